This design comes from an exercise in tuning for a short achievable clock period on the open sky130 flow, not from production work. Only simulation tests tie the RTL to the original design; equivalence was not proved. Order is by start time. A run may have started before the one above it ended, and the first run may already hold edits. Not every run is shown, and edits may drop behaviour that the tests do not exercise. No activity file was given, so power comes from the tool's default toggle rates.

[design/flow/run.sh]
#!/bin/bash
# synth_recipe.tcl (not shown) runs the flow's synth.tcl, then flattens the netlist and writes it again
# the make line also repeats each setting of config.mk as NAME=value (left out here)
make -C /OpenROAD-flow-scripts/flow DESIGN_CONFIG=/design/flow/config.mk WORK_HOME=/design/flow/orfs CLKGATE_MAP_FILE= SYNTH_SCRIPT=/design/flow/synth_recipe.tcl finish
[design/flow/config.mk]
export PLATFORM = sky130hd
export DESIGN_NAME = shared_fifo_bank_top
export DESIGN_NICKNAME = shared_fifo_bank_top
export VERILOG_FILES = /design/flow/design.v
export SDC_FILE = /design/flow/constraint.sdc
export NUM_CORES = 4
export LEC_CHECK = 0
export CAP_MARGIN = 20
export CORE_MARGIN = 2
export CORE_UTILIZATION = 40
export SETUP_SLACK_MARGIN = 0.3
export SLEW_MARGIN = 20
[design/flow/constraint.sdc]
create_clock -name core_clock -period 9.0 [get_ports {clk}]
set_input_delay 1.8000 -clock core_clock [delete_from_list [all_inputs] [get_ports {clk}]]
set_output_delay 1.8000 -clock core_clock [all_outputs]
set_load 0.01 [all_outputs]
[design/flow/design.v]
package shared_fifo_bank_pkg;
  typedef enum logic [1:0] {
    ENQ_NONE,
    ENQ_PUSH,
    ENQ_REINSERT
  } enq_src_e;
  function automatic integer idx_width(input integer num_flows);
    idx_width = $clog2(num_flows + 1);
  endfunction
  function automatic integer ptr_width(input integer total_depth);
    ptr_width = (total_depth > 1) ? $clog2(total_depth) : 1;
  endfunction
  function automatic integer cnt_width(input integer total_depth);
    cnt_width = $clog2(total_depth + 1);
  endfunction
  function automatic integer sel_width(input integer num_flows);
    sel_width = (num_flows > 1) ? $clog2(num_flows) : 1;
  endfunction
endpackage
module shared_fifo_free_list
#(
  parameter int TOTAL_DEPTH = 64,
  localparam int PTR_WIDTH = shared_fifo_bank_pkg::ptr_width(TOTAL_DEPTH),
  localparam int CNT_WIDTH = shared_fifo_bank_pkg::cnt_width(TOTAL_DEPTH)
) (
  input  logic                 clk,
  input  logic                 reset,
  input  logic                 alloc_req,
  output logic [PTR_WIDTH-1:0] alloc_ptr,
  input  logic                 release_valid,
  input  logic [PTR_WIDTH-1:0] release_ptr,
  output logic [CNT_WIDTH-1:0] free_count
);
  logic [CNT_WIDTH-1:0] fresh;
  logic [CNT_WIDTH-1:0] fl_count;
  logic [PTR_WIDTH-1:0] fl_head;
  logic [PTR_WIDTH-1:0] fl_next [TOTAL_DEPTH];
  logic                 from_fresh;
  logic                 list_alloc;
  assign from_fresh = (fresh != CNT_WIDTH'(TOTAL_DEPTH));
  assign list_alloc = alloc_req && !from_fresh;
  assign alloc_ptr  = from_fresh ? fresh[PTR_WIDTH-1:0] : fl_head;
  assign free_count = CNT_WIDTH'(TOTAL_DEPTH) - fresh + fl_count;
  always_ff @(posedge clk or negedge reset) begin
    if (!reset) begin
      fresh    <= '0;
      fl_head  <= '0;
      fl_count <= '0;
    end else begin
      if (alloc_req && from_fresh) fresh <= fresh + CNT_WIDTH'(1);
      if (release_valid && list_alloc) begin
        fl_head <= release_ptr;
      end else if (release_valid) begin
        fl_head  <= release_ptr;
        fl_count <= fl_count + CNT_WIDTH'(1);
      end else if (list_alloc) begin
        fl_head  <= fl_next[fl_head];
        fl_count <= fl_count - CNT_WIDTH'(1);
      end
    end
  end
  always_ff @(posedge clk) begin
    if (release_valid) fl_next[release_ptr] <= list_alloc ? fl_next[fl_head] : fl_head;
  end
endmodule
module shared_fifo_bank
#(
  parameter int NUM_FLOWS    = 16,
  parameter int TOTAL_DEPTH  = 64,
  parameter int MAX_PER_FLOW = 64,
  parameter int DATA_WIDTH   = 8,
  localparam int IDX_WIDTH = shared_fifo_bank_pkg::idx_width(NUM_FLOWS),
  localparam int PTR_WIDTH = shared_fifo_bank_pkg::ptr_width(TOTAL_DEPTH),
  localparam int CNT_WIDTH = shared_fifo_bank_pkg::cnt_width(TOTAL_DEPTH)
) (
  input  logic                  clk,
  input  logic                  reset,
  input  logic                  i__push_valid,
  input  logic [IDX_WIDTH-1:0]  i__push_flow_id,
  input  logic [DATA_WIDTH-1:0] i__push_data,
  output logic                  o__push_ready,
  input  logic                  i__reinsert_valid,
  input  logic [DATA_WIDTH-1:0] i__reinsert_data,
  input  logic [IDX_WIDTH-1:0]  i__pop_flow_id,
  input  logic                  i__pop,
  output logic                  o__pop_valid,
  output logic [DATA_WIDTH-1:0] o__pop_data,
  output logic [CNT_WIDTH-1:0]  o__pop_flow_count,
  output logic [CNT_WIDTH-1:0]  o__free_count,
  output logic                  o__overflow
);
  localparam int SEL_WIDTH = shared_fifo_bank_pkg::sel_width(NUM_FLOWS);
  logic [DATA_WIDTH-1:0] data     [TOTAL_DEPTH];
  logic [PTR_WIDTH-1:0]  next_ptr [TOTAL_DEPTH];
  logic [PTR_WIDTH-1:0]  head     [NUM_FLOWS];
  logic [PTR_WIDTH-1:0]  tail     [NUM_FLOWS];
  logic [CNT_WIDTH-1:0]  count    [NUM_FLOWS];
  logic                  overflow_q;
  logic [SEL_WIDTH-1:0]  pop_sel, push_sel, enq_sel;
  logic                  pop_in_range, push_in_range;
  logic                  do_pop, do_push, reinsert_ok, reinsert_drop, reuse;
  shared_fifo_bank_pkg::enq_src_e              enq_src;
  logic                  enq_valid, link_tail;
  logic [DATA_WIDTH-1:0] enq_data;
  logic [CNT_WIDTH-1:0]  enq_count;
  logic [PTR_WIDTH-1:0]  new_ptr, alloc_ptr;
  logic [CNT_WIDTH-1:0]  free_count;
  logic [NUM_FLOWS-1:0]  pop_hit, enq_hit;
  assign pop_sel       = i__pop_flow_id[SEL_WIDTH-1:0];
  assign push_sel      = i__push_flow_id[SEL_WIDTH-1:0];
  assign pop_in_range  = (i__pop_flow_id < IDX_WIDTH'(NUM_FLOWS));
  assign push_in_range = (i__push_flow_id < IDX_WIDTH'(NUM_FLOWS));
  assign o__pop_valid      = pop_in_range && (count[pop_sel] != '0);
  assign o__pop_data       = o__pop_valid ? data[head[pop_sel]] : '0;
  assign o__pop_flow_count = pop_in_range ? count[pop_sel] : '0;
  assign o__free_count     = free_count;
  assign o__overflow       = overflow_q;
  assign o__push_ready = !i__reinsert_valid && push_in_range &&
                         (count[push_sel] < CNT_WIDTH'(MAX_PER_FLOW)) && (free_count != '0);
  assign do_pop        = i__pop && o__pop_valid;
  assign do_push       = i__push_valid && o__push_ready;
  assign reinsert_ok   = i__reinsert_valid && pop_in_range && ((free_count != '0) || do_pop);
  assign reinsert_drop = i__reinsert_valid && !reinsert_ok;
  assign reuse         = reinsert_ok && do_pop;
  always_comb begin
    enq_src  = shared_fifo_bank_pkg::ENQ_NONE;
    enq_sel  = push_sel;
    enq_data = i__push_data;
    if (reinsert_ok) begin
      enq_src  = shared_fifo_bank_pkg::ENQ_REINSERT;
      enq_sel  = pop_sel;
      enq_data = i__reinsert_data;
    end else if (do_push) begin
      enq_src = shared_fifo_bank_pkg::ENQ_PUSH;
    end
    enq_valid = (enq_src != shared_fifo_bank_pkg::ENQ_NONE);
    enq_count = count[enq_sel];
    new_ptr   = reuse ? head[pop_sel] : alloc_ptr;
    link_tail = enq_valid && ((do_pop && pop_sel == enq_sel) ? (enq_count > CNT_WIDTH'(1))
                                                              : (enq_count != '0));
    for (int f = 0; f < NUM_FLOWS; f++) begin
      pop_hit[f] = do_pop && (pop_sel == SEL_WIDTH'(f));
      enq_hit[f] = enq_valid && (enq_sel == SEL_WIDTH'(f));
    end
  end
  shared_fifo_free_list #(
    .TOTAL_DEPTH(TOTAL_DEPTH)
  ) u_free_list (
    .clk          (clk),
    .reset        (reset),
    .alloc_req    (enq_valid && !reuse),
    .alloc_ptr    (alloc_ptr),
    .release_valid(do_pop && !reuse),
    .release_ptr  (head[pop_sel]),
    .free_count   (free_count)
  );
  always_ff @(posedge clk or negedge reset) begin
    if (!reset) begin
      for (int f = 0; f < NUM_FLOWS; f++) begin
        head[f]  <= '0;
        tail[f]  <= '0;
        count[f] <= '0;
      end
      overflow_q <= 1'b0;
    end else begin
      if (reinsert_drop) overflow_q <= 1'b1;
      for (int f = 0; f < NUM_FLOWS; f++) begin
        if (pop_hit[f] && enq_hit[f]) begin
          head[f] <= (count[f] == CNT_WIDTH'(1)) ? new_ptr : next_ptr[head[f]];
          tail[f] <= new_ptr;
        end else if (pop_hit[f]) begin
          head[f]  <= next_ptr[head[f]];
          count[f] <= count[f] - CNT_WIDTH'(1);
        end else if (enq_hit[f]) begin
          if (count[f] == '0) head[f] <= new_ptr;
          tail[f]  <= new_ptr;
          count[f] <= count[f] + CNT_WIDTH'(1);
        end
      end
    end
  end
  always_ff @(posedge clk) begin
    if (enq_valid) begin
      data[new_ptr] <= enq_data;
      if (link_tail) next_ptr[tail[enq_sel]] <= new_ptr;
    end
  end
endmodule
module shared_fifo_bank_top (
  input  logic       clk,
  input  logic       reset,
  input  logic       i__push_valid,
  input  logic [4:0] i__push_flow_id,
  input  logic [7:0] i__push_data,
  output logic       o__push_ready,
  input  logic       i__reinsert_valid,
  input  logic [7:0] i__reinsert_data,
  input  logic [4:0] i__pop_flow_id,
  input  logic       i__pop,
  output logic       o__pop_valid,
  output logic [7:0] o__pop_data,
  output logic [6:0] o__pop_flow_count,
  output logic [6:0] o__free_count,
  output logic       o__overflow
);
  shared_fifo_bank #(
    .NUM_FLOWS   (16),
    .TOTAL_DEPTH (64),
    .MAX_PER_FLOW(8),
    .DATA_WIDTH  (8)
  ) u_bank (
    .clk              (clk),
    .reset            (reset),
    .i__push_valid    (i__push_valid),
    .i__push_flow_id  (i__push_flow_id),
    .i__push_data     (i__push_data),
    .o__push_ready    (o__push_ready),
    .i__reinsert_valid(i__reinsert_valid),
    .i__reinsert_data (i__reinsert_data),
    .i__pop_flow_id   (i__pop_flow_id),
    .i__pop           (i__pop),
    .o__pop_valid     (o__pop_valid),
    .o__pop_data      (o__pop_data),
    .o__pop_flow_count(o__pop_flow_count),
    .o__free_count    (o__free_count),
    .o__overflow      (o__overflow)
  );
endmodule
==> out/qor.yml, run 1 <==
status: "no timing/DRC/antenna violations"
drtIter0Drc: 17970
slowest_stage: "nor2_1"
critPathArrivalTime_ns: 6.81
drt_pass1_iterations: 9
syn_inst: 8188
pwr-share-seq: 0.282
dp_hpwl_um: 343300
fin_skew_ns: 0.08009
place_area_um2: 126100
setup_slack_ns: 0.3881
syn_to_final_growth_pct: 10.50
core_um2: 297300
cp.depth: 13
slew_violations: 0
die_area_um2: 303600
ctsHtreeMaxLevel: 4
io_pins: 56
setup_violations: 0
synth_top_area_share: 0.4031
synth_seq_cells: 1605
hold_slack_ns: 0.4627
tns_ns: 0
required_ns: 7.20
ctsRootBufferMaster: "clkbuf_16"
power.density_nw_per_um2: 300.7
worstReg2RegEnd: "u_bank.next_ptr[24][2]"
port_buffers: 55
post-route-min-period_ns: 8.612
avgSynthCellArea_um2: 14.62
tightest_slew_ns: 1.235
drv_cap: 0
dieHeight_um: 551.0
synth_most_common_cell: "mux4_2"
synth_ff_type: "edfxtp_1"
pre_cts_ws_ns: 0.2167
grt_max_degree: 147
antenna_left: 0
numCtsBuffers: 181
clkLatencyLatePin_ns: 0.91
switching_share: 0.4324
synth_area_leaders: "mux4_2 (40%), edfxtp_1 (32%), dfrtp_1 (6.8%), clkbuf_1 (2.9%), nor2_1 (1.8%)"
std_cell_rows: 200
layout.cells.non_filler: 11920
pwr-share-comb: 0.527
fmax_mhz: 116.1
synthesis.area_um2: 119700
rr_worst_depth: 19
hp-class: "reg -> reg"
critPathLaunch: "i__pop_flow_id[2]"
power_switching_mw: 17.20
via_per_inst: 7.821
drcViolationCount: 0
grt_pass1_wl_um: 736400
rrSetupSlack_ns: 1.31
first_global_vias: 87550
start_util: 0.4026
critical_path.endpoint_type: "output pin"
grt.total_usage: 0.3493
synth.top_cells.by_count: "mux4_2 (2,142), edfxtp_1 (1,280), clkbuf_1 (931)"
synth-seq-area-share: 0.3891
dp_cells: 11550
yosysUniqueCellTypes: 98
die_w_um: 551.0
cts_tree: "built"
overflow: 0
internal_power_mw: 22.57
critPathLaunchType: "input pin"
r2r-start: "u_bank.u_free_list.fresh[1]"
drive_gt1_frac: 0.4199
wire_per_inst_um: 45.31
cts_sinks: 1605
synth-edff-count: 1280
vdd_ir_drop_max_mv: 0.3809
path_cells: "buf_4, buf_4, buf_4, mux2_2, a221oi_1, nor3_1, o32a_1, nor2_1, nand2_1, o211ai_1, nor3_1, buf_4, clkdlybuf4s50_1"
holdPathStages: 1
rsz0062_at_grt: "no"
gp_congestion: 1.029
vias: 93260
hold_viol: 0
maxSlewHeadroom: 0.1763
crit_fanout: 38
wirelength_um: 540300
path_delay_family: "simple AND/OR/NAND/NOR gates"
synth_area_leader_cell: "mux4_2"
yosysWarnings: 8
clockPowerShare: 0.192
design_area_um2: 132200
critPathMaxStageDelay_ns: 0.73
synthArstFlopShare: 0.2025
post-route-period-util: 0.9569
worstSetupPathType: "in -> out"
p_leak_nw: 42.32
min-delay-start: "u_bank.overflow_q"
clockBufferDepth: 4
power_mw: 39.77
path_common_cell: "buf_4"
clk_pin_slew_ns: 0.06
final_util: 0.4448
cp.buffers_inverters: 5
nets: 7963
hold-path-endpoint: "u_bank.overflow_q"
antenna_found_initial: 45
## cell families (layout without fill, tap and decap cells)
family,Yosys count,after routing,synth area share
xor gates and xnor gates,134,134,0.009807
DFF,1605,1605,0.3891
buffers and inverters,1321,1079,0.04252
and+or+nand+nor,1588,1588,0.06203
other,0,37,0
AOI/OAI and AO/OA,1009,1011,0.05658
muxes,2398,2398,0.4259
adders and majority gates,133,133,0.01403
## what timing repair did
action / CTS / global route
pin swaps: 0 / 2
resized for setup: 1 / 3
gates cloned: 0 / 2
setup buffers: 0 / 2
hold buffers: 0 / 0
setup endpoints to repair: 2 / 7
## power by group through the flow
stage / logic (mW) / clock network, mW / registers, mW
2_1_floorplan: 13.6 / 0 / 9.49
3_3_place_gp: 19.5 / 0 / 11.2
3_5_place_dp: 19.8 / 0 / 11.2
4_1_cts: 19.8 / 7.70 / 11.1
5_1_grt: 21.1 / 7.94 / 11.2
6_report: 20.9 / 7.62 / 11.2
## worst max-delay path by stage
stage                                       end  slack, ns
2_1_floorplan  u_bank.u_free_list.fl_next[0][5]       0.97
3_3_place_gp                     o__pop_data[4]       0.24
3_5_place_dp                     o__pop_data[4]       0.22
4_1_cts                          o__pop_data[4]       0.31
5_1_grt                          o__pop_data[4]       0.39
6_report                         o__pop_data[4]       0.39
## routing by layer
| metal | track usage | vias to the layer above | wire length, µm |
|---|---|---|---|
| met5 | 0.01548 | - | 1169 |
| met4 | 0.2361 | 54 | 47010 |
| met3 | 0.1809 | 2373 | 90440 |
| met2 | 0.4870 | 9748 | 226100 |
| met1 | 0.4173 | 47760 | 175600 |
| li1 | - | 33320 | - |
## worst register-to-register path: stages (launching register included)
cell      delay (ns)
dfrtp_1         0.40
inv_1           0.12
ha_1            0.30
ha_1            0.19
inv_1           0.08
fa_1            0.53
inv_1           0.11
nor4_1          0.40
o211ai_1        0.52
o31ai_4         0.70
buf_4           0.46
a211oi_1        0.18
a32o_1          0.25
a221o_1         0.25
or4b_1          0.57
o32ai_4         0.63
buf_4           0.25
nand4_1         0.20
nor3_1          0.89
buf_4           0.35
## layout by cell type, fill, tap and decap left out, drive strengths merged, types with 106 or more instances in the layout
master  Yosys  layout
mux4     2142    2142
edfxtp   1280    1280
buf       282     588
nor2      582     582
nand2     430     430
dfrtp     325     325
a21oi     277     277
clkbuf    931     211
o21ai     153     154
ha        131     131
mux2      131     131
nand3     129     129
mux2i     125     125
inv       101     118
nor3      118     118
o22ai     106     106
## registers in the layout, indices dropped and copies added (netlist names)
signal                       flops
u_bank.data                    512
u_bank.next_ptr                384
u_bank.u_free_list.fl_next     384
u_bank.count                   112
u_bank.head                     96
u_bank.tail                     96
u_bank.u_free_list.fl_count      7
u_bank.u_free_list.fresh         7
u_bank.u_free_list.fl_head       6
u_bank.overflow_q                1
## area by class of cell
cell class              instances  area, µm²
diodes                         37      92.59
clock buffers                 210       4700
clock inverters               122       1202
fillers                     25920     165000
inverters                     108      405.4
multi-input cells            5264      68420
flip-flops and latches       1605      46740
well taps                    3939       4928
repair buffers                639       5754
==> run 2, diff against run 1 <==
==> design/flow/design.v (replaced) <==
package shared_fifo_bank_pkg;
  function automatic integer idx_width(input integer num_flows);
    idx_width = $clog2(num_flows + 1);
  endfunction
  function automatic integer ptr_width(input integer total_depth);
    ptr_width = (total_depth > 1) ? $clog2(total_depth) : 1;
  endfunction
  function automatic integer cnt_width(input integer total_depth);
    cnt_width = $clog2(total_depth + 1);
  endfunction
  function automatic integer sel_width(input integer num_flows);
    sel_width = (num_flows > 1) ? $clog2(num_flows) : 1;
  endfunction
endpackage
module shared_fifo_free_list
#(
  parameter int TOTAL_DEPTH = 64
) (
  input  logic                   clk,
  input  logic                   reset,
  input  logic [TOTAL_DEPTH-1:0] used,         
  input  logic                   alloc,        
  input  logic                   several_free, 
  input  logic                   full,         
  input  logic [TOTAL_DEPTH-1:0] freed_oh,     
  output logic [TOTAL_DEPTH-1:0] alloc_oh      
);
  logic [TOTAL_DEPTH-1:0] cand, other_oh, seen;
  assign cand = ~used & ~alloc_oh;
  always_comb begin
    seen[0] = 1'b0;
    for (int i = 1; i < TOTAL_DEPTH; i++) seen[i] = seen[i-1] | cand[i-1];
  end
  assign other_oh = cand & ~seen;
  always_ff @(posedge clk or negedge reset) begin
    if (!reset) begin
      alloc_oh <= TOTAL_DEPTH'(1);
    end else if (alloc) begin
      alloc_oh <= several_free ? other_oh : freed_oh;
    end else if (full) begin
      alloc_oh <= freed_oh;
    end
  end
endmodule
module shared_fifo_bank
#(
  parameter int NUM_FLOWS    = 16,
  parameter int TOTAL_DEPTH  = 64,
  parameter int MAX_PER_FLOW = 8,
  parameter int DATA_WIDTH   = 8,
  localparam int IDX_WIDTH = shared_fifo_bank_pkg::idx_width(NUM_FLOWS),
  localparam int PTR_WIDTH = shared_fifo_bank_pkg::ptr_width(TOTAL_DEPTH),
  localparam int CNT_WIDTH = shared_fifo_bank_pkg::cnt_width(TOTAL_DEPTH)
) (
  input  logic                  clk,
  input  logic                  reset,
  input  logic                  i__push_valid,
  input  logic [IDX_WIDTH-1:0]  i__push_flow_id,
  input  logic [DATA_WIDTH-1:0] i__push_data,
  output logic                  o__push_ready,
  input  logic                  i__reinsert_valid,
  input  logic [DATA_WIDTH-1:0] i__reinsert_data,
  input  logic [IDX_WIDTH-1:0]  i__pop_flow_id,
  input  logic                  i__pop,
  output logic                  o__pop_valid,
  output logic [DATA_WIDTH-1:0] o__pop_data,
  output logic [CNT_WIDTH-1:0]  o__pop_flow_count,
  output logic [CNT_WIDTH-1:0]  o__free_count,
  output logic                  o__overflow
);
  localparam int SEL_WIDTH = shared_fifo_bank_pkg::sel_width(NUM_FLOWS);
  logic [TOTAL_DEPTH-1:0] ent_used;
  logic [SEL_WIDTH-1:0]   ent_flow [TOTAL_DEPTH];
  logic [PTR_WIDTH-1:0]   ent_pos  [TOTAL_DEPTH];
  logic [DATA_WIDTH-1:0]  ent_data [TOTAL_DEPTH];
  logic [CNT_WIDTH-1:0]   count    [NUM_FLOWS];
  logic [DATA_WIDTH-1:0]  head_data[NUM_FLOWS];
  logic [NUM_FLOWS-1:0]   nonempty;
  logic [NUM_FLOWS-1:0]   pushable;
  logic [CNT_WIDTH-1:0]   free_count;
  logic                   full, one_free;
  logic                   overflow_q;
  logic [TOTAL_DEPTH-1:0] alloc_oh;
  logic [SEL_WIDTH-1:0]   pop_sel, push_sel, enq_sel;
  logic                   pop_in_range, push_in_range;
  logic                   do_pop, do_push, reinsert_ok, reinsert_drop, reuse, enq_valid, alloc;
  logic [DATA_WIDTH-1:0]  enq_data;
  logic [PTR_WIDTH-1:0]   enq_pos;
  logic [CNT_WIDTH-1:0]   cnt_pop, cnt_push;
  logic [DATA_WIDTH-1:0]  second_data;
  logic [TOTAL_DEPTH-1:0] ent_pop, ent_head_pop, ent_write, freed_oh;
  logic [NUM_FLOWS-1:0]   pop_hit, enq_hit;
  assign pop_sel       = i__pop_flow_id[SEL_WIDTH-1:0];
  assign push_sel      = i__push_flow_id[SEL_WIDTH-1:0];
  assign pop_in_range  = (i__pop_flow_id < IDX_WIDTH'(NUM_FLOWS));
  assign push_in_range = (i__push_flow_id < IDX_WIDTH'(NUM_FLOWS));
  assign cnt_pop  = count[pop_sel];
  assign cnt_push = count[push_sel];
  assign o__pop_valid      = pop_in_range && nonempty[pop_sel];
  assign o__pop_data       = pop_in_range ? head_data[pop_sel] : '0;
  assign o__pop_flow_count = pop_in_range ? cnt_pop : '0;
  assign o__free_count     = free_count;
  assign o__overflow       = overflow_q;
  assign o__push_ready = !i__reinsert_valid && push_in_range && pushable[push_sel];
  assign do_pop        = i__pop && o__pop_valid;
  assign do_push       = i__push_valid && o__push_ready;
  assign reinsert_ok   = i__reinsert_valid && pop_in_range && (!full || do_pop);
  assign reinsert_drop = i__reinsert_valid && !reinsert_ok;
  assign reuse         = i__reinsert_valid && do_pop;
  assign enq_valid     = reinsert_ok || do_push;
  assign alloc         = enq_valid && !reuse;
  assign enq_sel  = i__reinsert_valid ? pop_sel : push_sel;
  assign enq_data = i__reinsert_valid ? i__reinsert_data : i__push_data;
  assign enq_pos  = i__reinsert_valid ? PTR_WIDTH'(cnt_pop - CNT_WIDTH'(do_pop))
                                      : PTR_WIDTH'(cnt_push - CNT_WIDTH'(do_pop && pop_sel == push_sel));
  always_comb begin
    second_data = '0;
    for (int i = 0; i < TOTAL_DEPTH; i++) begin
      ent_pop[i]      = do_pop && ent_used[i] && (ent_flow[i] == pop_sel);
      ent_head_pop[i] = ent_pop[i] && (ent_pos[i] == '0);
      ent_write[i]    = (alloc && alloc_oh[i]) || (reuse && ent_head_pop[i]);
      freed_oh[i]     = ent_head_pop[i] && !i__reinsert_valid;
      if (ent_used[i] && ent_flow[i] == pop_sel && ent_pos[i] == PTR_WIDTH'(1))
        second_data = second_data | ent_data[i];
    end
    for (int f = 0; f < NUM_FLOWS; f++) begin
      pop_hit[f] = i__pop && pop_in_range && (pop_sel == SEL_WIDTH'(f)) && nonempty[f];
      enq_hit[f] = enq_valid && (enq_sel == SEL_WIDTH'(f));
    end
  end
  shared_fifo_free_list #(
    .TOTAL_DEPTH(TOTAL_DEPTH)
  ) u_free_list (
    .clk         (clk),
    .reset       (reset),
    .used        (ent_used),
    .alloc       (alloc),
    .several_free(!full && !one_free),
    .full        (full),
    .freed_oh    (freed_oh),
    .alloc_oh    (alloc_oh)
  );
  always_ff @(posedge clk or negedge reset) begin
    if (!reset) begin
      ent_used <= '0;
    end else begin
      for (int i = 0; i < TOTAL_DEPTH; i++) begin
        if (ent_write[i])         ent_used[i] <= 1'b1;
        else if (ent_head_pop[i]) ent_used[i] <= 1'b0;
      end
    end
  end
  always_ff @(posedge clk) begin
    for (int i = 0; i < TOTAL_DEPTH; i++) begin
      if (ent_write[i]) begin
        ent_flow[i] <= enq_sel;
        ent_pos[i]  <= enq_pos;
        ent_data[i] <= enq_data;
      end else if (ent_pop[i]) begin
        ent_pos[i]  <= ent_pos[i] - PTR_WIDTH'(1);
      end
    end
  end
  logic [CNT_WIDTH-1:0] count_nx [NUM_FLOWS];
  logic [CNT_WIDTH-1:0] free_nx;
  always_comb begin
    free_nx = free_count + CNT_WIDTH'(do_pop) - CNT_WIDTH'(enq_valid);
    for (int f = 0; f < NUM_FLOWS; f++)
      count_nx[f] = count[f] + CNT_WIDTH'(enq_hit[f]) - CNT_WIDTH'(pop_hit[f]);
  end
  always_ff @(posedge clk or negedge reset) begin
    if (!reset) begin
      for (int f = 0; f < NUM_FLOWS; f++) begin
        count[f]     <= '0;
        head_data[f] <= '0;
      end
      nonempty   <= '0;
      pushable   <= '1;
      free_count <= CNT_WIDTH'(TOTAL_DEPTH);
      full       <= 1'b0;
      one_free   <= 1'b0;
      overflow_q <= 1'b0;
    end else begin
      if (reinsert_drop) overflow_q <= 1'b1;
      free_count <= free_nx;
      full       <= (free_nx == '0);
      one_free   <= (free_nx == CNT_WIDTH'(1));
      for (int f = 0; f < NUM_FLOWS; f++) begin
        count[f]    <= count_nx[f];
        nonempty[f] <= (count_nx[f] != '0);
        pushable[f] <= (count_nx[f] < CNT_WIDTH'(MAX_PER_FLOW)) && (free_nx != '0);
        if (pop_hit[f]) begin
          if (count[f] != CNT_WIDTH'(1)) head_data[f] <= second_data;
          else if (enq_hit[f])           head_data[f] <= enq_data;
          else                           head_data[f] <= '0;
        end else if (enq_hit[f] && !nonempty[f]) begin
          head_data[f] <= enq_data;
        end
      end
    end
  end
endmodule
module shared_fifo_bank_top (
  input  logic       clk,
  input  logic       reset,
  input  logic       i__push_valid,
  input  logic [4:0] i__push_flow_id,
  input  logic [7:0] i__push_data,
  output logic       o__push_ready,
  input  logic       i__reinsert_valid,
  input  logic [7:0] i__reinsert_data,
  input  logic [4:0] i__pop_flow_id,
  input  logic       i__pop,
  output logic       o__pop_valid,
  output logic [7:0] o__pop_data,
  output logic [6:0] o__pop_flow_count,
  output logic [6:0] o__free_count,
  output logic       o__overflow
);
  shared_fifo_bank #(
    .NUM_FLOWS   (16),
    .TOTAL_DEPTH (64),
    .MAX_PER_FLOW(8),
    .DATA_WIDTH  (8)
  ) u_bank (
    .clk              (clk),
    .reset            (reset),
    .i__push_valid    (i__push_valid),
    .i__push_flow_id  (i__push_flow_id),
    .i__push_data     (i__push_data),
    .o__push_ready    (o__push_ready),
    .i__reinsert_valid(i__reinsert_valid),
    .i__reinsert_data (i__reinsert_data),
    .i__pop_flow_id   (i__pop_flow_id),
    .i__pop           (i__pop),
    .o__pop_valid     (o__pop_valid),
    .o__pop_data      (o__pop_data),
    .o__pop_flow_count(o__pop_flow_count),
    .o__free_count    (o__free_count),
    .o__overflow      (o__overflow)
  );
endmodule
==> run 2 against run 1 <==
The layout now fails its checks (max-capacitance violations). Routed wire length down 49%. Hold slack improved by 0.0050 ns. Sequential share of layout area rose by 15 points. Non-clock buffer count shrank 395. Flip-flop and latch count shrank 43. Area after synthesis decreased by 35%. Cell area decreased by 33%. Utilization increased by 0.92 points. Synthesized cell count decreased by 16%. Critical path depth decreased by 3. Critical path type unchanged. Critical endpoint is now o__pop_flow_count[3]. Largest power group is now registers.
==> out/qor.yml, run 2 <==
synthesis.area_um2: 78040
rsz0062_at_grt: "no"
post-route-period-util: 0.8153
synth_most_common_cell: "edfxtp_1"
crit_fanout: 35
synth-edff-count: 1152
final-seq-area_um2: 44880
rrSetupSlack_ns: 2.94
post_cts_resize_count: 0
drive_gt1_frac: 0.08065
ctsHtreeMaxLevel: 4
post-route-min-period_ns: 7.338
synthArstFlopShare: 0.2625
postCtsSetupBuffers: 0
failed_checks: "max-capacitance violations"
vias: 58280
clkLatencyLatePin_ns: 0.85
final_common_cell: "edfxtp_1"
design_area_um2: 88260
antenna_left: 0
worstSetupPathType: "in -> out"
synth.top_cells.by_count: "edfxtp_1 (1,152), nand2_1 (728), nor2_1 (522)"
synth_seq_cells: 1562
final_util: 0.4540
grt_use_met3: 0.05348
drv_cap: 1
core_um2: 194400
fmax_mhz: 136.3
clk_pin_slew_ns: 0.06
antenna_found_initial: 13
wirelength_um: 273600
tightest_slew_ns: 1.523
port_buffers: 55
place_area_um2: 82280
hold_viol: 0
dp_cells: 9389
synth_top_area_share: 0.4432
grt_use_met2: 0.4191
overflow: 0
slew_violations: 3
hold_slack_ns: 0.4678
first_global_vias: 54780
grt.total_usage: 0.2708
grt_max_degree: 141
drcViolationCount: 0
critical_path.endpoint_type: "output pin"
ctsRootBufferMaster: "clkbuf_16"
met1_usage: 0.3723
largest_register_ffs: 512
critPathArrivalTime_ns: 5.54
cts_tree: "built"
hp-class: "reg -> reg"
grt_pass1_wl_um: 391700
layout.cells.non_filler: 9724
avgSynthCellArea_um2: 11.35
yosysUniqueCellTypes: 79
syn_to_final_growth_pct: 13.09
layout_common_cells: "edfxtp_1 (1,152), nand2_1 (728), nor2_1 (518)"
synth_area_leaders: "edfxtp_1 (44%), dfrtp_1 (13%), ha_1 (4.6%), xnor2_1 (4.2%), nand2_1 (3.5%)"
yosysWarnings: 8
synth-seq-area-share: 0.5750
nFillCells: 17590
via_per_inst: 5.993
power.density_nw_per_um2: 271.2
dp_hpwl_um: 191300
dieHeight_um: 445.7
required_ns: 7.20
critPathLaunchType: "input pin"
die_w_um: 445.7
std_cell_rows: 162
gp_congestion: 0.9861
die_area_um2: 198700
cts_sinks: 1562
status: "complete, but fails checks"
synth_area_leader_cell: "edfxtp_1"
io_pins: 56
vdd_ir_drop_max_mv: 0.2365
tns_ns: 0
busiest_layer: "met2"
fin_skew_ns: 0.05628
p_leak_nw: 34.63
maxSlewHeadroom: -0.02327
syn_inst: 6876
top_register: "u_bank.ent_data"
drtIter0Drc: 7976
synth_ff_type: "edfxtp_1"
wire_per_inst_um: 28.13
start_util: 0.4015
drt_pass1_iterations: 6
clockBufferDepth: 3
setup_violations: 0
hold_buffers: 0
multi_input_area_um2: 30460
numCtsBuffers: 171
nets: 7361
==> run 2: per-layer routing <==
metal,share of wire,vias up
met5,0.00028,-
met4,0.046,10
met3,0.099,529
met2,0.45,3068
met1,0.41,29310
li1,-,25360
==> run 2: through the flow <==
stage / worst slack (ns) / power (mW)
2_1_floorplan: 1.969 / 14.11
3_3_place_gp: 0.8920 / 16.43
3_5_place_dp: 1.100 / 16.62
4_1_cts: 1.767 / 23.91
5_1_grt: 1.589 / 25.00
6_report: 1.662 / 23.93
==> run 2: cell families after synthesis <==
| kind of cell | Yosys count | synth area share |
|---|---|---|
| AOI/OAI and AO/OA | 1195 | 0.1031 |
| xor gates and xnor gates | 617 | 0.06924 |
| adders and majority gates | 302 | 0.05005 |
| buffers and inverters | 760 | 0.03888 |
| DFF | 1562 | 0.5750 |
| muxes | 223 | 0.03016 |
| and+or+nand+nor | 2217 | 0.1335 |
==> run 2: where the power goes <==
group	internal (mW)	switching, mW	leakage (nW)
registers	9.20	1.22	15.4
clock network	4.22	3.12	2.84
logic	2.21	3.97	16.4
total	15.6	8.31	34.6
==> run 2: final timing paths <==
kind                                              start                       to  depth (start not counted)
worst max-delay path                  i__pop_flow_id[3]     o__pop_flow_count[3]                         10
worst min register to register  u_bank.head_data[12][2]  u_bank.head_data[12][2]                          2
min in group asynchronous                         reset   u_bank.head_data[0][4]                          1
worst max register to register      u_bank.nonempty[13]       u_bank.nonempty[6]                         22
worst min-delay path            u_bank.head_data[12][2]  u_bank.head_data[12][2]                          2
max in group asynchronous                         reset      u_bank.ent_used[23]                          3
==> run 2: final cells by class <==
class,instances,share of cell area
antenna,3,0.00008506
clock buffer,253,0.05611
clock inverter,71,0.01033
inverter,495,0.02105
multi-input combinational,4554,0.3451
sequential,1562,0.5084
tap,2542,0.03604
timing repair buffer,244,0.02281
==> run 2: critical path: stages <==
cell and delay (ns):
buf_4 0.29, buf_4 0.74, nor4bb_4 0.87, buf_4 0.28, a22o_1 0.14, a221oi_1 0.05
o211ai_1 0.22, o22ai_1 0.26, nor2_1 0.22, clkdlybuf4s50_1 0.57
==> run 3, diff against run 2 <==
--- a/design/flow/design.v
+++ b/design/flow/design.v
@@ -92,2 +92,6 @@
   logic [NUM_FLOWS-1:0]   pop_hit, enq_hit;
+  logic [CNT_WIDTH-1:0] count_inc [NUM_FLOWS];
+  logic [CNT_WIDTH-1:0] count_dec [NUM_FLOWS];
+  logic [CNT_WIDTH-1:0] free_inc, free_dec;
+  logic                 two_free;
   assign pop_sel       = i__pop_flow_id[SEL_WIDTH-1:0];
@@ -113,4 +117,9 @@
   assign enq_data = i__reinsert_valid ? i__reinsert_data : i__push_data;
-  assign enq_pos  = i__reinsert_valid ? PTR_WIDTH'(cnt_pop - CNT_WIDTH'(do_pop))
-                                      : PTR_WIDTH'(cnt_push - CNT_WIDTH'(do_pop && pop_sel == push_sel));
+  logic [CNT_WIDTH-1:0] cnt_pop_dec, cnt_push_dec;
+  assign cnt_pop_dec  = count_dec[pop_sel];
+  assign cnt_push_dec = count_dec[push_sel];
+  always_comb begin
+    if (i__reinsert_valid) enq_pos = PTR_WIDTH'(do_pop ? cnt_pop_dec : cnt_pop);
+    else enq_pos = PTR_WIDTH'((do_pop && pop_sel == push_sel) ? cnt_push_dec : cnt_push);
+  end
   always_comb begin
@@ -163,8 +172,23 @@
   end
-  logic [CNT_WIDTH-1:0] count_nx [NUM_FLOWS];
-  logic [CNT_WIDTH-1:0] free_nx;
-  always_comb begin
-    free_nx = free_count + CNT_WIDTH'(do_pop) - CNT_WIDTH'(enq_valid);
-    for (int f = 0; f < NUM_FLOWS; f++)
-      count_nx[f] = count[f] + CNT_WIDTH'(enq_hit[f]) - CNT_WIDTH'(pop_hit[f]);
+  always_comb begin
+    free_inc = free_count + CNT_WIDTH'(1);
+    free_dec = free_count - CNT_WIDTH'(1);
+    two_free = (free_count == CNT_WIDTH'(2));
+    for (int f = 0; f < NUM_FLOWS; f++) begin
+      count_inc[f] = count[f] + CNT_WIDTH'(1);
+      count_dec[f] = count[f] - CNT_WIDTH'(1);
+    end
+  end
+  logic full_nx, one_free_nx;
+  always_comb begin
+    if (enq_valid && !do_pop) begin
+      full_nx     = one_free;
+      one_free_nx = two_free;
+    end else if (do_pop && !enq_valid) begin
+      full_nx     = 1'b0;
+      one_free_nx = full;
+    end else begin
+      full_nx     = full;
+      one_free_nx = one_free;
+    end
   end
@@ -184,9 +208,18 @@
       if (reinsert_drop) overflow_q <= 1'b1;
-      free_count <= free_nx;
-      full       <= (free_nx == '0);
-      one_free   <= (free_nx == CNT_WIDTH'(1));
+      if (enq_valid && !do_pop)      free_count <= free_dec;
+      else if (do_pop && !enq_valid) free_count <= free_inc;
+      full     <= full_nx;
+      one_free <= one_free_nx;
       for (int f = 0; f < NUM_FLOWS; f++) begin
-        count[f]    <= count_nx[f];
-        nonempty[f] <= (count_nx[f] != '0);
-        pushable[f] <= (count_nx[f] < CNT_WIDTH'(MAX_PER_FLOW)) && (free_nx != '0);
+        if (enq_hit[f] && !pop_hit[f]) begin
+          count[f]    <= count_inc[f];
+          nonempty[f] <= 1'b1;
+          pushable[f] <= (count[f] < CNT_WIDTH'(MAX_PER_FLOW - 1)) && !full_nx;
+        end else if (pop_hit[f] && !enq_hit[f]) begin
+          count[f]    <= count_dec[f];
+          nonempty[f] <= (count[f] != CNT_WIDTH'(1));
+          pushable[f] <= (count[f] < CNT_WIDTH'(MAX_PER_FLOW + 1)) && !full_nx;
+        end else begin
+          pushable[f] <= (count[f] < CNT_WIDTH'(MAX_PER_FLOW)) && !full_nx;
+        end
         if (pop_hit[f]) begin
--- a/design/flow/config.mk
+++ b/design/flow/config.mk
@@ -7,2 +7,3 @@
 export LEC_CHECK = 0
+export ABC_CLOCK_PERIOD_IN_PS = 3000
 export CAP_MARGIN = 20
@@ -10,3 +11,3 @@
 export CORE_UTILIZATION = 40
-export SETUP_SLACK_MARGIN = 0.3
+export SETUP_SLACK_MARGIN = 4.5
 export SLEW_MARGIN = 20
==> run 3 against run 2 <==
Largest power group unchanged. Clock-buffer cell count shrank 12. Flip-flop and latch count is the same. Sequential power grew 5%. First-iteration DRC count grew 33%. The run now finishes clean. Maximum frequency grew 33%.
==> out/qor.yml, run 3 <==
status: "no timing/DRC/antenna violations"
syn_to_final_growth_pct: 21.17
slew_violations: 0
nets: 8077
io_pins: 56
synth_area_leader_cell: "edfxtp_1"
hold_viol: 0
tightest_slew_ns: 1.264
critPathArrivalTime_ns: 3.72
worstSetupPathType: "in -> out"
synth-seq-area-share: 0.5488
post-route-period-util: 0.6133
top_register: "u_bank.ent_data"
cts_tree: "built"
grt.total_usage: 0.3141
syn_inst: 7527
cts_sinks: 1562
synth_top_area_share: 0.4230
port_buffers: 55
wirelength_um: 343700
vias: 67490
p_leak_nw: 36.33
crit_fanout: 5
yosysWarnings: 9
vdd_ir_drop_max_mv: 0.2236
post-route-min-period_ns: 5.520
drt_pass1_iterations: 6
grt_pass1_wl_um: 471800
power_mw: 25.70
gp_congestion: 1.061
critPathLaunchType: "input pin"
via_per_inst: 6.332
drive_gt1_frac: 0.1803
antenna_left: 0
maxSlewHeadroom: 0.1528
ctsHtreeMaxLevel: 4
fmax_mhz: 181.2
dieHeight_um: 456.1
rsz0062_at_grt: "yes"
critical_path.endpoint_type: "output pin"
dp_hpwl_um: 223600
ctsRootBufferMaster: "clkbuf_16"
slowest_stage: "or4_4"
core_um2: 202700
avgSynthCellArea_um2: 10.86
grt_max_degree: 153
die_area_um2: 208100
path_cells: "buf_16, and4_4, and2_2, or3_1, or4_4, o22a_1, nor2b_4, buf_6"
synth_area_leaders: "edfxtp_1 (42%), dfrtp_1 (12%), xnor2_1 (4.2%), nor2_1 (3.3%), ha_1 (3.3%)"
drv_cap: 0
first_global_vias: 62190
clk_pin_slew_ns: 0.05
std_cell_rows: 165
hp-class: "reg -> reg"
wire_per_inst_um: 32.25
setup_violations: 0
tns_ns: 0
synth-edff-count: 1152
power.density_nw_per_um2: 259.4
overflow: 0
required_ns: 7.20
fin_skew_ns: 0.05739
drcViolationCount: 0
synth_ff_type: "edfxtp_1"
drtIter0Drc: 10580
synthesis.area_um2: 81770
synth_seq_cells: 1562
rrSetupSlack_ns: 4.42
hold_buffers: 0
yosysUniqueCellTypes: 106
start_util: 0.4034
layout_common_cells: "edfxtp_1 (1,152), nor2_1 (692), nand2_1 (493)"
clkLatencyLatePin_ns: 0.87
hold_slack_ns: 0.4854
synth.top_cells.by_count: "edfxtp_1 (1,152), nor2_1 (724), nand2_1 (535)"
synth_most_common_cell: "edfxtp_1"
synthArstFlopShare: 0.2625
largest_register_ffs: 512
clockBufferDepth: 3
final_common_cell: "edfxtp_1"
antenna_found_initial: 19
numCtsBuffers: 175
critPathMaxStageDelay_ns: 0.43
die_w_um: 456.1
==> run 3: worst paths after layout <==
path / start / endpoint / cells past startpoint
hold reg to reg: u_bank.overflow_q / u_bank.overflow_q / 1
hold / removal: u_bank.overflow_q / u_bank.overflow_q / 1
max in group asynchronous: reset / u_bank.ent_used[38] / 2
min in group asynchronous: reset / u_bank.count[11][0] / 1
setup reg to reg: u_bank.count[14][3] / u_bank.ent_pos[46][5] / 9
setup / recovery: i__pop_flow_id[3] / o__pop_flow_count[5] / 8
==> run 3: cell type report <==
class                           instances  area [µm²]
Antenna cell                            6       15.01
Clock buffer                          241        4878
Clock inverter                         88        1031
Fill cell                           18030      103600
Inverter                              343        1469
Multi-Input combinational cell       5240       38010
Sequential cell                      1562       44880
Tap cell                             2672        3343
Timing Repair Buffer                  502        5439
Timing Repair inverter                  4       27.53
==> run 3: through the flow <==
stage                     worst slack [ns]  instances  cell area, µm²    util
after detailed placement             1.484       9971           87180  0.4301
after CTS                            3.472      10500           96730  0.4771
final                                3.480      10660           99090  0.4888
after global routing                 3.489      10650           99070  0.4887
after floorplan                      3.474       7527           84700       -
after global placement               1.392       9968           87100  0.4296
==> run 3: repair_timing <==
| item | 4_1_cts | 5_1_grt |
|---|---|---|
| setup endpoints to repair | 1995 | 732 |
| gates cloned | 39 | 19 |
| setup buffers | 164 | 129 |
| resized for setup | 417 | 183 |
| pin swaps | 104 | 118 |
==> run 3: metal layers <==
| metal | GRT usage | routed length [µm] | up-vias |
|---|---|---|---|
| li1 | - | - | 28550 |
| met3 | 0.08031 | 41500 | 954 |
| met2 | 0.4631 | 146600 | 4455 |
| met1 | 0.4235 | 133600 | 33520 |
| met4 | 0.1687 | 22000 | 14 |
| met5 | 0 | 99 | - |
==> run 3: kinds of logic (layout without fill, tap and decap cells) <==
logic type,after synthesis,after routing,share of synthesized area
fa+ha+maj,218,218,0.03345
simple gates,2775,2777,0.1676
compound gates,1304,1331,0.1101
flops,1562,1562,0.5488
other cells,0,6,0
buf+inv,754,1178,0.03807
xor+xnor,698,698,0.07476
mux,216,216,0.02720
==> run 3: critical path: cells and delay by family <==
kind,cells,cell delay (ns)
AO/OA/AOI/OAI,1,0.23
AND/OR/NAND/NOR,5,1.40
buffers and inverters,2,0.25
==> run 3: power breakdown <==
group          switching, mW  internal (mW)  total [mW]  leakage, nW
combinational           4.81           2.59        7.40         18.0
clock                   3.19           4.21        7.40         2.87
sequential              1.61           9.29        10.9         15.5
total                   9.61           16.1        25.7         36.3
==> run 4, diff against run 3 <==
--- a/design/flow/design.v
+++ b/design/flow/design.v
@@ -102,10 +102,28 @@
   assign cnt_push = count[push_sel];
-  assign o__pop_valid      = pop_in_range && nonempty[pop_sel];
-  assign o__pop_data       = pop_in_range ? head_data[pop_sel] : '0;
-  assign o__pop_flow_count = pop_in_range ? cnt_pop : '0;
+  logic [NUM_FLOWS*(1+DATA_WIDTH+CNT_WIDTH)-1:0] out_flows;
+  always_comb
+    for (int f = 0; f < NUM_FLOWS; f++)
+      out_flows[f*(1+DATA_WIDTH+CNT_WIDTH) +: 1+DATA_WIDTH+CNT_WIDTH] = {nonempty[f], head_data[f], count[f]};
+  shared_fifo_out_sel #(
+    .NUM_FLOWS(NUM_FLOWS),
+    .WIDTH    (1+DATA_WIDTH+CNT_WIDTH),
+    .IDX_WIDTH(IDX_WIDTH)
+  ) u_out_sel (
+    .flow_id (i__pop_flow_id),
+    .flows   (out_flows),
+    .sel     ({o__pop_valid, o__pop_data, o__pop_flow_count})
+  );
+  shared_fifo_ready_sel #(
+    .NUM_FLOWS(NUM_FLOWS),
+    .IDX_WIDTH(IDX_WIDTH)
+  ) u_ready_sel (
+    .flow_id (i__push_flow_id),
+    .block   (i__reinsert_valid),
+    .flows   (pushable),
+    .ready   (o__push_ready)
+  );
   assign o__free_count     = free_count;
   assign o__overflow       = overflow_q;
-  assign o__push_ready = !i__reinsert_valid && push_in_range && pushable[push_sel];
-  assign do_pop        = i__pop && o__pop_valid;
-  assign do_push       = i__push_valid && o__push_ready;
+  assign do_pop        = i__pop && pop_in_range && nonempty[pop_sel];
+  assign do_push       = i__push_valid && !i__reinsert_valid && push_in_range && pushable[push_sel];
   assign reinsert_ok   = i__reinsert_valid && pop_in_range && (!full || do_pop);
@@ -235,2 +253,53 @@
 endmodule
+module shared_fifo_out_sel
+#(
+  parameter int NUM_FLOWS = 16,
+  parameter int WIDTH     = 16,
+  parameter int IDX_WIDTH = 5
+) (
+  input  logic [IDX_WIDTH-1:0]       flow_id,
+  input  logic [NUM_FLOWS*WIDTH-1:0] flows,
+  output logic [WIDTH-1:0]           sel
+);
+  logic [WIDTH-1:0] grp [NUM_FLOWS/4];
+  always_comb begin
+    for (int g = 0; g < NUM_FLOWS/4; g++) begin
+      case (flow_id[1:0])
+        2'd0: grp[g] = flows[(4*g)*WIDTH +: WIDTH];
+        2'd1: grp[g] = flows[(4*g+1)*WIDTH +: WIDTH];
+        2'd2: grp[g] = flows[(4*g+2)*WIDTH +: WIDTH];
+        default: grp[g] = flows[(4*g+3)*WIDTH +: WIDTH];
+      endcase
+    end
+    case (flow_id[3:2])
+      2'd0: sel = grp[0];
+      2'd1: sel = grp[1];
+      2'd2: sel = grp[2];
+      default: sel = grp[3];
+    endcase
+    if (flow_id >= IDX_WIDTH'(NUM_FLOWS)) sel = '0;
+  end
+endmodule
+module shared_fifo_ready_sel
+#(
+  parameter int NUM_FLOWS = 16,
+  parameter int IDX_WIDTH = 5
+) (
+  input  logic [IDX_WIDTH-1:0] flow_id,
+  input  logic                 block,
+  input  logic [NUM_FLOWS-1:0] flows,
+  output logic                 ready
+);
+  logic sel;
+  shared_fifo_out_sel #(
+    .NUM_FLOWS(NUM_FLOWS),
+    .WIDTH    (1),
+    .IDX_WIDTH(IDX_WIDTH)
+  ) u_sel (
+    .flow_id (flow_id),
+    .flows   (flows),
+    .sel     (sel)
+  );
+  assign ready = sel && !block;
+endmodule
 module shared_fifo_bank_top (
--- a/design/flow/config.mk
+++ b/design/flow/config.mk
@@ -13 +13,2 @@
 export SLEW_MARGIN = 20
+export SYNTH_HIERARCHICAL = 1
==> run 4 against run 3 <==
Non-clock buffer count decreased by 35. Area after synthesis increased by 1.4%. Via count decreased by 0.81%. Sequential share of layout area increased by 0.52 points. Maximum frequency increased by 6.1%. Clock power decreased by 2%. Critical endpoint is now o__pop_data[7]. Global-route usage decreased by 0.64 points. Clock-buffer cell count increased by 14.
==> out/qor.yml, run 4 <==
clockBufferDepth: 3
dp_hpwl_um: 220000
drive_gt1_frac: 0.1644
min-delay-start: "u_bank.head_data[2][3]"
power_mw: 22.61
vias: 66940
overflow: 0
clkLatencyLatePin_ns: 0.87
slew_violations: 0
syn_inst: 7379
grt.total_usage: 0.3077
post-route-min-period_ns: 5.204
required_ns: 7.20
path_common_cell: "mux4_2"
wirelength_um: 334300
hold_viol: 0
dieHeight_um: 459.3
nets: 7895
io_pins: 56
critical_path.endpoint_type: "output pin"
power.density_nw_per_um2: 230.8
drtIter0Drc: 9882
yosysUniqueCellTypes: 111
antenna_found_initial: 15
drt_pass1_iterations: 7
synth.top_cells.by_count: "edfxtp_1 (1,152), nor2_1 (689), nand2_1 (443)"
crit_fanout: 5
die_area_um2: 211000
antenna_left: 0
clk_pin_slew_ns: 0.06
grt_pass1_wl_um: 466100
design_area_um2: 97970
syn_to_final_growth_pct: 18.13
critPathArrivalTime_ns: 3.40
synth_area_leader_cell: "edfxtp_1"
maxSlewHeadroom: 0.08591
p_leak_nw: 35.71
numCtsBuffers: 174
post-route-period-util: 0.5782
synthArstFlopShare: 0.2625
holdPathStages: 2
yosysWarnings: 19
die_w_um: 459.3
rr_worst_depth: 11
hp-class: "reg -> reg"
first_global_vias: 62500
rsz0062_at_grt: "yes"
cp.depth: 6
cp.buffers_inverters: 3
critPathLaunchType: "input pin"
layout_common_cells: "edfxtp_1 (1,152), nor2_1 (651), nand2_1 (415)"
nFillCells: 18400
wire_per_inst_um: 31.81
core_um2: 206700
fmax_mhz: 192.2
grt_max_degree: 119
fin_skew_ns: 0.04307
r2r-start: "u_bank.count[7][0]"
final_common_cell: "edfxtp_1"
path_delay_family: "multiplexers"
start_util: 0.4013
cts_tree: "built"
drcViolationCount: 0
worstSetupPathType: "in -> out"
ctsHtreeMaxLevel: 4
setup_violations: 0
multi_input_area_um2: 37340
ctsRootBufferMaster: "clkbuf_16"
slowest_stage: "mux4_2"
synth-edff-count: 1152
via_per_inst: 6.370
synth_top_area_share: 0.4171
gp_congestion: 1.046
cts_sinks: 1562
synthesis.area_um2: 82940
synth_ff_type: "edfxtp_1"
critPathMaxStageDelay_ns: 0.55
tns_ns: 0
status: "no timing/DRC/antenna violations"
synth-seq-area-share: 0.5411
synth_most_common_cell: "edfxtp_1"
drv_cap: 0
largest_register_ffs: 512
std_cell_rows: 167
place_area_um2: 87680
synth_area_leaders: "edfxtp_1 (42%), dfrtp_1 (12%), xnor2_1 (3.9%), mux2i_1 (3.6%), ha_1 (3.3%)"
vdd_ir_drop_max_mv: 0.2120
tightest_slew_ns: 1.357
top_register: "u_bank.ent_data"
critPathLaunch: "i__pop_flow_id[0]"
path_cells: "buf_16, buf_12, mux4_2, mux4_2, nor2b_4, buf_6"
synth_seq_cells: 1562
avgSynthCellArea_um2: 11.24
final-seq-area_um2: 44880
port_buffers: 55
## run 4: cell types whose count changed in the layout (fill, tap and decap cells not counted), moves of 37 or more
| cell | before | now |
|---|---|---|
| o31ai_1 | 2 | 39 |
| a22oi_1 | 115 | 222 |
| nor2_1 | 692 | 651 |
| nand2_1 | 493 | 415 |
| mux4_2 | 4 | 43 |
| and4_1 | 24 | 62 |
| nor3_1 | 421 | 261 |
| mux2i_1 | 192 | 294 |
| a221o_1 | 64 | 7 |
| and3_1 | 73 | 122 |
| nand3_1 | 348 | 227 |
| a22oi_2 | 45 | 2 |
## run 4: final timing paths
kind | end | slack (ns)
hold / removal | u_bank.head_data[2][3] | 0.49
setup / recovery | o__pop_data[7] | 3.80
max in group asynchronous | u_bank.ent_used[29] | 6.53
hold reg to reg | u_bank.head_data[2][3] | 0.49
setup reg to reg | u_bank.ent_pos[56][2] | 4.44
min in group asynchronous | u_bank.count[14][2] | 0.90
## run 4: where the power goes
part	internal [mW]	total, mW	switching, mW	leakage [nW]
clock network	4.12	7.23	3.11	2.81
registers	8.57	9.78	1.21	15.6
logic	1.89	5.59	3.70	17.2
## run 4: cell type report
cell class,count,share of cell area
clock inverters,72,0.007714
diodes,8,0.0002043
repair buffers,467,0.05382
flip-flops and latches,1562,0.4580
inverters,328,0.01309
multi-input cells,5110,0.3812
clock buffers,255,0.05125
repair inverters,3,0.0001788
well taps,2704,0.03453
## run 4: cell families (layout without fill, tap and decap cells)
| family | after synthesis | after routing | share of synthesized area |
|---|---|---|---|
| AOI/OAI and AO/OA | 1399 | 1413 | 0.1144 |
| xor gates and xnor gates | 679 | 679 | 0.07171 |
| adders and majority gates | 218 | 218 | 0.03298 |
| buffers and inverters | 723 | 1125 | 0.03838 |
| DFF | 1562 | 1562 | 0.5411 |
| muxes | 380 | 380 | 0.05392 |
| other | 0 | 8 | 0 |
| and+or+nand+nor | 2418 | 2420 | 0.1475 |
## run 4: worst register-to-register path, cell delays in order (launching register included)
cell	delay, ns
dfrtp_1	0.72
inv_1	0.31
ha_1	0.33
xnor2_1	0.61
o22ai_1	0.21
nor4_2	0.49
nand3_1	0.20
a21oi_2	0.41
o22a_4	0.40
buf_4	0.29
buf_12	0.22
mux2i_1	0.10
## run 4: repair_timing
action / in CTS / in global routing
setup endpoints to repair: 1952 / 552
setup buffers: 107 / 85
hold buffers: 0 / 0
pin swaps: 47 / 47
cloned: 45 / 7
resized for setup: 328 / 154
## run 4: stage by stage
| step | setup WS [ns] | utilization | instances | hold slack, ns |
|---|---|---|---|---|
| 2_1_floorplan | 4.024 | - | 7379 | 0.4258 |
| 3_3_place_gp | 2.173 | 0.4240 | 9927 | 0.4688 |
| 3_5_place_dp | 2.069 | 0.4243 | 9929 | 0.4767 |
| 4_1_cts | 3.818 | 0.4664 | 10410 | 0.4898 |
| 5_1_grt | 3.793 | 0.4740 | 10500 | 0.5154 |
| 6_report | 3.796 | 0.4741 | 10510 | 0.4917 |
## run 4: per-layer routing
| metal | GRT usage | up-vias | share of wire |
|---|---|---|---|
| met4 | 0.1589 | 12 | 0.062 |
| li1 | - | 28110 | - |
| met3 | 0.08354 | 979 | 0.12 |
| met1 | 0.4112 | 33380 | 0.39 |
| met5 | 0 | - | 0.00021 |
| met2 | 0.4569 | 4455 | 0.43 |
==> run 5, diff against run 4 <==
==> design/flow/design.v (replaced) <==
package shared_fifo_bank_pkg;
  function automatic integer idx_width(input integer num_flows);
    idx_width = $clog2(num_flows + 1);
  endfunction
  function automatic integer ptr_width(input integer total_depth);
    ptr_width = (total_depth > 1) ? $clog2(total_depth) : 1;
  endfunction
  function automatic integer cnt_width(input integer total_depth);
    cnt_width = $clog2(total_depth + 1);
  endfunction
  function automatic integer sel_width(input integer num_flows);
    sel_width = (num_flows > 1) ? $clog2(num_flows) : 1;
  endfunction
endpackage
module shared_fifo_free_list
#(
  parameter int TOTAL_DEPTH = 64
) (
  input  logic                   clk,
  input  logic                   reset,
  input  logic [TOTAL_DEPTH-1:0] used,         
  input  logic                   alloc,        
  input  logic                   several_free, 
  input  logic                   full,         
  input  logic [TOTAL_DEPTH-1:0] freed_oh,     
  output logic [TOTAL_DEPTH-1:0] alloc_oh      
);
  logic [TOTAL_DEPTH-1:0] cand, other_oh;
  assign cand = ~used & ~alloc_oh;
  shared_fifo_first_one #(.WIDTH(TOTAL_DEPTH)) u_first (
    .in (cand),
    .out(other_oh)
  );
  always_ff @(posedge clk or negedge reset) begin
    if (!reset) begin
      alloc_oh <= TOTAL_DEPTH'(1);
    end else if (alloc) begin
      alloc_oh <= several_free ? other_oh : freed_oh;
    end else if (full) begin
      alloc_oh <= freed_oh;
    end
  end
endmodule
module shared_fifo_first_one
#(
  parameter int WIDTH = 64
) (
  input  logic [WIDTH-1:0] in,
  output logic [WIDTH-1:0] out
);
  logic [WIDTH-1:0] seen;
  always_comb begin
    seen[0] = 1'b0;
    for (int i = 1; i < WIDTH; i++) seen[i] = seen[i-1] | in[i-1];
  end
  assign out = in & ~seen;
endmodule
module shared_fifo_bank
#(
  parameter int NUM_FLOWS    = 16,
  parameter int TOTAL_DEPTH  = 64,
  parameter int MAX_PER_FLOW = 8,
  parameter int DATA_WIDTH   = 8,
  localparam int IDX_WIDTH = shared_fifo_bank_pkg::idx_width(NUM_FLOWS),
  localparam int PTR_WIDTH = shared_fifo_bank_pkg::ptr_width(TOTAL_DEPTH),
  localparam int CNT_WIDTH = shared_fifo_bank_pkg::cnt_width(TOTAL_DEPTH)
) (
  input  logic                  clk,
  input  logic                  reset,
  input  logic                  i__push_valid,
  input  logic [IDX_WIDTH-1:0]  i__push_flow_id,
  input  logic [DATA_WIDTH-1:0] i__push_data,
  output logic                  o__push_ready,
  input  logic                  i__reinsert_valid,
  input  logic [DATA_WIDTH-1:0] i__reinsert_data,
  input  logic [IDX_WIDTH-1:0]  i__pop_flow_id,
  input  logic                  i__pop,
  output logic                  o__pop_valid,
  output logic [DATA_WIDTH-1:0] o__pop_data,
  output logic [CNT_WIDTH-1:0]  o__pop_flow_count,
  output logic [CNT_WIDTH-1:0]  o__free_count,
  output logic                  o__overflow
);
  localparam int SEL_WIDTH = shared_fifo_bank_pkg::sel_width(NUM_FLOWS);
  localparam int OUT_W     = 1 + DATA_WIDTH + CNT_WIDTH;
  logic [CNT_WIDTH-1:0]   count     [NUM_FLOWS];
  logic [CNT_WIDTH-1:0]   count_dec [NUM_FLOWS];
  logic [DATA_WIDTH-1:0]  head_data [NUM_FLOWS];
  logic [NUM_FLOWS-1:0]   nonempty;
  logic [NUM_FLOWS-1:0]   pushable;
  logic [TOTAL_DEPTH-1:0] ent_used;
  logic [CNT_WIDTH-1:0]   free_count, free_inc, free_dec;
  logic                   full, one_free, two_free, full_nx, one_free_nx;
  logic                   overflow_q;
  logic [TOTAL_DEPTH-1:0] alloc_oh, freed_oh;
  logic [SEL_WIDTH-1:0]   pop_sel, push_sel, enq_sel;
  logic                   pop_in_range;
  logic                   pop_ok, push_ok;
  logic                   do_pop, do_push, reinsert_ok, reinsert_drop, enq_valid, alloc;
  logic [DATA_WIDTH-1:0]  enq_data;
  logic [PTR_WIDTH-1:0]   enq_pos;
  logic [2*CNT_WIDTH-1:0] cnt_pop, cnt_push;
  logic [DATA_WIDTH-1:0]  second_data;
  logic [DATA_WIDTH-1:0]  ent_second [TOTAL_DEPTH];
  logic [NUM_FLOWS-1:0]   pop_dec, enq_dec;
  assign pop_sel      = i__pop_flow_id[SEL_WIDTH-1:0];
  assign push_sel     = i__push_flow_id[SEL_WIDTH-1:0];
  assign pop_in_range = (i__pop_flow_id < IDX_WIDTH'(NUM_FLOWS));
  logic [NUM_FLOWS*OUT_W-1:0]       out_flows;
  logic [NUM_FLOWS*2*CNT_WIDTH-1:0] cnt_flows;
  always_comb
    for (int f = 0; f < NUM_FLOWS; f++) begin
      out_flows[f*OUT_W +: OUT_W]                 = {nonempty[f], head_data[f], count[f]};
      cnt_flows[f*2*CNT_WIDTH +: 2*CNT_WIDTH]     = {count[f], count_dec[f]};
    end
  logic [NUM_FLOWS-1:0] ok_dec;
  logic [OUT_W-1:0] out_vec;
  logic [3:0]       rdy_lo, rdy_hi;
  assign {o__pop_valid, o__pop_data, o__pop_flow_count} = out_vec;
  for (genvar q = 0; q < (OUT_W + 3) / 4; q++) begin : g_outq
    logic [3:0] out_lo, out_hi;
    shared_fifo_predec u_out_dec (
      .flow_id(i__pop_flow_id), .block(1'b0), .lo(out_lo), .hi(out_hi)
    );
    for (genvar b = 4*q; b < 4*q + 4 && b < OUT_W; b++) begin : g_out
      logic [NUM_FLOWS-1:0] bit_flows;
      for (genvar f = 0; f < NUM_FLOWS; f++) begin : g_f
        assign bit_flows[f] = out_flows[f*OUT_W + b];
      end
      shared_fifo_sel16 u_sel (.lo(out_lo), .hi(out_hi), .flows(bit_flows), .out(out_vec[b]));
    end
  end
  shared_fifo_predec u_rdy_dec (
    .flow_id(i__push_flow_id), .block(i__reinsert_valid), .lo(rdy_lo), .hi(rdy_hi)
  );
  shared_fifo_sel16 u_rdy_sel (.lo(rdy_lo), .hi(rdy_hi), .flows(pushable), .out(o__push_ready));
  assign o__free_count = free_count;
  assign o__overflow   = overflow_q;
  shared_fifo_decode #(.NUM_FLOWS(NUM_FLOWS), .IDX_WIDTH(IDX_WIDTH)) u_ok_dec (
    .flow_id(i__pop_flow_id), .dec(ok_dec)
  );
  shared_fifo_andor #(.NUM_FLOWS(NUM_FLOWS), .WIDTH(1)) u_pop_ok (
    .sel(ok_dec), .flows(nonempty), .out(pop_ok)
  );
  shared_fifo_ready_sel #(.NUM_FLOWS(NUM_FLOWS), .IDX_WIDTH(IDX_WIDTH)) u_push_ok (
    .flow_id(i__push_flow_id), .block(i__reinsert_valid), .flows(pushable), .ready(push_ok)
  );
  shared_fifo_out_sel #(.NUM_FLOWS(NUM_FLOWS), .WIDTH(2*CNT_WIDTH), .IDX_WIDTH(IDX_WIDTH)) u_cnt_pop (
    .flow_id(i__pop_flow_id), .flows(cnt_flows), .sel(cnt_pop)
  );
  shared_fifo_out_sel #(.NUM_FLOWS(NUM_FLOWS), .WIDTH(2*CNT_WIDTH), .IDX_WIDTH(IDX_WIDTH)) u_cnt_push (
    .flow_id(i__push_flow_id), .flows(cnt_flows), .sel(cnt_push)
  );
  assign do_pop        = i__pop && pop_ok;
  assign do_push       = i__push_valid && push_ok;
  assign reinsert_ok   = i__reinsert_valid && pop_in_range && (!full || do_pop);
  assign reinsert_drop = i__reinsert_valid && !reinsert_ok;
  assign enq_valid     = reinsert_ok || do_push;
  assign alloc         = i__reinsert_valid ? (pop_in_range && !full && !do_pop) : do_push;
  assign enq_sel  = i__reinsert_valid ? pop_sel : push_sel;
  assign enq_data = i__reinsert_valid ? i__reinsert_data : i__push_data;
  always_comb begin
    if (i__reinsert_valid)
      enq_pos = PTR_WIDTH'(do_pop ? cnt_pop[CNT_WIDTH-1:0] : cnt_pop[2*CNT_WIDTH-1:CNT_WIDTH]);
    else
      enq_pos = PTR_WIDTH'((do_pop && pop_sel == push_sel) ? cnt_push[CNT_WIDTH-1:0]
                                                           : cnt_push[2*CNT_WIDTH-1:CNT_WIDTH]);
  end
  shared_fifo_decode #(.NUM_FLOWS(NUM_FLOWS), .IDX_WIDTH(IDX_WIDTH)) u_pop_dec (
    .flow_id(i__pop_flow_id), .dec(pop_dec)
  );
  shared_fifo_decode #(.NUM_FLOWS(NUM_FLOWS), .IDX_WIDTH(IDX_WIDTH)) u_enq_dec (
    .flow_id({1'b0, enq_sel}), .dec(enq_dec)
  );
  for (genvar i = 0; i < TOTAL_DEPTH; i++) begin : g_ent
    shared_fifo_entry #(.SEL_WIDTH(SEL_WIDTH), .PTR_WIDTH(PTR_WIDTH), .DATA_WIDTH(DATA_WIDTH)) u_ent (
      .clk        (clk),
      .reset      (reset),
      .pop_sel    (pop_sel),
      .do_pop     (do_pop),
      .reinsert   (i__reinsert_valid),
      .alloc      (alloc),
      .alloc_me   (alloc_oh[i]),
      .enq_sel    (enq_sel),
      .enq_pos    (enq_pos),
      .enq_data   (enq_data),
      .used       (ent_used[i]),
      .freed      (freed_oh[i]),
      .second_data(ent_second[i])
    );
  end
  always_comb begin
    second_data = '0;
    for (int i = 0; i < TOTAL_DEPTH; i++) second_data = second_data | ent_second[i];
  end
  shared_fifo_free_list #(
    .TOTAL_DEPTH(TOTAL_DEPTH)
  ) u_free_list (
    .clk         (clk),
    .reset       (reset),
    .used        (ent_used),
    .alloc       (alloc),
    .several_free(!full && !one_free),
    .full        (full),
    .freed_oh    (freed_oh),
    .alloc_oh    (alloc_oh)
  );
  for (genvar f = 0; f < NUM_FLOWS; f++) begin : g_flow
    shared_fifo_flow #(.CNT_WIDTH(CNT_WIDTH), .DATA_WIDTH(DATA_WIDTH), .MAX_PER_FLOW(MAX_PER_FLOW)) u_flow (
      .clk        (clk),
      .reset      (reset),
      .pop_req    (i__pop && pop_dec[f]),
      .enq_req    (enq_dec[f]),
      .enq_valid  (enq_valid),
      .enq_data   (enq_data),
      .second_data(second_data),
      .full_nx    (full_nx),
      .count      (count[f]),
      .count_dec  (count_dec[f]),
      .nonempty   (nonempty[f]),
      .pushable   (pushable[f]),
      .head_data  (head_data[f])
    );
  end
  always_comb begin
    free_inc = free_count + CNT_WIDTH'(1);
    free_dec = free_count - CNT_WIDTH'(1);
    two_free = (free_count == CNT_WIDTH'(2));
    if (enq_valid && !do_pop) begin
      full_nx     = one_free;
      one_free_nx = two_free;
    end else if (do_pop && !enq_valid) begin
      full_nx     = 1'b0;
      one_free_nx = full;
    end else begin
      full_nx     = full;
      one_free_nx = one_free;
    end
  end
  always_ff @(posedge clk or negedge reset) begin
    if (!reset) begin
      free_count <= CNT_WIDTH'(TOTAL_DEPTH);
      full       <= 1'b0;
      one_free   <= 1'b0;
      overflow_q <= 1'b0;
    end else begin
      if (reinsert_drop) overflow_q <= 1'b1;
      if (enq_valid && !do_pop)      free_count <= free_dec;
      else if (do_pop && !enq_valid) free_count <= free_inc;
      full     <= full_nx;
      one_free <= one_free_nx;
    end
  end
endmodule
module shared_fifo_entry
#(
  parameter int SEL_WIDTH  = 4,
  parameter int PTR_WIDTH  = 6,
  parameter int DATA_WIDTH = 8
) (
  input  logic                  clk,
  input  logic                  reset,
  input  logic [SEL_WIDTH-1:0]  pop_sel,
  input  logic                  do_pop,
  input  logic                  reinsert,
  input  logic                  alloc,
  input  logic                  alloc_me,
  input  logic [SEL_WIDTH-1:0]  enq_sel,
  input  logic [PTR_WIDTH-1:0]  enq_pos,
  input  logic [DATA_WIDTH-1:0] enq_data,
  output logic                  used,
  output logic                  freed,
  output logic [DATA_WIDTH-1:0] second_data
);
  logic [SEL_WIDTH-1:0]  flow;
  logic [PTR_WIDTH-1:0]  pos;
  logic [DATA_WIDTH-1:0] data;
  logic                  in_pop_flow, popped, head_popped, write;
  assign in_pop_flow = used && (flow == pop_sel);
  assign popped      = do_pop && in_pop_flow;
  assign head_popped = popped && (pos == '0);
  assign write       = (alloc && alloc_me) || (reinsert && head_popped);
  assign freed       = head_popped && !reinsert;
  assign second_data = (in_pop_flow && pos == PTR_WIDTH'(1)) ? data : '0;
  always_ff @(posedge clk or negedge reset) begin
    if (!reset)           used <= 1'b0;
    else if (write)       used <= 1'b1;
    else if (head_popped) used <= 1'b0;
  end
  always_ff @(posedge clk) begin
    if (write) begin
      flow <= enq_sel;
      pos  <= enq_pos;
      data <= enq_data;
    end else if (popped) begin
      pos  <= pos - PTR_WIDTH'(1);
    end
  end
endmodule
module shared_fifo_flow
#(
  parameter int CNT_WIDTH    = 7,
  parameter int DATA_WIDTH   = 8,
  parameter int MAX_PER_FLOW = 8
) (
  input  logic                  clk,
  input  logic                  reset,
  input  logic                  pop_req,      
  input  logic                  enq_req,      
  input  logic                  enq_valid,
  input  logic [DATA_WIDTH-1:0] enq_data,
  input  logic [DATA_WIDTH-1:0] second_data,  
  input  logic                  full_nx,
  output logic [CNT_WIDTH-1:0]  count,
  output logic [CNT_WIDTH-1:0]  count_dec,
  output logic                  nonempty,
  output logic                  pushable,
  output logic [DATA_WIDTH-1:0] head_data
);
  logic pop_hit, enq_hit, inc, dec;
  logic [CNT_WIDTH-1:0] count_inc, count_inc2, count_dec2;
  assign pop_hit = pop_req && nonempty;
  assign enq_hit = enq_req && enq_valid;
  assign inc     = enq_hit && !pop_hit;
  assign dec     = pop_hit && !enq_hit;
  assign count_inc  = count + CNT_WIDTH'(1);
  assign count_inc2 = count + CNT_WIDTH'(2);
  assign count_dec2 = count - CNT_WIDTH'(2);
  always_ff @(posedge clk or negedge reset) begin
    if (!reset) begin
      count     <= '0;
      count_dec <= '1;
      nonempty  <= 1'b0;
      pushable  <= 1'b1;
      head_data <= '0;
    end else begin
      if (inc) begin
        count     <= count_inc;
        count_dec <= count;
        nonempty  <= 1'b1;
        pushable  <= (count < CNT_WIDTH'(MAX_PER_FLOW - 1)) && !full_nx;
      end else if (dec) begin
        count     <= count_dec;
        count_dec <= count_dec2;
        nonempty  <= (count != CNT_WIDTH'(1));
        pushable  <= (count < CNT_WIDTH'(MAX_PER_FLOW + 1)) && !full_nx;
      end else begin
        pushable  <= (count < CNT_WIDTH'(MAX_PER_FLOW)) && !full_nx;
      end
      if (pop_hit) begin
        if (count != CNT_WIDTH'(1)) head_data <= second_data;
        else if (enq_hit)           head_data <= enq_data;
        else                        head_data <= '0;
      end else if (enq_hit && !nonempty) begin
        head_data <= enq_data;
      end
    end
  end
endmodule
module shared_fifo_decode
#(
  parameter int NUM_FLOWS = 16,
  parameter int IDX_WIDTH = 5
) (
  input  logic [IDX_WIDTH-1:0] flow_id,
  output logic [NUM_FLOWS-1:0] dec
);
  always_comb
    for (int f = 0; f < NUM_FLOWS; f++) dec[f] = (flow_id == IDX_WIDTH'(f));
endmodule
module shared_fifo_out_sel
#(
  parameter int NUM_FLOWS = 16,
  parameter int WIDTH     = 16,
  parameter int IDX_WIDTH = 5
) (
  input  logic [IDX_WIDTH-1:0]       flow_id,
  input  logic [NUM_FLOWS*WIDTH-1:0] flows,
  output logic [WIDTH-1:0]           sel
);
  logic [WIDTH-1:0] grp [NUM_FLOWS/4];
  always_comb begin
    for (int g = 0; g < NUM_FLOWS/4; g++) begin
      case (flow_id[1:0])
        2'd0: grp[g] = flows[(4*g)*WIDTH +: WIDTH];
        2'd1: grp[g] = flows[(4*g+1)*WIDTH +: WIDTH];
        2'd2: grp[g] = flows[(4*g+2)*WIDTH +: WIDTH];
        default: grp[g] = flows[(4*g+3)*WIDTH +: WIDTH];
      endcase
    end
    case (flow_id[3:2])
      2'd0: sel = grp[0];
      2'd1: sel = grp[1];
      2'd2: sel = grp[2];
      default: sel = grp[3];
    endcase
    if (flow_id >= IDX_WIDTH'(NUM_FLOWS)) sel = '0;
  end
endmodule
module shared_fifo_ready_sel
#(
  parameter int NUM_FLOWS = 16,
  parameter int IDX_WIDTH = 5
) (
  input  logic [IDX_WIDTH-1:0] flow_id,
  input  logic                 block,
  input  logic [NUM_FLOWS-1:0] flows,
  output logic                 ready
);
  logic sel;
  shared_fifo_out_sel #(
    .NUM_FLOWS(NUM_FLOWS),
    .WIDTH    (1),
    .IDX_WIDTH(IDX_WIDTH)
  ) u_sel (
    .flow_id (flow_id),
    .flows   (flows),
    .sel     (sel)
  );
  assign ready = sel && !block;
endmodule
module shared_fifo_andor
#(
  parameter int NUM_FLOWS = 16,
  parameter int WIDTH     = 16
) (
  input  logic [NUM_FLOWS-1:0]       sel,
  input  logic [NUM_FLOWS*WIDTH-1:0] flows,
  output logic [WIDTH-1:0]           out
);
  always_comb begin
    out = '0;
    for (int f = 0; f < NUM_FLOWS; f++)
      if (sel[f]) out = out | flows[f*WIDTH +: WIDTH];
  end
endmodule
module shared_fifo_predec (
  input  logic [4:0] flow_id,
  input  logic       block,
  output logic [3:0] lo,
  output logic [3:0] hi
);
  for (genvar k = 0; k < 4; k++) begin : g_k
    assign lo[k] = (flow_id[1:0] == 2'(k));
    assign hi[k] = (flow_id[3:2] == 2'(k)) && !flow_id[4] && !block;
  end
endmodule
module shared_fifo_sel16 (
  input  logic [3:0]  lo,
  input  logic [3:0]  hi,
  input  logic [15:0] flows,
  output logic        out
);
  logic [3:0] n0, n1, grp;
  logic       m0, m1;
  for (genvar g = 0; g < 4; g++) begin : g_grp
    shared_fifo_aoi22 u_a0 (.a(lo[0]), .b(flows[4*g]),   .c(lo[1]), .d(flows[4*g+1]), .y(n0[g]));
    shared_fifo_aoi22 u_a1 (.a(lo[2]), .b(flows[4*g+2]), .c(lo[3]), .d(flows[4*g+3]), .y(n1[g]));
    shared_fifo_nand2 u_n  (.a(n0[g]), .b(n1[g]), .y(grp[g]));
  end
  shared_fifo_aoi22 u_b0 (.a(hi[0]), .b(grp[0]), .c(hi[1]), .d(grp[1]), .y(m0));
  shared_fifo_aoi22 u_b1 (.a(hi[2]), .b(grp[2]), .c(hi[3]), .d(grp[3]), .y(m1));
  shared_fifo_nand2 u_o  (.a(m0), .b(m1), .y(out));
endmodule
module shared_fifo_aoi22 (
  input  logic a,
  input  logic b,
  input  logic c,
  input  logic d,
  output logic y
);
  assign y = !((a && b) || (c && d));
endmodule
module shared_fifo_nand2 (
  input  logic a,
  input  logic b,
  output logic y
);
  assign y = !(a && b);
endmodule
module shared_fifo_bank_top (
  input  logic       clk,
  input  logic       reset,
  input  logic       i__push_valid,
  input  logic [4:0] i__push_flow_id,
  input  logic [7:0] i__push_data,
  output logic       o__push_ready,
  input  logic       i__reinsert_valid,
  input  logic [7:0] i__reinsert_data,
  input  logic [4:0] i__pop_flow_id,
  input  logic       i__pop,
  output logic       o__pop_valid,
  output logic [7:0] o__pop_data,
  output logic [6:0] o__pop_flow_count,
  output logic [6:0] o__free_count,
  output logic       o__overflow
);
  shared_fifo_bank #(
    .NUM_FLOWS   (16),
    .TOTAL_DEPTH (64),
    .MAX_PER_FLOW(8),
    .DATA_WIDTH  (8)
  ) u_bank (
    .clk              (clk),
    .reset            (reset),
    .i__push_valid    (i__push_valid),
    .i__push_flow_id  (i__push_flow_id),
    .i__push_data     (i__push_data),
    .o__push_ready    (o__push_ready),
    .i__reinsert_valid(i__reinsert_valid),
    .i__reinsert_data (i__reinsert_data),
    .i__pop_flow_id   (i__pop_flow_id),
    .i__pop           (i__pop),
    .o__pop_valid     (o__pop_valid),
    .o__pop_data      (o__pop_data),
    .o__pop_flow_count(o__pop_flow_count),
    .o__free_count    (o__free_count),
    .o__overflow      (o__overflow)
  );
endmodule
--- a/design/flow/config.mk
+++ b/design/flow/config.mk
@@ -11,3 +11,3 @@
 export CORE_UTILIZATION = 40
-export SETUP_SLACK_MARGIN = 4.5
+export SETUP_SLACK_MARGIN = 4.6
 export SLEW_MARGIN = 20
==> run 5 against run 4 <==
Die area increased by 17%. First-iteration DRC count decreased by 26%. Synthesized cell count increased by 11%. Worst setup slack improved by 0.19 ns. Cell area increased by 15%. Critical path depth increased by 2. Cell count increased by 13%. Critical endpoint is now o__pop_flow_count[6]. Sequential share of layout area decreased by 3.3 points. Combinational power increased by 24%. Utilization decreased by 0.63 points. Hold slack got worse by 0.030 ns. Via count increased by 3.6%.
==> out/qor.yml, run 5 <==
antenna_left: 0
rrSetupSlack_ns: 5.27
fin_skew_ns: 0.1004
avgSynthCellArea_um2: 11.85
pwr-share-seq: 0.439
pwr-share-comb: 0.258
wire_per_inst_um: 26.79
cp.depth: 8
hp-class: "reg -> reg"
setup_violations: 0
syn_to_final_growth_pct: 16.29
largest_register_ffs: 512
nets: 8821
ctsRootBufferMaster: "clkbuf_16"
worstReg2RegEnd: "u_bank.u_free_list.alloc_oh[39]"
die_w_um: 495.8
cp.buffers_inverters: 3
drtIter0Drc: 7350
grt_max_degree: 115
post-route-period-util: 0.5575
grt_use_met2: 0.3898
drive_gt1_frac: 0.2426
hold_viol: 0
layout_common_cells: "edfxtp_1 (1,152), nand2_1 (638), and2_1 (533)"
worstSetupPathType: "in -> out"
path_cells: "clkbuf_16, nor2b_4, buf_16, a22oi_2, nand2_2, a22oi_2, nand2_2, buf_6"
holdPathStages: 2
met1_usage: 0.3192
p_leak_nw: 43.19
final_common_cell: "edfxtp_1"
tns_ns: 0
min-delay-start: "u_bank.g_flow[15].u_flow.count_dec[6]"
wirelength_um: 316900
vdd_ir_drop_max_mv: 0.2193
power_switching_mw: 8.990
clk_pin_slew_ns: 0.05
clkLatencyLatePin_ns: 0.90
required_ns: 7.20
cts_sinks: 1674
hold-path-endpoint: "u_bank.g_flow[15].u_flow.count_dec[6]"
cts_tree: "built"
hold_buffers: 0
slew_violations: 0
clockBufferDepth: 3
dp_hpwl_um: 181700
critPathMaxStageDelay_ns: 0.25
grt_pass1_wl_um: 446900
r2r-start: "u_bank.g_ent[14].u_ent.used"
yosysWarnings: 21
drt_pass1_iterations: 9
final_util: 0.4678
nFillCells: 21390
status: "no timing/DRC/antenna violations"
tightest_slew_ns: 1.161
clockPowerShare: 0.303
overflow: 0
port_buffers: 55
setup_slack_ns: 3.983
crit_fanout: 9
io_pins: 56
gp_congestion: 0.9512
drcViolationCount: 0
rsz0062_at_grt: "yes"
first_global_vias: 67190
critical_path.endpoint_type: "output pin"
via_per_inst: 5.861
critPathLaunchType: "input pin"
numCtsBuffers: 185
vias: 69320
internal_power_mw: 17.92
drv_cap: 0
fmax_mhz: 199.3
core_um2: 240500
top_register: "u_bank.g_ent.u_ent.data"
switching_share: 0.3341
grt_use_met3: 0.04723
antenna_found_initial: 14
power.density_nw_per_um2: 239.1
std_cell_rows: 180
pre_cts_ws_ns: 1.993
synthesis.area_um2: 96750
post-route-min-period_ns: 5.017
rr_worst_depth: 8
syn_inst: 8161
start_util: 0.4022
dieHeight_um: 495.8
ctsHtreeMaxLevel: 4
maxSlewHeadroom: 0.2188
die_area_um2: 245800
grt.total_usage: 0.2423
busiest_layer: "met2"
path_delay_family: "simple AND/OR/NAND/NOR gates"
slowest_stage: "a22oi_2"
critPathArrivalTime_ns: 3.22
## run 5: worst max path at each step
stage / slack (ns) / startpoint / end
floorplan: -1.95 / i__pop_flow_id[0] / u_bank.g_ent[0].u_ent.pos[2]
global placement: 2.02 / i__pop_flow_id[1] / o__pop_data[0]
detailed placement: 1.99 / i__pop_flow_id[1] / u_bank.g_flow[5].u_flow.head_data[5]
CTS: 4.04 / i__pop_flow_id[1] / o__pop_data[0]
global route: 4.02 / i__pop_flow_id[1] / o__pop_data[0]
finish: 3.98 / i__pop_flow_id[1] / o__pop_flow_count[6]
## run 5: power by group through the flow
stage,combinational (mW),sequential [mW],clock [mW]
5_1_grt,7.45,11.9,8.57
2_1_floorplan,4.96,11.3,0
6_report,6.93,11.8,8.15
3_3_place_gp,6.12,11.9,0
3_5_place_dp,6.32,11.9,0
4_1_cts,6.65,11.8,8.26
## run 5: area by class of cell
type	instances	area, µm²	share of cell area
Antenna cell	2	5.005	0.00004448
Sequential cell	1674	47820	0.4250
Timing Repair Buffer	364	4662	0.04144
Clock inverter	109	1543	0.01371
Inverter	439	1892	0.01681
Multi-Input combinational cell	5798	47510	0.4223
Clock buffer	240	4976	0.04423
Tap cell	3185	3985	0.03542
Timing Repair inverter	16	112.6	0.001001
## run 5: layer usage
layer / part of all wire / vias to the layer above
met1: 0.41 / 34940
met5: 0.00033 / -
li1: - / 30620
met4: 0.047 / 16
met2: 0.46 / 2987
met3: 0.083 / 762
## run 5: worst register-to-register path, stage by stage (launching register included)
cell	delay (ns)
dfrtp_1	0.40
nor2_1	0.10
nor3_1	0.85
and4_1	0.42
nand3_2	0.37
buf_4	0.41
nor4_1	0.75
mux2i_1	0.17
a21oi_1	0.18
## run 5: through the flow
step / instances / hold slack, ns / instance area [µm²] / power [mW]
finish: 11830 / 0.4620 / 112500 / 26.91
global route: 11830 / 0.4843 / 112500 / 27.97
CTS: 11740 / 0.4633 / 110600 / 26.68
detailed placement: 11220 / 0.4548 / 100600 / 18.22
global placement: 11210 / 0.4526 / 100500 / 17.99
floorplan: 8177 / 0.4438 / 97120 / 16.21
## run 5: repair_timing
action | 4_1_cts | 5_1_grt
resized for setup | 408 | 214
gates cloned | 38 | 37
setup buffers | 134 | 51
pin swaps | 98 | 88
endpoints found under the setup margin | 2074 | 1657
==> run 6, diff against run 5 <==
--- a/design/flow/design.v
+++ b/design/flow/design.v
@@ -119,3 +119,3 @@
   assign {o__pop_valid, o__pop_data, o__pop_flow_count} = out_vec;
-  for (genvar q = 0; q < (OUT_W + 3) / 4; q++) begin : g_outq
+  for (genvar q = 0; q < (OUT_W + 1) / 2; q++) begin : g_outq
     logic [3:0] out_lo, out_hi;
@@ -124,3 +124,3 @@
     );
-    for (genvar b = 4*q; b < 4*q + 4 && b < OUT_W; b++) begin : g_out
+    for (genvar b = 2*q; b < 2*q + 2 && b < OUT_W; b++) begin : g_out
       logic [NUM_FLOWS-1:0] bit_flows;
--- a/design/flow/config.mk
+++ b/design/flow/config.mk
@@ -11,3 +11,3 @@
 export CORE_UTILIZATION = 40
-export SETUP_SLACK_MARGIN = 4.6
+export SETUP_SLACK_MARGIN = 4.5
 export SLEW_MARGIN = 20
==> run 6 against run 5 <==
Still clean. Maximum frequency is 3.3% lower. Register-to-register slack about the same. Clock power shrank 2.9%. Total power is 1.1% lower. Worst setup slack got worse by 0.17 ns. Largest cell class is now multi-input gates. Largest power group unchanged.
==> out/qor.yml, run 6 <==
status: "no timing/DRC/antenna violations"
clkLatencyLatePin_ns: 0.87
dieHeight_um: 496.4
drive_gt1_frac: 0.2448
dp_cells: 11280
post-route-period-util: 0.5767
grt_max_degree: 157
core_um2: 240800
antenna_left: 0
numCtsBuffers: 188
worstSetupPathType: "in -> out"
first_global_vias: 68170
die_area_um2: 246400
maxSlewHeadroom: 0.2112
critPathArrivalTime_ns: 3.39
ctsHtreeMaxLevel: 4
hold-path-endpoint: "u_bank.g_flow[4].u_flow.count_dec[6]"
syn_to_final_growth_pct: 16.11
gp_congestion: 0.9636
nets: 8855
fin_skew_ns: 0.08187
hold_buffers: 0
switching_share: 0.3325
critical_path.endpoint_type: "output pin"
wire_per_inst_um: 25.92
critPathLaunchType: "input pin"
min-delay-start: "u_bank.g_flow[4].u_flow.count_dec[6]"
pwr-share-comb: 0.258
p_leak_nw: 42.71
power.density_nw_per_um2: 236.4
holdPathStages: 2
start_util: 0.4028
syn_inst: 8193
vdd_ir_drop_max_mv: 0.1678
setup_violations: 0
crit_fanout: 12
drtIter0Drc: 7248
drcViolationCount: 0
std_cell_rows: 180
die_w_um: 496.4
required_ns: 7.20
pwr-share-seq: 0.445
port_buffers: 55
r2r-start: "u_bank.g_flow[3].u_flow.nonempty"
clockBufferDepth: 3
yosysWarnings: 21
slew_violations: 0
antenna_found_initial: 18
wirelength_um: 307600
hold_viol: 0
top_register: "u_bank.g_ent.u_ent.data"
internal_power_mw: 17.77
clockPowerShare: 0.297
drv_cap: 0
clk_pin_slew_ns: 0.05
ctsRootBufferMaster: "clkbuf_16"
largest_register_ffs: 512
synthesis.area_um2: 96980
rrSetupSlack_ns: 5.26
vias: 69150
cts_sinks: 1674
drt_pass1_iterations: 6
cts_tree: "built"
worstReg2RegEnd: "u_bank.g_flow[15].u_flow.pushable"
post-route-min-period_ns: 5.191
overflow: 0
layout.cells.non_filler: 11870
setup_slack_ns: 3.809
final_common_cell: "edfxtp_1"
pre_cts_ws_ns: 1.778
hp-class: "reg -> reg"
layout_common_cells: "edfxtp_1 (1,152), nand2_1 (648), and2_1 (533)"
rr_worst_depth: 15
avgSynthCellArea_um2: 11.84
fmax_mhz: 192.7
hold_slack_ns: 0.4605
power_switching_mw: 8.851
rsz0062_at_grt: "yes"
via_per_inst: 5.827
dp_hpwl_um: 185800
io_pins: 56
grt_pass1_wl_um: 448500
grt.total_usage: 0.2421
tightest_slew_ns: 1.172
-- run 6: cell count changes in the layout (fill, tap and decap cells not counted), moves of 11 or more --
cell / change
buf_12: +13
buf_16: -12
buf_6: -11
clkinv_2: +11
clkinvlp_4: -20
conb_1: +16
o31a_2: +20
o31a_4: -25
o31ai_1: -31
o31ai_2: +27
-- run 6: power by group through the flow --
stage | sequential [mW] | combinational [mW] | clock [mW]
after floorplan | 11.3 | 4.97 | 0
after global placement | 11.9 | 6.13 | 0
after detailed placement | 11.9 | 6.30 | 0
after CTS | 11.8 | 6.65 | 8.04
after global routing | 12.0 | 7.40 | 8.34
final | 11.8 | 6.87 | 7.91
-- run 6: layer usage --
metal | GRT usage | part of all wire
met5 | 0 | 0.000088
met4 | 0.1023 | 0.046
met3 | 0.03952 | 0.074
met2 | 0.3888 | 0.46
met1 | 0.3239 | 0.42
-- run 6: timing repair --
item                        CTS  global route
setup endpoints to repair  2074          1460
cloned                       35             6
resized for setup           498           175
setup buffers               146            40
pin swaps                   104            69
-- run 6: through the flow --
stage          instance area (µm²)  utilization  power [mW]  setup TNS (ns)
3_3_place_gp                100800       0.4186       18.01               0
6_report                    112600       0.4677       26.62               0
2_1_floorplan                97410            -       16.22        -3062.06
3_5_place_dp                100800       0.4189       18.23               0
5_1_grt                     112600       0.4677       27.71               0
4_1_cts                     111300       0.4623       26.47               0
-- run 6: cell type report --
| cell class | instances | area, µm² |
|---|---|---|
| Clock buffer | 251 | 5176 |
| Sequential cell | 1674 | 47820 |
| Timing Repair Buffer | 368 | 4633 |
| Tap cell | 3185 | 3985 |
| Multi-Input combinational cell | 5840 | 47910 |
| Timing Repair inverter | 1 | 7.507 |
| Fill cell | 21500 | 128200 |
| Inverter | 439 | 1892 |
| Antenna cell | 6 | 15.01 |
| Clock inverter | 103 | 1164 |
-- run 6: how the worst max path moves through the flow --
stage                            from                              to  slack (ns)  cells past startpoint
floorplan           i__pop_flow_id[0]    u_bank.g_ent[0].u_ent.pos[2]       -1.95                     14
global placement    i__pop_flow_id[4]   u_bank.g_ent[9].u_ent.data[4]        1.90                     13
detailed placement  i__pop_flow_id[0]  u_bank.g_ent[27].u_ent.data[0]        1.78                     13
CTS                 i__pop_flow_id[1]                  o__pop_data[6]        3.88                      9
global route        i__pop_flow_id[0]                  o__pop_data[1]        3.82                      9
finish              i__pop_flow_id[1]                  o__pop_data[6]        3.81                      9
-- run 6: worst max-delay path, stage by stage --
cell and delay, ns:
clkbuf_16 0.26, buf_12 0.22, nor2_4 0.06, buf_4 0.16, a22oi_2 0.22, nand2_1 0.11
a22oi_2 0.18, nand2_2 0.16, buf_6 0.16
==> run 7, diff against run 6 <==
--- a/design/flow/design.v
+++ b/design/flow/design.v
@@ -119,3 +119,3 @@
   assign {o__pop_valid, o__pop_data, o__pop_flow_count} = out_vec;
-  for (genvar q = 0; q < (OUT_W + 1) / 2; q++) begin : g_outq
+  for (genvar q = 0; q < (OUT_W + 3) / 4; q++) begin : g_outq
     logic [3:0] out_lo, out_hi;
@@ -124,3 +124,3 @@
     );
-    for (genvar b = 2*q; b < 2*q + 2 && b < OUT_W; b++) begin : g_out
+    for (genvar b = 4*q; b < 4*q + 4 && b < OUT_W; b++) begin : g_out
       logic [NUM_FLOWS-1:0] bit_flows;
--- a/design/flow/config.mk
+++ b/design/flow/config.mk
@@ -11,3 +11,3 @@
 export CORE_UTILIZATION = 40
-export SETUP_SLACK_MARGIN = 4.5
+export SETUP_SLACK_MARGIN = 4.8
 export SLEW_MARGIN = 20
==> run 7 against run 6 <==
Still clean on timing, DRC and antenna. Hold slack hardly changed. Total power up 9.1%. Maximum frequency grew 3.5%. Flip-flop and latch count is the same. Critical path type unchanged. Highest routed layer unchanged.
==> out/qor.yml, run 7 <==
status: "no timing/DRC/antenna violations"
slew_violations: 0
clockPowerShare: 0.282
nets: 9380
maxSlewHeadroom: 0.2069
rr_worst_depth: 8
design_area_um2: 126000
setup_violations: 0
post-route-period-util: 0.5572
start_util: 0.4022
grt_max_degree: 115
die_w_um: 495.8
critPathArrivalTime_ns: 3.21
avgSynthCellArea_um2: 11.85
drcViolationCount: 0
synthesis.area_um2: 96750
pwr-share-seq: 0.412
critical_path.endpoint_type: "output pin"
drive_gt1_frac: 0.3581
drv_cap: 0
antenna_found_initial: 19
hold_buffers: 0
ctsHtreeMaxLevel: 4
hold-path-endpoint: "u_bank.g_flow[6].u_flow.count_dec[6]"
grt_pass1_wl_um: 478200
wirelength_um: 358000
fin_skew_ns: 0.1074
syn_to_final_growth_pct: 30.19
tightest_slew_ns: 1.186
via_per_inst: 5.998
grt.total_usage: 0.2642
vias: 74350
critPathLaunchType: "input pin"
min-delay-start: "u_bank.g_flow[6].u_flow.count_dec[6]"
clockBufferDepth: 3
cts_tree: "built"
syn_inst: 8161
antenna_left: 0
internal_power_mw: 18.99
dieHeight_um: 495.8
drtIter0Drc: 8213
cts_sinks: 1674
vdd_ir_drop_max_mv: 0.2109
die_area_um2: 245800
final_util: 0.5237
dp_hpwl_um: 181700
hp-class: "reg -> reg"
worstSetupPathType: "in -> out"
fmax_mhz: 199.4
clk_pin_slew_ns: 0.06
numCtsBuffers: 185
clkLatencyLatePin_ns: 0.89
crit_fanout: 9
first_global_vias: 68890
overflow: 0
pwr-share-comb: 0.306
switching_share: 0.3459
drt_pass1_iterations: 6
rrSetupSlack_ns: 5.07
layout_common_cells: "edfxtp_1 (1,152), nand2_1 (562), and2_1 (513)"
p_leak_nw: 49.41
final_common_cell: "edfxtp_1"
post-route-min-period_ns: 5.014
required_ns: 7.20
port_buffers: 55
hold_viol: 0
r2r-start: "u_bank.u_free_list.alloc_oh[15]"
wire_per_inst_um: 28.88
holdPathStages: 2
core_um2: 240500
top_register: "u_bank.g_ent.u_ent.data"
ctsRootBufferMaster: "clkbuf_16"
gp_congestion: 0.9512
io_pins: 56
std_cell_rows: 180
worstReg2RegEnd: "u_bank.u_free_list.alloc_oh[39]"
largest_register_ffs: 512
yosysWarnings: 21
power.density_nw_per_um2: 230.5
rsz0062_at_grt: "yes"
power_switching_mw: 10.04
power_mw: 29.04
place_area_um2: 100600
-- run 7: critical path, cell delays in order --
cell       delay [ns]
clkbuf_16        0.17
nor2b_4          0.20
buf_16           0.16
a22oi_2          0.24
nand2_2          0.14
a22oi_2          0.16
nand2_2          0.11
buf_6            0.14
-- run 7: per-layer routing --
layer | part of all wire | vias to the layer above | global-route usage
li1 | - | 31840 | -
met1 | 0.38 | 37420 | 0.3398
met2 | 0.45 | 3963 | 0.4147
met3 | 0.10 | 1110 | 0.06121
met4 | 0.068 | 18 | 0.1383
met5 | 0.00083 | - | 0
-- run 7: cell type report --
type	instances	area, µm²
multi-input cells	5807	52960
clock inverters	109	1543
flip-flops and latches	1674	47820
repair inverters	12	90.09
inverters	439	2039
repair buffers	918	12510
well taps	3185	3985
fillers	19830	114600
diodes	11	27.53
clock buffers	240	4976
-- run 7: repair_timing --
| action | in CTS | in global routing |
|---|---|---|
| setup buffers | 228 | 438 |
| cloned | 92 | 61 |
| gates resized for setup | 727 | 1439 |
| endpoints found under the setup margin | 2074 | 1739 |
| pin swaps | 120 | 378 |
-- run 7: metrics by stage --
step                worst slack, ns  cells  hold slack, ns  setup TNS [ns]
finish                        3.986  12400          0.4610               0
global route                  4.018  12390          0.4843               0
CTS                           4.044  11890          0.4633               0
detailed placement            1.993  11220          0.4548               0
global placement              2.021  11210          0.4526               0
floorplan                    -1.952   8177          0.4438        -3062.06
-- run 7: power groups by stage --
stage	Sequential, mW	Combinational [mW]	Clock [mW]
after global placement	11.9	6.12	0
after CTS	11.8	7.38	8.26
after floorplan	11.3	4.96	0
after global routing	12.1	9.36	8.57
final	12.0	8.88	8.19
after detailed placement	11.9	6.32	0
-- run 7: worst max-delay path by stage --
stage	from	endpoint
after global routing	i__pop_flow_id[1]	o__pop_data[3]
after detailed placement	i__pop_flow_id[1]	u_bank.g_flow[5].u_flow.head_data[5]
after global placement	i__pop_flow_id[1]	o__pop_data[0]
final	i__pop_flow_id[1]	o__pop_flow_count[6]
after CTS	i__pop_flow_id[1]	o__pop_data[0]
after floorplan	i__pop_flow_id[0]	u_bank.g_ent[0].u_ent.pos[2]

-- port drivers added, routing unchanged --
No port has a modelled driver above. Below, the same layouts with a new extraction and two added sets of constraints. Step 1: set_driving_cell puts a clkbuf_16 on clk and a buf_2 on each other input, an assumption about the parent block. Step 2, shift: input delay + t, output delay - t, t = (earliest + latest rising clock arrival at the registers) / 2. This alone moves slack from input paths to output paths. Slacks: no drivers / after step 1 / after step 2; pairs: no drivers / after step 1.
run	shift t [ns]	slack for setup (ns)	worst setup path at the end	latest minus earliest clock arrival (ns)
run 1	0.974	0.388 / 0.358 / 0.248	input to register	0.082 / 0.082
run 2	0.905	1.662 / 1.606 / 1.043	input to register	0.058 / 0.058
run 3	0.934	3.480 / 3.061 / 2.902	input to register	0.058 / 0.059
run 4	0.935	3.796 / 3.327 / 2.951	input to register	0.044 / 0.044
run 5	0.953	3.983 / 3.435 / 3.093	input to register	0.101 / 0.102
run 6	0.924	3.809 / 3.243 / 2.727	input to register	0.082 / 0.082
run 7	0.940	3.986 / 3.364 / 2.837	input to register	0.109 / 0.109
For run 7, which loses most, drivers alone change the setup slack by -0.622 ns; drivers and shift together by -1.149 ns.
